Source: an optimization exercise on an open RTL-to-GDS flow (aim: small area, a short achievable clock period and few clock cycles per item). Production flows keep margins and buffers that such runs may drop. Where RTL was checked, it was by simulation tests only, not by an equivalence proof against the original. Order is by start time. A run may have started before the one above it ended, and the first run may already hold edits. Not every run is shown, and edits may drop behaviour that the tests do not exercise. The RTL of runs 3 to 6 was laid out without a check of its function.

### flow/design.v
module wg_rc_counter #(
  parameter int ROWS = 8,
  parameter int COLS = 10
) (
  input  logic                    clk,
  input  logic                    rst_n,
  input  logic                    i_clr,
  input  logic                    i_en,
  output logic [$clog2(ROWS)-1:0] o_row,
  output logic [$clog2(COLS)-1:0] o_col,
  output logic                    o_last
);
  localparam int RW = $clog2(ROWS);
  localparam int CW = $clog2(COLS);
  localparam logic [RW-1:0] ROW_MAX = RW'(ROWS - 1);
  localparam logic [CW-1:0] COL_MAX = CW'(COLS - 1);
  logic [RW-1:0] r_row;
  logic [CW-1:0] r_col;
  always_ff @(posedge clk or negedge rst_n) begin
    if (!rst_n) begin
      r_row <= '0;
      r_col <= '0;
    end else if (i_clr) begin
      r_row <= '0;
      r_col <= '0;
    end else if (i_en) begin
      if (r_col != COL_MAX) begin
        r_col <= r_col + 1'b1;
      end else begin
        r_col <= '0;
        r_row <= (r_row == ROW_MAX) ? '0 : r_row + 1'b1;
      end
    end
  end
  assign o_row  = r_row;
  assign o_col  = r_col;
  assign o_last = (r_row == ROW_MAX) && (r_col == COL_MAX);
endmodule
module winograd_tile_serializer #(
  parameter int ROWS   = 8,
  parameter int COLS   = 10,
  parameter int DATA_W = 16
) (
  input  logic                         clk,
  input  logic                         rst_n,
  input  logic                         tile_valid,
  output logic                         tile_ready,
  input  logic [ROWS*COLS*DATA_W-1:0]  tile_data,
  output logic                         out_valid,
  input  logic                         out_ready,
  output logic [DATA_W-1:0]            out_data,
  output logic [$clog2(ROWS)-1:0]      out_row,
  output logic [$clog2(COLS)-1:0]      out_col,
  output logic                         out_last,
  output logic                         busy
);
  localparam logic IDLE   = 1'b0;
  localparam logic STREAM = 1'b1;
  logic r_state;
  logic w_state_next;
  logic [ROWS-1:0][COLS-1:0][DATA_W-1:0] r_hold;
  logic [$clog2(ROWS)-1:0] w_row;
  logic [$clog2(COLS)-1:0] w_col;
  logic                    w_cnt_last;
  logic                    w_tile_hs;
  logic                    w_elem_hs;
  assign w_tile_hs = tile_valid && tile_ready;
  assign w_elem_hs = out_valid && out_ready;
  wg_rc_counter #(
    .ROWS (ROWS),
    .COLS (COLS)
  ) u_rc_counter (
    .clk    (clk),
    .rst_n  (rst_n),
    .i_clr  (w_tile_hs),
    .i_en   (w_elem_hs),
    .o_row  (w_row),
    .o_col  (w_col),
    .o_last (w_cnt_last)
  );
  always_ff @(posedge clk or negedge rst_n) begin
    if (!rst_n) begin
      r_state <= IDLE;
    end else begin
      r_state <= w_state_next;
    end
  end
  always_ff @(posedge clk) begin
    if (w_tile_hs) begin
      r_hold <= tile_data;
    end
  end
  always_comb begin
    w_state_next = r_state;
    tile_ready   = 1'b0;
    out_valid    = 1'b0;
    out_data     = '0;
    out_row      = '0;
    out_col      = '0;
    out_last     = 1'b0;
    busy         = 1'b0;
    case (r_state)
      IDLE: begin
        tile_ready = 1'b1;
        if (tile_valid) begin
          w_state_next = STREAM;
        end
      end
      STREAM: begin
        out_valid = 1'b1;
        busy      = 1'b1;
        out_data  = r_hold[w_row][w_col];
        out_row   = w_row;
        out_col   = w_col;
        out_last  = w_cnt_last;
        tile_ready = w_cnt_last && out_ready;
        if (w_cnt_last && out_ready && !tile_valid) begin
          w_state_next = IDLE;
        end
      end
      default: begin
        w_state_next = IDLE;
      end
    endcase
  end
endmodule
### flow/run.sh
#!/bin/bash
# synth_recipe.tcl (not shown) runs the flow's synth.tcl, then flattens the netlist and writes it again
# the make line also repeats each setting of config.mk as NAME=value (left out here)
make -C /OpenROAD-flow-scripts/flow DESIGN_CONFIG=/design/flow/config.mk WORK_HOME=/design/flow/orfs CLKGATE_MAP_FILE= SYNTH_SCRIPT=/design/flow/synth_recipe.tcl finish
### flow/config.mk
export PLATFORM = sky130hd
export DESIGN_NAME = winograd_tile_serializer
export DESIGN_NICKNAME = winograd_tile_serializer
export VERILOG_FILES = /design/flow/design.v
export SDC_FILE = /design/flow/constraint.sdc
export NUM_CORES = 4
export LEC_CHECK = 0
export CAP_MARGIN = 20
export CORE_AREA = 10 10 450 450
export DIE_AREA = 0 0 460 460
export SETUP_SLACK_MARGIN = 0.3
export SLEW_MARGIN = 20
### flow/constraint.sdc
create_clock -name core_clock -period 7.0 [get_ports {clk}]
set_input_delay 1.4000 -clock core_clock [delete_from_list [all_inputs] [get_ports {clk}]]
set_output_delay 1.4000 -clock core_clock [all_outputs]
set_load 0.01 [all_outputs]
==> results.toml, run 1 <==
[run_status]
status = "complete, no violations"

[timing]
min_period_ps = 6680
maxSlewHeadroom_pct = 31.9
max_freq_ghz = 0.150
rsz0062_at_grt = "true"
final_hold_viol_count = 0
fin_tns_setup_ps = 0
fin_crit_sh_pct = 95.4
worst_pin_slew_ps = 1020
fin_worst_skew_ps = 36.0
drv_slew = 0
setup_viol = 0

[min_path]
hold_depth = 2
hp-class = "register to register"
worstHoldStart = "u_rc_counter.r_row[2]"
hold_end = "u_rc_counter.r_row[2]"

[worst_setup_path]
arrival_ps = 5280
cp-end-kind = "output pin"
r2r_setup_slack_ps = 2120
start_kind = "register"
r2r_end = "r_hold[782]"
worstPathRequired_ps = 5600
reg2reg_depth = 11
crit_type = "register to output pin"
critPathMaxFanout = 95
reg2reg_from = "u_rc_counter.r_col[0]"

[layout]
drive_gt1_share_pct = 17.5
syn2layout_area_growth_pct = 43.7
fillers = 17724
regArea_mm2 = 0.0386
final_nets = 4968
multi_input_comb_area_mm2 = 0.0104

[detailed_routing]
first_pass_iters = 5
via_per_inst = 4.76
drt_iter0_markers = 3378
avgRoutedWirePerCell_um = 34.6
drc_errors = 0
routed_wl_um = 221000
detail-route-antenna-nets = 0
vias = 30320

[floorplan]
core_area_mm2 = 0.193
die-area_mm2 = 0.212
die_x_um = 460
rows = 161
die_h_um = 460
start_util_pct = 25.7
pin_count = 1311

[cts]
cts_tree = "done"
postCtsHoldBufs = 0
path_clk_slew_ps = 60
worstSkewPairLatency_ps = 800
cts.sinks = 1288
clockBufferDepth = 3
htreeDepth = 4
numCtsBuffers = 145
root_buffer = "clkbuf_16"

[placed_design]
dp_hpwl_um = 176000
gp_congestion = 0.866
port_buffers = 1310

[grt]
grt_pass1_vias = 31432
grtUsageTotal_pct = 20.0
grt_pass1_wl_um = 286000
antenna_found_initial = 141
gr-total-overflow = 0
grt_max_degree = 168

[job]
drv_cap = 0

[logic_synthesis]
synth_cell_types = 42
ys_warn_count = 2
ys_ff_latch = 1288
netlist_instances = 2250
synth_nets = 3545
syn_avg_cell_area_um2 = 22.0
syn_area_mm2 = 0.0495
synth-seq-area-share_pct = 78.0
flip-flops by register name, indices dropped and copies added, names as in the netlist:
name	cells
r_hold	1280
u_rc_counter.r_col	4
u_rc_counter.r_row	3
r_state	1
final cells by class:
class / count / area share, %
Antenna cell: 52 / 0.183
Clock buffer: 169 / 5.22
Clock inverter: 95 / 1.42
Inverter: 6 / 0.0404
Multi-Input combinational cell: 825 / 14.5
Sequential cell: 1288 / 54.3
Tap cell: 2526 / 4.44
Timing Repair Buffer: 1407 / 19.9
synthesized netlist by cell type (all sizes together):
library cell	number	area (µm²)
inv	6	22.5
a41oi	15	131
nor2	21	81.3
a22o	1	8.76
nand3b	2	15.0
a21oi	20	100
a21o	3	22.5
ha	10	125
a22oi	62	465
a31oi	2	12.5
and3b	1	8.76
nand2	200	751
nor3	3	15.0
a211oi	1	7.51
dfrtp	8	200
mux2i	17	170
fa	1	20.0
nand3	3	15.0
xnor2	5	43.8
nand2b	3	18.8
o32ai	16	140
edfxtp	1280	38400
mux2	1	11.3
xor2	2	17.5
mux4	320	7210
or3b	1	8.76
buf	88	626
o41ai	1	8.76
nor2b	2	12.5
and2	9	56.3
and3	2	12.5
o21ai	20	104
nand4	80	500
o31ai	1	7.51
clkbuf	43	161
per-layer routing:
layer  global-route usage [%]  up-vias  routed length [µm]
met5                        0        -                 486
met4                     6.17       78                6400
met3                     7.76      382               21900
met2                     34.5     1592              112000
met1                     22.9    15827               80000
li1                         -    12441                   -
kinds of logic after synthesis:
family	count (synthesis)	synth area share, %
AO/OA/AOI/OAI	142	2.04
buffers and inverters	137	1.63
adder cells (fa/ha/maj)	11	0.293
flip-flops	1288	78.0
AND/OR/NAND/NOR	327	3.02
multiplexers	338	14.9
XOR/XNOR	7	0.124
layout by cell type (no fill, tap or decap), types with 24 or more instances in the layout:
cell	synthesis	layout
clkdlybuf4s50_1	0	1308
edfxtp_1	1280	1280
mux4_2	320	320
nand2_1	200	197
clkbuf_16	0	145
nand4_1	80	80
buf_4	10	71
a22oi_1	62	60
diode_2	0	52
clkinv_1	0	33
clkbuf_1	43	24
buf_12	0	24
through the flow:
stage / cell area, µm² / worst slack (ps) / hold WS (ps) / utilization (%) / std cells
final: 71200 / 320 / 608 / 37.0 / 6368
after global routing: 71100 / 268 / 624 / 36.9 / 6335
after CTS: 71000 / 164 / 594 / 36.9 / 6316
after detailed placement: 66200 / 606 / 575 / 34.4 / 6050
after global placement: 66200 / 458 / 563 / 34.4 / 6048
after floorplan: 49600 / -14370 / 521 / - / 2250
worst max-delay path, stage by stage, from the launching register on:
cell and delay, ps:
dfrtp_1 480, ha_4 180, inv_1 50, fa_4 530
xor2_4 420, buf_16 300, nand2_1 360, nand4_1 290
a41oi_1 160, buf_4 220, o32ai_1 470, clkdlybuf4s50_1 650
worst max-delay path by stage:
stage,start,endpoint,slack [ps]
finish,u_rc_counter.r_col[1],out_data[11],320
global route,u_rc_counter.r_col[1],out_data[9],270
CTS,u_rc_counter.r_col[1],out_data[3],160
detailed placement,u_rc_counter.r_col[1],out_data[5],610
global placement,u_rc_counter.r_row[0],out_data[4],460
floorplan,out_ready,r_hold[0],-14370
repair_timing:
action,4_1_cts,5_1_grt
setup buffers,2,0
resized for setup,18,11
setup endpoints to repair,10,7
pin swaps,1,1
Testbench counts, summed over its fixed seeds: cycles 15,368, items 15,360.
Power of run 1 is not shown: the default activity estimate is doubtful for this run.
==> inputs of run 2 (changes only) <==
--- a/flow/design.v
+++ b/flow/design.v
@@ -56,31 +56,55 @@
 );
-  localparam logic IDLE   = 1'b0;
-  localparam logic STREAM = 1'b1;
-  logic r_state;
-  logic w_state_next;
+  localparam int RW = $clog2(ROWS);
+  localparam int CW = $clog2(COLS);
+  localparam logic [RW-1:0] ROW_MAX = RW'(ROWS - 1);
+  localparam logic [CW-1:0] COL_MAX = CW'(COLS - 1);
   logic [ROWS-1:0][COLS-1:0][DATA_W-1:0] r_hold;
-  logic [$clog2(ROWS)-1:0] w_row;
-  logic [$clog2(COLS)-1:0] w_col;
-  logic                    w_cnt_last;
-  logic                    w_tile_hs;
-  logic                    w_elem_hs;
-  assign w_tile_hs = tile_valid && tile_ready;
-  assign w_elem_hs = out_valid && out_ready;
-  wg_rc_counter #(
-    .ROWS (ROWS),
-    .COLS (COLS)
-  ) u_rc_counter (
-    .clk    (clk),
-    .rst_n  (rst_n),
-    .i_clr  (w_tile_hs),
-    .i_en   (w_elem_hs),
-    .o_row  (w_row),
-    .o_col  (w_col),
-    .o_last (w_cnt_last)
-  );
+  logic          r_free;
+  logic [RW-1:0] r_prow;
+  logic [CW-1:0] r_pcol;
+  logic              r_valid;
+  logic [DATA_W-1:0] r_data;
+  logic [RW-1:0]     r_row;
+  logic [CW-1:0]     r_col;
+  logic              r_last;
+  logic w_accept;
+  logic w_adv;
+  logic w_ptr_last;
+  logic [DATA_W-1:0] w_rd;
+  always_comb begin
+    w_rd = '0;
+    for (int r = 0; r < ROWS; r++) begin
+      for (int c = 0; c < COLS; c++) begin
+        if (r_prow == RW'(r) && r_pcol == CW'(c)) begin
+          w_rd = w_rd | r_hold[r][c];
+        end
+      end
+    end
+  end
+  assign w_accept   = tile_valid && r_free;
+  assign w_adv      = !r_valid || out_ready;
+  assign w_ptr_last = (r_prow == ROW_MAX) && (r_pcol == COL_MAX);
+  always_ff @(posedge clk) begin
+    if (r_free) begin
+      r_hold <= tile_data;
+    end
+  end
   always_ff @(posedge clk or negedge rst_n) begin
     if (!rst_n) begin
-      r_state <= IDLE;
+      r_free  <= 1'b1;
+      r_valid <= 1'b0;
     end else begin
-      r_state <= w_state_next;
+      if (w_adv) begin
+        if (!r_free) begin
+          r_valid <= 1'b1;
+          if (w_ptr_last) r_free <= 1'b1;
+        end else if (tile_valid) begin
+          r_valid <= 1'b1;
+          r_free  <= 1'b0;
+        end else begin
+          r_valid <= 1'b0;
+        end
+      end else if (w_accept) begin
+        r_free <= 1'b0;
+      end
     end
@@ -88,39 +112,34 @@
   always_ff @(posedge clk) begin
-    if (w_tile_hs) begin
-      r_hold <= tile_data;
+    if (w_adv) begin
+      if (!r_free) begin
+        r_data <= w_rd;
+        r_row  <= r_prow;
+        r_col  <= r_pcol;
+        r_last <= w_ptr_last;
+        if (r_pcol != COL_MAX) begin
+          r_pcol <= r_pcol + 1'b1;
+        end else begin
+          r_pcol <= '0;
+          r_prow <= r_prow + 1'b1;
+        end
+      end else begin
+        r_data <= tile_data[DATA_W-1:0];
+        r_row  <= '0;
+        r_col  <= '0;
+        r_last <= 1'b0;
+        r_prow <= '0;
+        r_pcol <= CW'(1);
+      end
+    end else if (w_accept) begin
+      r_prow <= '0;
+      r_pcol <= '0;
     end
   end
-  always_comb begin
-    w_state_next = r_state;
-    tile_ready   = 1'b0;
-    out_valid    = 1'b0;
-    out_data     = '0;
-    out_row      = '0;
-    out_col      = '0;
-    out_last     = 1'b0;
-    busy         = 1'b0;
-    case (r_state)
-      IDLE: begin
-        tile_ready = 1'b1;
-        if (tile_valid) begin
-          w_state_next = STREAM;
-        end
-      end
-      STREAM: begin
-        out_valid = 1'b1;
-        busy      = 1'b1;
-        out_data  = r_hold[w_row][w_col];
-        out_row   = w_row;
-        out_col   = w_col;
-        out_last  = w_cnt_last;
-        tile_ready = w_cnt_last && out_ready;
-        if (w_cnt_last && out_ready && !tile_valid) begin
-          w_state_next = IDLE;
-        end
-      end
-      default: begin
-        w_state_next = IDLE;
-      end
-    endcase
-  end
+  assign tile_ready = r_free;
+  assign out_valid  = r_valid;
+  assign busy       = r_valid;
+  assign out_data   = r_data;
+  assign out_row    = r_row;
+  assign out_col    = r_col;
+  assign out_last   = r_last;
 endmodule
==> run 2 against run 1 <==
  * Still clean on timing, DRC and antenna
  * Setup slack gained 2100 ps
  * Fmax grew 46%
  * Synthesized cell count grew 18%
==> results.toml, run 2 <==
[grt]
grt_pass1_vias = 37801
global_route.usage.met2_pct = 51.1
grt_max_degree = 159
antenna_found_initial = 382
grt_pass1_wl_um = 456000
use_met3_pct = 16.8
grtUsageTotal_pct = 34.1
use_met1_pct = 38.7
gr-total-overflow = 0
grt_busiest_layer = "met2"

[min_path]
hp-class = "register to register"

[placed_design]
dpl_cell_area_mm2 = 0.0659
dp_hpwl_um = 303000
port_buffers = 1310
dpl.cell_count = 6462
gp_congestion = 1.02

[cts]
path_clk_slew_ps = 70
cts_tree = "done"
clockBufferDepth = 3
htreeDepth = 4
cts.sinks = 1313
post_cts_buffers = 0
postCtsHoldBufs = 0
numCtsBuffers = 158
cts-resized-gates = 0
root_buffer = "clkbuf_16"
worstSkewPairLatency_ps = 860

[detailed_routing]
routed_wl_um = 378000
via_per_inst = 5.79
avgRoutedWirePerCell_um = 54.5
drt_iter0_markers = 7274
drc_errors = 0
first_pass_iters = 11
detail-route-antenna-nets = 0
vias = 40088

[layout]
final_nets = 5392
largest_reg_flops = 1280
multi_input_comb_area_mm2 = 0.00921
syn2layout_area_growth_pct = 47.1
largest_register = "r_hold"
fin_cells = 6925
fin_util_pct = 37.3
regArea_mm2 = 0.0394
drive_gt1_share_pct = 11.4
stdcell_area_mm2 = 0.0717
fillers = 18195
largestRegisters = "r_hold (1280), r_data (16)"
final_cell_mix = "1311 x edfxtp_1, 1310 x clkdlybuf4s50_1, 341 x a22oi_1"
mostFrequentLayoutCell = "edfxtp_1"

[floorplan]
core_area_mm2 = 0.193
die_x_um = 460
die-area_mm2 = 0.212
die_h_um = 460
rows = 161
start_util_pct = 25.3
pin_count = 1311

[timing]
final_hold_viol_count = 0
worst_pin_slew_ps = 1260
fin_worst_skew_ps = 50.6
drv_slew = 0
setup_viol = 0
timing.hold.ws_ps = 657
max_freq_ghz = 0.219
maxSlewHeadroom_pct = 16.2
rsz0062_at_grt = "false"
fin_crit_sh_pct = 65.4
min_period_ps = 4580

[logic_synthesis]
ys_warn_count = 1
synth_most_common_cell = "edfxtp_1"
synth_cell_types = 73
ys_ff_latch = 1313
synth.largest_area_cell = "edfxtp_1"
synth_nets = 3955
netlist_instances = 2661
synth_ff_type = "edfxtp_1"
netlist_top_cells_area = "edfxtp_1 81%, a22oi_1 5.2%, a22o_1 1.6%"
synth_common_cells = "1311 x edfxtp_1, 341 x a22oi_1, 106 x clkbuf_1"
syn_avg_cell_area_um2 = 18.3
synthArstFlopShare_pct = 0.152
synth_edf_count = 1311
synth_top_cell_area_share_pct = 80.7
syn_area_mm2 = 0.0488
synth-seq-area-share_pct = 80.8

[worst_setup_path]
cp_cell_sequence = "inv_1 -> ha_4 -> nand3b_1 -> nor2_4 -> a2111oi_1 -> nand3_1 -> nor4_1 -> a32oi_1"
crit_type = "register to register"
slowest_delay_ps = 920
start_kind = "register"
worst_path_max_delay_cell = "a2111oi_1"
worstPathRequired_ps = 7580
arrival_ps = 5150
cp-end-kind = "register"
critPathMaxFanout = 30

[run_status]
status = "complete, no violations"

[job]
drv_cap = 0
==> run 2: cell count changes after synthesis, sizes merged, moves of 28 or more <==
cell | previous run | this run
and3 | 2 | 59
edfxtp | 1280 | 1311
buf | 88 | 44
clkbuf | 43 | 109
mux4 | 320 | 1
nand2 | 200 | 67
a22oi | 62 | 341
a22o | 1 | 88
a32oi | 0 | 41
nor2 | 21 | 78
a221oi | 0 | 53
nand3 | 3 | 31
==> run 2: cell families (layout without fill, tap and decap cells) <==
group                      after synthesis  after routing  synth area share, %
DFF                                   1313           1313                 80.8
AOI/OAI and AO/OA                      651            651                 10.6
and+or+nand+nor                        467            467                 5.60
buffers and inverters                  167           1734                 1.51
muxes                                   52             52                 1.14
adders and majority gates               10             10                0.257
xor gates and xnor gates                 1              1               0.0180
other                                    0            171                    0
==> run 2: through the flow <==
step	setup TNS, ps	setup WS (ps)
floorplan	-2137720	-2360
global placement	0	2170
detailed placement	0	2440
CTS	0	2420
global route	0	2480
finish	0	2420
==> run 2: layout make-up <==
| type | instances | share of cell area, % |
|---|---|---|
| inverter | 14 | 0.0733 |
| clock buffer | 186 | 5.72 |
| sequential | 1313 | 55.0 |
| antenna | 171 | 0.597 |
| timing repair buffer | 1430 | 19.7 |
| multi-input combinational | 1181 | 12.8 |
| tap | 2526 | 4.41 |
| clock inverter | 104 | 1.71 |
==> run 2: critical path: cells and delay by family (launching register included) <==
kind	cells	cell delay (ps)
simple gates	4	2150
compound gates	2	1090
buf+inv	1	190
flops	1	490
fa+ha+maj	1	350
==> run 2: metal layers <==
metal | part of all wire [%] | wire [µm] | vias up
met1 | 35 | 133000 | 20387
met3 | 13 | 50700 | 1267
met2 | 44 | 165000 | 3854
li1 | - | - | 14346
met5 | 0.41 | 1560 | -
met4 | 7.2 | 27300 | 234
==> run 2: path summary, 6_finish.rpt <==
kind                            from        end  slack, ps  cells after the start
setup / recovery           r_pcol[0]  r_data[0]       2420                      8
hold / removal             r_prow[0]  r_prow[0]        660                      1
setup reg to reg           r_pcol[0]  r_data[0]       2420                      8
hold reg to reg            r_prow[0]  r_prow[0]        660                      1
max in group asynchronous      rst_n     r_free       6000                      1
min in group asynchronous      rst_n    r_valid        750                      1
Testbench counts for the RTL of run 2, summed over its fixed seeds: cycles 15,368, items 15,360.
Power of run 2 is not shown: the default activity estimate is doubtful for this run.
==> inputs of run 3 (changes only) <==
--- a/flow/design.v
+++ b/flow/design.v
@@ -58,8 +58,6 @@
   localparam int CW = $clog2(COLS);
-  localparam logic [RW-1:0] ROW_MAX = RW'(ROWS - 1);
-  localparam logic [CW-1:0] COL_MAX = CW'(COLS - 1);
   logic [ROWS-1:0][COLS-1:0][DATA_W-1:0] r_hold;
-  logic          r_free;
-  logic [RW-1:0] r_prow;
-  logic [CW-1:0] r_pcol;
+  logic            r_free;
+  logic [ROWS-1:0] r_rsel;
+  logic [COLS-1:0] r_csel;
   logic              r_valid;
@@ -69,19 +67,28 @@
   logic              r_last;
-  logic w_accept;
-  logic w_adv;
-  logic w_ptr_last;
+  logic              w_accept;
+  logic              w_adv;
+  logic              w_ptr_last;
+  logic [RW-1:0]     w_row_bin;
+  logic [CW-1:0]     w_col_bin;
   logic [DATA_W-1:0] w_rd;
-  always_comb begin
-    w_rd = '0;
-    for (int r = 0; r < ROWS; r++) begin
-      for (int c = 0; c < COLS; c++) begin
-        if (r_prow == RW'(r) && r_pcol == CW'(c)) begin
-          w_rd = w_rd | r_hold[r][c];
-        end
-      end
-    end
-  end
+  logic [DATA_W-1:0][ROWS-1:0] w_rowv;
   assign w_accept   = tile_valid && r_free;
   assign w_adv      = !r_valid || out_ready;
-  assign w_ptr_last = (r_prow == ROW_MAX) && (r_pcol == COL_MAX);
+  assign w_ptr_last = r_rsel[ROWS-1] && r_csel[COLS-1];
+  always_comb begin
+    w_row_bin = '0;
+    w_col_bin = '0;
+    for (int r = 0; r < ROWS; r++) if (r_rsel[r]) w_row_bin = w_row_bin | RW'(r);
+    for (int c = 0; c < COLS; c++) if (r_csel[c]) w_col_bin = w_col_bin | CW'(c);
+  end
+  for (genvar b = 0; b < DATA_W; b++) begin : g_bit
+    for (genvar r = 0; r < ROWS; r++) begin : g_row
+      logic [COLS-1:0] w_d;
+      for (genvar c = 0; c < COLS; c++) begin : g_col
+        assign w_d[c] = r_hold[r][c][b];
+      end
+      wg_and_or #(.N(COLS)) u_cmux (.i_sel(r_csel), .i_d(w_d), .o_y(w_rowv[b][r]));
+    end
+    wg_and_or #(.N(ROWS)) u_rmux (.i_sel(r_rsel), .i_d(w_rowv[b]), .o_y(w_rd[b]));
+  end
   always_ff @(posedge clk) begin
@@ -115,10 +122,10 @@
         r_data <= w_rd;
-        r_row  <= r_prow;
-        r_col  <= r_pcol;
+        r_row  <= w_row_bin;
+        r_col  <= w_col_bin;
         r_last <= w_ptr_last;
-        if (r_pcol != COL_MAX) begin
-          r_pcol <= r_pcol + 1'b1;
+        if (r_csel[COLS-1]) begin
+          r_csel <= COLS'(1);
+          r_rsel <= {r_rsel[ROWS-2:0], r_rsel[ROWS-1]};
         end else begin
-          r_pcol <= '0;
-          r_prow <= r_prow + 1'b1;
+          r_csel <= {r_csel[COLS-2:0], 1'b0};
         end
@@ -129,8 +136,8 @@
         r_last <= 1'b0;
-        r_prow <= '0;
-        r_pcol <= CW'(1);
+        r_rsel <= ROWS'(1);
+        r_csel <= COLS'(2);
       end
     end else if (w_accept) begin
-      r_prow <= '0;
-      r_pcol <= '0;
+      r_rsel <= ROWS'(1);
+      r_csel <= COLS'(1);
     end
@@ -145 +152,10 @@
 endmodule
+module wg_and_or #(
+  parameter int N = 8
+) (
+  input  logic [N-1:0] i_sel,
+  input  logic [N-1:0] i_d,
+  output logic         o_y
+);
+  assign o_y = |(i_sel & i_d);
+endmodule
==> flow/flow/run.sh (new file) <==
#!/bin/bash
# The standard layout, with plain buf_1 cells as the port buffers.
set -euo pipefail
bash standard.sh BUFFER_PORTS_ARGS="-buffer_cell sky130_fd_sc_hd__buf_1" finish > standard_flow.log 2>&1
==> flow/standard.sh (new file) <==
#!/bin/bash
# synth_recipe.tcl (not shown) runs the flow's synth.tcl, then flattens the netlist and writes it again
# the make line also repeats each setting of config.mk as NAME=value (left out here)
make -C /OpenROAD-flow-scripts/flow DESIGN_CONFIG=/design/flow/config.mk WORK_HOME=/design/flow/orfs CLKGATE_MAP_FILE= SYNTH_SCRIPT=/design/flow/synth_recipe.tcl "${@:-finish}"
--- a/flow/config.mk
+++ b/flow/config.mk
@@ -8,5 +8,8 @@
 export CAP_MARGIN = 20
-export CORE_AREA = 10 10 450 450
-export DIE_AREA = 0 0 460 460
-export SETUP_SLACK_MARGIN = 0.3
+export CORE_AREA = 5 5 305 305
+export DIE_AREA = 0 0 310 310
+export SETUP_SLACK_MARGIN = 3.0
 export SLEW_MARGIN = 20
+export SYNTH_HIERARCHICAL = 1
+export SYNTH_MINIMUM_KEEP_SIZE = 0
+export TNS_END_PERCENT = 20
removed: flow/run.sh
==> run 3 against run 2 <==
  * The flow now stops in 3_2_place_iop
  * Area after synthesis decreased by 2.5%
  * Synthesized cell count fell by 16%
==> results.toml, run 3 <==
[logic_synthesis]
synth.largest_area_cell = "edfxtp_1"
netlist_top_cells_area = "edfxtp_1 84%, a22oi_1 7.1%, a221oi_2 4.0%"
synth_most_common_cell = "edfxtp_1"
synthXorXnorAreaFrac_pct = 0
synth_nets = 3523
synth_compound_area_share_pct = 13.5
ys_ff_latch = 1324
synth-seq-area-share_pct = 83.6
synth-adder-area-share_pct = 0
synth_comb_area_leader = "compound AO/OA/AOI/OAI gates"
synth_cell_types = 24
syn_avg_cell_area_um2 = 21.2
ys_warn_count = 7
synth_ff_type = "edfxtp_1"
netlist_instances = 2239
synthMuxAreaShare_pct = 0.379
synth_edf_count = 1322
synth_top_cell_area_share_pct = 83.5
synthArstFlopShare_pct = 0.151
synth_simple_gate_area_share_pct = 2.36
synth_common_cells = "1322 x edfxtp_1, 448 x a22oi_1, 144 x nand4_1"
syn_area_mm2 = 0.0475

[floorplan]
die_x_um = 310
die_h_um = 310
start_util_pct = 53.0
rows = 110

[run_status]
error = "[ERROR PPL-0024] Number of IO pins (1311) exceeds maximum number of available positions (1118). Increase the die perimeter from 1240.00um to 1782.96um."
status = "stopped before the end"
stop_stage = "3_2_place_iop"
-- run 3: cell types whose count changed after synthesis, moves of 25 or more --
cell	change
a22o_1	+40
a22oi_1	+107
a221oi_1	-53
nand2_1	-64
a21oi_1	-25
a32oi_1	-41
buf_2	-25
mux2i_1	-34
nand3_1	-31
nor2_1	-66
a221oi_2	+128
clkbuf_1	-106
and3_1	-57
nand4_1	+64
-- run 3: cells by family after synthesis --
kind of cell | count (synthesis)
muxes | 16
buffers and inverters | 6
and+or+nand+nor | 183
AOI/OAI and AO/OA | 710
DFF | 1324
==> inputs of run 4 (changes only) <==
--- a/flow/config.mk
+++ b/flow/config.mk
@@ -8,4 +8,4 @@
 export CAP_MARGIN = 20
-export CORE_AREA = 5 5 305 305
-export DIE_AREA = 0 0 310 310
+export CORE_AREA = 10 10 450 450
+export DIE_AREA = 0 0 460 460
 export SETUP_SLACK_MARGIN = 3.0
==> run 4 against run 3 <==
  * The run now finishes clean
  * Area after synthesis unchanged
  * Synthesized cell count unchanged
==> results.toml, run 4 <==
[run_status]
status = "complete, no violations"

[layout]
drive_gt1_share_pct = 11.2
final_nets = 5046
stdcell_area_mm2 = 0.0611
largestRegisters = "r_hold (1280), r_data (16), r_csel (10)"
final_cell_mix = "1322 x edfxtp_1, 1310 x buf_1, 448 x a22oi_1"
mostFrequentLayoutCell = "edfxtp_1"
largest_register = "r_hold"
largest_reg_flops = 1280
syn2layout_area_growth_pct = 28.5
fin_cells = 6449

[logic_synthesis]
synth_common_cells = "1322 x edfxtp_1, 448 x a22oi_1, 144 x nand4_1"
netlist_instances = 2239
syn_avg_cell_area_um2 = 21.2
syn_area_mm2 = 0.0475
ys_ff_latch = 1324
synth_ff_type = "edfxtp_1"
synth-seq-area-share_pct = 83.6
synth_cell_types = 24
synth_top_cell_area_share_pct = 83.5
synth_most_common_cell = "edfxtp_1"
ys_warn_count = 7
synth.largest_area_cell = "edfxtp_1"
synth_nets = 3523
synth_edf_count = 1322
netlist_top_cells_area = "edfxtp_1 84%, a22oi_1 7.1%, a221oi_2 4.0%"
synthArstFlopShare_pct = 0.151

[floorplan]
start_util_pct = 24.7
pin_count = 1311
die_h_um = 460
die_x_um = 460
rows = 161
core_area_mm2 = 0.193
die-area_mm2 = 0.212

[worst_setup_path]
critPathMaxFanout = 29
worstPathRequired_ps = 7550
critPathLaunch = "r_csel[9]"
arrival_ps = 3960
crit_type = "register to register"
reg2reg_from = "r_csel[9]"
cp-end-kind = "register"
start_kind = "register"

[timing]
timing.hold.ws_ps = 380
setup_viol = 0
max_freq_ghz = 0.293
rsz0062_at_grt = "false"
fin_tns_setup_ps = 0
fin_crit_sh_pct = 48.7
worst_pin_slew_ps = 1210
final_hold_viol_count = 0
drv_slew = 0
maxSlewHeadroom_pct = 19.5
min_period_ps = 3410
fin_worst_skew_ps = 54.7

[cts]
clockBufferDepth = 3
numCtsBuffers = 147
cts.sinks = 1324
path_clk_slew_ps = 60
root_buffer = "clkbuf_16"
postCtsHoldBufs = 0
worstSkewPairLatency_ps = 800
post_cts_buffers = 0
cts-resized-gates = 0
cts_tree = "done"
htreeDepth = 4

[detailed_routing]
first_pass_iters = 6
drc_errors = 0
vias = 31777
avgRoutedWirePerCell_um = 33.3
via_per_inst = 4.93
routed_wl_um = 215000
detail-route-antenna-nets = 0
drt_iter0_markers = 3872

[grt]
grt_pass1_wl_um = 281000
grtUsageTotal_pct = 19.2
antenna_found_initial = 92
global_route.usage.met2_pct = 34.5
use_met1_pct = 21.8
use_met3_pct = 5.23
grt_pass1_vias = 32709
gr-total-overflow = 0
grt_busiest_layer = "met2"
grt_max_degree = 189

[placed_design]
dpl_cell_area_mm2 = 0.0563
gp_congestion = 0.882
port_buffers = 1310
dpl.cell_count = 6139
dp_hpwl_um = 157000

[job]
drv_cap = 0

[min_path]
hp-class = "primary input to asynchronous set/reset pin"
==> run 4: stage by stage <==
stage	utilization, %	setup WS (ps)
2_1_floorplan	-	-2490
3_5_place_dp	29.2	3420
5_1_grt	31.7	3410
4_1_cts	31.7	3400
6_report	31.7	3590
3_3_place_gp	29.2	3430
==> run 4: cell families (layout without fill, tap and decap cells) <==
family / count (synthesis) / after routing / share of synthesized area, %
buffers and inverters: 6 / 1648 / 0.0869
other: 0 / 42 / 0
flip-flops: 1324 / 1324 / 83.6
multiplexers: 16 / 16 / 0.379
AND/OR/NAND/NOR: 183 / 183 / 2.36
AO/OA/AOI/OAI: 710 / 710 / 13.5
==> run 4: final timing paths <==
path	endpoint	slack, ps	cells after the start
min in group core_clock	r_hold[860]	760	1
worst max register to register	r_data[0]	3590	8
max in group asynchronous	r_free	6410	1
worst max-delay path	r_data[0]	3590	8
worst min-delay path	r_valid	380	1
worst min register to register	r_data[0]	820	3
==> run 4: cell type report <==
cell class | count | area, µm²
diodes | 42 | 105
clock buffers | 181 | 3810
inverters | 2 | 8.76
clock inverters | 87 | 888
multi-input cells | 909 | 7780
repair buffers | 1378 | 5600
well taps | 2526 | 3160
flip-flops and latches | 1324 | 39800
fillers | 18868 | 131000
==> run 4: worst max-delay path: stages, from the launching register on <==
cell      delay [ps]
edfxtp_1         560
buf_4            310
buf_4            360
a22o_1           290
a221oi_2         180
nand4_1          130
a22oi_1          760
nand4_1          170
mux2_2           310
==> run 4: metal layers <==
metal / routed length, µm / vias to the layer above
li1: - / 13208
met1: 75500 / 16074
met2: 112000 / 2080
met3: 20000 / 391
met4: 7250 / 24
met5: 132 / -
Power of run 4 is not shown: the default activity estimate is doubtful for this run.
==> inputs of run 5 (changes only) <==
--- a/flow/design.v
+++ b/flow/design.v
@@ -159,3 +159,26 @@
 );
-  assign o_y = |(i_sel & i_d);
+  localparam int N3 = N / 3;
+  localparam int N1 = N - 3 * N3;
+  logic [N3+N1-1:0] w_n;
+  for (genvar g = 0; g < N3; g++) begin : g_aoi3
+    wg_aoi3 u_aoi (.i_s(i_sel[3*g +: 3]), .i_d(i_d[3*g +: 3]), .o_n(w_n[g]));
+  end
+  for (genvar g = 0; g < N1; g++) begin : g_nand
+    wg_nand2 u_nand (.i_s(i_sel[3*N3+g]), .i_d(i_d[3*N3+g]), .o_n(w_n[N3+g]));
+  end
+  assign o_y = ~&w_n;
 endmodule
+module wg_aoi3 (
+  input  logic [2:0] i_s,
+  input  logic [2:0] i_d,
+  output logic       o_n
+);
+  assign o_n = ~|(i_s & i_d);
+endmodule
+module wg_nand2 (
+  input  logic i_s,
+  input  logic i_d,
+  output logic o_n
+);
+  assign o_n = ~(i_s & i_d);
+endmodule
==> run 5 against run 4 <==
  * Still clean
  * Via count up 0.14%
  * Hold slack better by 57 ps
  * Cell count down 1.7%
  * Fmax down 11%
  * Global-route usage down 0.36 points
  * Sequential share of layout area up 1.7 points
  * Critical path depth down 1
  * Non-clock buffer count down 5
  * Register-to-register slack worse by 400 ps
  * Clock skew down 14 ps
  * Critical path type unchanged
  * Highest routed layer unchanged
==> results.toml, run 5 <==
[run_status]
status = "complete, no violations"

[placed_design]
dp_hpwl_um = 155000
gp_congestion = 0.898
port_buffers = 1310
place_ws_ps = 3150

[layout]
final_nets = 4912
drive_gt1_share_pct = 8.06
final_cell_mix = "1322 x edfxtp_1, 1310 x buf_1, 416 x a222oi_1"
syn2layout_area_growth_pct = 29.8
mostFrequentLayoutCell = "edfxtp_1"
largest_reg_flops = 1280
regArea_mm2 = 0.0398
multi_input_comb_area_mm2 = 0.00614
largestRegisters = "r_hold (1280), r_data (16), r_csel (10)"
fillers = 18943
largest_register = "r_hold"

[grt]
grtUsageTotal_pct = 18.9
gr-total-overflow = 0
grt_max_degree = 195
grt_pass1_wl_um = 275000
grt_pass1_vias = 32418
antenna_found_initial = 103

[timing]
timing.hold.ws_ps = 437
drv_slew = 0
fin_crit_sh_pct = 54.5
worst_pin_slew_ps = 1170
fin_worst_skew_ps = 40.2
final_hold_viol_count = 0
finalWorstSetupSlack_ps = 3180
fin_tns_setup_ps = 0
min_period_ps = 3820
maxSlewHeadroom_pct = 21.8
rsz0062_at_grt = "false"
max_freq_ghz = 0.262
setup_viol = 0

[logic_synthesis]
netlist_instances = 2111
syn_area_mm2 = 0.0459
synth_cell_types = 22
synth_ff_type = "edfxtp_1"
ys_warn_count = 7
synthXorXnorAreaFrac_pct = 0
netlist_top_cells_area = "edfxtp_1 87%, a222oi_1 9.1%, nand4_1 2.0%"
synth_nets = 3395
synth_compound_area_share_pct = 9.15
ys_ff_latch = 1324
synth_comb_area_leader = "compound AO/OA/AOI/OAI gates"
synth_edf_count = 1322
synth-seq-area-share_pct = 86.6
synth.largest_area_cell = "edfxtp_1"
synth_most_common_cell = "edfxtp_1"
syn_avg_cell_area_um2 = 21.7
synth-adder-area-share_pct = 0
synth_simple_gate_area_share_pct = 3.76
synthArstFlopShare_pct = 0.151
synth_top_cell_area_share_pct = 86.5
synthMuxAreaShare_pct = 0.393
synth_common_cells = "1322 x edfxtp_1, 416 x a222oi_1, 163 x nand2_1"

[worst_setup_path]
cp_cell_sequence = "buf_4 -> buf_4 -> a222oi_1 -> nand4_1 -> a222oi_1 -> nand4_1 -> mux2_2"
start_kind = "register"
slowest_delay_ps = 850
worst_path_max_delay_cell = "a222oi_1"
cp-end-kind = "register"
crit_type = "register to register"
arrival_ps = 4330
worstPathRequired_ps = 7510
reg2reg_depth = 7
critPathMaxFanout = 33

[cts]
cts-resized-gates = 0
cts_tree = "done"
clockBufferDepth = 3
worstSkewPairLatency_ps = 780
postCtsHoldBufs = 0
cts.sinks = 1324
htreeDepth = 4
path_clk_slew_ps = 60
post_cts_buffers = 0
root_buffer = "clkbuf_16"
numCtsBuffers = 146

[job]
drv_cap = 0

[floorplan]
pin_count = 1311
start_util_pct = 23.8
rows = 161
die_x_um = 460
die_h_um = 460
core_area_mm2 = 0.193
die-area_mm2 = 0.212

[detailed_routing]
avgRoutedWirePerCell_um = 33.4
vias = 31820
routed_wl_um = 212000
drc_errors = 0
detail-route-antenna-nets = 0
via_per_inst = 5.02
first_pass_iters = 8
drt_iter0_markers = 6375

[min_path]
hp-class = "primary input to asynchronous set/reset pin"
[run 5: cell types whose count changed after synthesis]
cell      change
a221oi_2    -128
a222oi_1    +416
a22o_1      -128
a22oi_1     -448
nand2_1     +160
[run 5: modules after synthesis (local to each module, per instance), a selection]
| module | area [µm²] | flip-flops and latches | cells inside | copies in the design |
|---|---|---|---|---|
| wg_aoi3 | 10.0 | 0 | 1 | 416 |
| wg_nand2 | 3.75 | 0 | 1 | 160 |
| winograd_tile_serializer | 40200 | 1324 | 1391 | 1 |
[run 5: worst paths after layout]
check / start / end / slack [ps]
max: r_csel[1] / r_data[0] / 3180
min: rst_n / r_valid / 440
max reg2reg: r_csel[1] / r_data[0] / 3180
min reg2reg: r_hold[1274] / r_data[10] / 820
max in group asynchronous: rst_n / r_free / 6330
min in group core_clock: tile_data[1160] / r_hold[1160] / 770
[run 5: cells by family after synthesis]
group / after synthesis
buffers and inverters: 6
muxes: 16
DFF: 1324
AOI/OAI and AO/OA: 422
and+or+nand+nor: 343
[run 5: per-layer routing]
layer	vias up	track usage, %	wire [µm]
met5	-	0	189
met4	32	6.76	6410
met3	376	6.42	24800
met1	16076	21.6	72900
li1	12942	-	-
met2	2394	32.6	107000
[run 5: worst max-delay path, delay by kind of cell, from the launching register on]
kind            cells  cell delay [ps]
flops               1              560
buf+inv             2              690
simple gates        2              630
compound gates      2             1310
mux                 1              280
[run 5: layout make-up]
type                    instances  area share [%]
flip-flops and latches       1324            66.8
well taps                    2526            5.31
clock inverters                94            1.69
inverters                       2          0.0147
multi-input cells             781            10.3
diodes                         65           0.273
clock buffers                 174            6.35
repair buffers               1373            9.30
[run 5: through the flow]
step,cells,area [µm²],util (%)
after floorplan,2111,45900,-
after global placement,6003,54600,28.3
after detailed placement,6006,54600,28.4
after CTS,6274,59400,30.8
after global routing,6303,59500,30.9
final,6339,59600,30.9
Power of run 5 is not shown: the default activity estimate is doubtful for this run.
==> inputs of run 6 (changes only) <==
--- a/flow/config.mk
+++ b/flow/config.mk
@@ -10,3 +10,3 @@
 export DIE_AREA = 0 0 460 460
-export SETUP_SLACK_MARGIN = 3.0
+export SETUP_SLACK_MARGIN = 4.4
 export SLEW_MARGIN = 20
==> run 6 against run 5 <==
  * Die area stayed put
  * Count of clock-buffer cells in the layout stayed put
  * Via count is 5.3% higher
  * Highest routed layer unchanged
  * Synthesized cell count stayed put
  * Area after synthesis stayed put
  * Utilization is 1.5 points higher
  * Sequential share of layout area is 3.2 points lower
==> results.toml, run 6 <==
[logic_synthesis]
synth.largest_area_cell = "edfxtp_1"
netlist_instances = 2111
ys_warn_count = 7
synthArstFlopShare_pct = 0.151
synth_top_cell_area_share_pct = 86.5
synth_cell_types = 22
synth_ff_type = "edfxtp_1"
syn_area_mm2 = 0.0459
synth_most_common_cell = "edfxtp_1"
syn_avg_cell_area_um2 = 21.7
synth_nets = 3395
synth-seq-area-share_pct = 86.6
netlist_top_cells_area = "edfxtp_1 87%, a222oi_1 9.1%, nand4_1 2.0%"
synth_edf_count = 1322
synth_common_cells = "1322 x edfxtp_1, 416 x a222oi_1, 163 x nand2_1"
ys_ff_latch = 1324

[worst_setup_path]
slowest_delay_ps = 880
crit_type = "register to register"
start_kind = "register"
worst_path_max_delay_cell = "a222oi_1"
reg2reg_depth = 6
crit_family = "compound AO/OA/AOI/OAI gates"
reg2reg_from = "r_csel[4]"
cp-end-kind = "register"
crit_buf_inv = 1
worstPathRequired_ps = 7520
r2r_setup_slack_ps = 3830
cp_cell_sequence = "buf_16 -> a222oi_1 -> nand4_1 -> a222oi_1 -> nand4_1 -> mux2_4"
arrival_ps = 3690
r2r_end = "r_data[8]"
critPathMaxFanout = 20

[layout]
fillers = 18709
final_cell_mix = "1322 x edfxtp_1, 1294 x buf_1, 416 x a222oi_1"
syn2layout_area_growth_pct = 36.2
largest_reg_flops = 1280
largestRegisters = "r_hold (1280), r_data (16), r_csel (10)"
largest_register = "r_hold"
fin_cells = 6467
drive_gt1_share_pct = 11.8
final_nets = 5051
mostFrequentLayoutCell = "edfxtp_1"

[detailed_routing]
detail-route-antenna-nets = 0
via_per_inst = 5.18
routed_wl_um = 243000
drt_iter0_markers = 7093
drc_errors = 0
avgRoutedWirePerCell_um = 37.6
first_pass_iters = 10
vias = 33517

[grt]
grtUsageTotal_pct = 21.7
gr-total-overflow = 0
grt_pass1_vias = 33603
antenna_found_initial = 108
grt_pass1_wl_um = 308000
grt_max_degree = 142

[placed_design]
dp_hpwl_um = 155000
gp_congestion = 0.898
port_buffers = 1310
dpl.cell_count = 6006

[timing]
maxSlewHeadroom_pct = 29.1
worst_pin_slew_ps = 1060
fin_crit_sh_pct = 45.3
min_period_ps = 3170
setup_viol = 0
max_freq_ghz = 0.315
final_hold_viol_count = 0
drv_slew = 0
fin_worst_skew_ps = 43.4
fin_tns_setup_ps = 0
rsz0062_at_grt = "true"

[cts]
cts_tree = "done"
worstSkewPairLatency_ps = 790
postCtsHoldBufs = 0
path_clk_slew_ps = 60
htreeDepth = 4
cts.sinks = 1324
clockBufferDepth = 3
root_buffer = "clkbuf_16"
numCtsBuffers = 146

[job]
drv_cap = 0

[floorplan]
core_area_mm2 = 0.193
die_x_um = 460
start_util_pct = 23.8
pin_count = 1311
die_h_um = 460
rows = 161
die-area_mm2 = 0.212

[min_path]
hp-class = "primary input to asynchronous set/reset pin"

[run_status]
status = "complete, no violations"
==> run 6: cell counts after synthesis <==
No cell type changed its count.
==> run 6: layout make-up <==
type,count,area (µm²),share of cell area (%)
flip-flops and latches,1324,39800,63.6
diodes,54,135,0.216
multi-input cells,781,6180,9.88
repair buffers,1512,8490,13.6
clock buffers,174,3780,6.05
clock inverters,94,1010,1.61
well taps,2526,3160,5.06
inverters,2,8.76,0.0140
==> run 6: metrics by stage <==
stage | area, µm² | worst slack (ps) | util (%) | hold WS (ps)
floorplan | 45900 | -2490 | - | 755
global placement | 54600 | 3100 | 28.3 | 804
detailed placement | 54600 | 3150 | 28.4 | 809
CTS | 62000 | 3760 | 32.2 | 343
global route | 62400 | 3710 | 32.4 | 353
finish | 62500 | 3830 | 32.5 | 436
==> run 6: kinds of logic after synthesis <==
logic type      after synthesis  share of synthesized area [%]
simple gates                343                           3.76
buf+inv                       6                         0.0900
mux                          16                          0.393
flops                      1324                           86.6
compound gates              422                           9.15
==> run 6: timing repair <==
action | in CTS | in global routing
gates resized for setup | 175 | 60
setup buffers | 75 | 19
cloned | 43 | 1
setup endpoints to repair | 694 | 165
pin swaps | 106 | 53
==> run 6: how the worst max path moves through the flow <==
stage	cells after the start	startpoint	slack, ps	to
2_1_floorplan	2	r_free	-2490	r_data[10]
3_3_place_gp	7	r_csel[1]	3100	r_data[0]
3_5_place_dp	7	r_csel[1]	3150	r_data[0]
4_1_cts	7	r_csel[2]	3760	r_data[0]
5_1_grt	6	r_csel[4]	3710	r_data[8]
6_report	6	r_csel[4]	3830	r_data[8]
==> run 6: per-layer routing <==
metal	wire, µm	GRT usage, %
met5	244	0
met4	9490	8.32
met3	30100	7.91
met2	120000	36.8
met1	83600	24.9
==> run 6: Yosys stat by module, one instance, submodules excluded, a selection <==
module | cells | cell area, µm² | times used
winograd_tile_serializer | 1391 | 40200 | 1
wg_aoi3 | 1 | 10.0 | 416
wg_nand2 | 1 | 3.75 | 160
Power of run 6 is not shown: the default activity estimate is doubtful for this run.
==> inputs of run 7 (changes only) <==
--- a/flow/design.v
+++ b/flow/design.v
@@ -60,2 +60,3 @@
   logic            r_free;
+  logic            r_rdy;
   logic [ROWS-1:0] r_rsel;
@@ -101,2 +102,3 @@
       r_free  <= 1'b1;
+      r_rdy   <= 1'b1;
       r_valid <= 1'b0;
@@ -106,3 +108,6 @@
           r_valid <= 1'b1;
-          if (w_ptr_last) r_free <= 1'b1;
+          if (w_ptr_last) begin
+            r_free <= 1'b1;
+            r_rdy  <= 1'b1;
+          end
         end else if (tile_valid) begin
@@ -110,2 +115,3 @@
           r_free  <= 1'b0;
+          r_rdy   <= 1'b0;
         end else begin
@@ -115,2 +121,3 @@
         r_free <= 1'b0;
+        r_rdy  <= 1'b0;
       end
@@ -144,3 +151,3 @@
   end
-  assign tile_ready = r_free;
+  assign tile_ready = r_rdy;
   assign out_valid  = r_valid;
==> flow/flow/run.sh (replaced) <==
#!/bin/bash
# The standard layout, with plain buf_1 cells as the port buffers and pins
# allowed on neighbouring routing tracks, so that a compact die fits them.
set -euo pipefail
bash standard.sh BUFFER_PORTS_ARGS="-buffer_cell sky130_fd_sc_hd__buf_1" \
  PLACE_PINS_ARGS="-min_distance 1 -min_distance_in_tracks" finish > standard_flow.log 2>&1
--- a/flow/config.mk
+++ b/flow/config.mk
@@ -8,4 +8,7 @@
 export CAP_MARGIN = 20
-export CORE_AREA = 10 10 450 450
-export DIE_AREA = 0 0 460 460
+export CORE_AREA = 10 10 310 310
+export CTS_BUF_LIST = sky130_fd_sc_hd__clkbuf_8 sky130_fd_sc_hd__clkbuf_16
+export CTS_CLUSTER_DIAMETER = 100
+export CTS_CLUSTER_SIZE = 25
+export DIE_AREA = 0 0 320 320
 export SETUP_SLACK_MARGIN = 4.4
==> run 7 against run 6 <==
  * Still clean
  * Cell area is 8.6% lower
  * Register-to-register slack better by 300 ps
  * First-iteration DRC count is 12% lower
  * Die area is 52% lower
  * Flip-flop and latch count is 1 higher
  * Clock skew is 15 ps lower
  * Critical path depth is 3 higher
  * Global-route usage is 15 points higher
  * Largest cell class unchanged
==> results.toml, run 7 <==
[run_status]
status = "complete, no violations"

[floorplan]
die_h_um = 320
pin_count = 1311
die-area_mm2 = 0.102
core_area_mm2 = 0.0888
rows = 109
start_util_pct = 51.7
die_x_um = 320

[logic_synthesis]
synth.largest_area_cell = "edfxtp_1"
ys_ff_latch = 1325
synth_top_cell_area_share_pct = 86.5
ys_warn_count = 7
synth_cell_types = 22
synth_nets = 3397
synthArstFlopShare_pct = 0.226
netlist_instances = 2113
syn_avg_cell_area_um2 = 21.7
synth-seq-area-share_pct = 86.6
synth_most_common_cell = "edfxtp_1"
synth_common_cells = "1322 x edfxtp_1, 416 x a222oi_1, 165 x nand2_1"
synth_edf_count = 1322
synth_ff_type = "edfxtp_1"
syn_area_mm2 = 0.0459
netlist_top_cells_area = "edfxtp_1 86%, a222oi_1 9.1%, nand4_1 2.0%"

[detailed_routing]
detail-route-antenna-nets = 0
avgRoutedWirePerCell_um = 39.0
vias = 33393
drc_errors = 0
first_pass_iters = 9
via_per_inst = 6.63
wl_met1_um = 60500
routed-wl-met2_um = 89200
routed_wl_um = 196000
drt_iter0_markers = 6209
wl_met3_um = 26000
topRoutingLayerUsed = "met5"

[worst_setup_path]
worst_path_max_delay_cell = "a222oi_1"
worstPathRequired_ps = 7450
reg2reg_from = "r_csel[4]"
crit_type = "register to register"
critPathMaxFanout = 6
arrival_ps = 3330
critPathLaunch = "r_csel[4]"
start_kind = "register"
cp-end-kind = "register"
cp_cell_sequence = "buf_6 -> buf_16 -> buf_16 -> buf_8 -> a222oi_1 -> nand4_1 -> nand2_1 -> nand4_1 -> mux2_4"
slowest_delay_ps = 870

[layout]
final_cell_mix = "1322 x edfxtp_1, 1296 x buf_1, 416 x a222oi_1"
fin_cells = 5033
mostFrequentLayoutCell = "edfxtp_1"
largest_register = "r_hold"
largest_reg_flops = 1280
largestRegisters = "r_hold (1280), r_data (16), r_csel (10)"
regArea_mm2 = 0.0398
fillers = 6553
multi_input_comb_area_mm2 = 0.00616
fin_util_pct = 64.3
final_nets = 4929
syn2layout_area_growth_pct = 24.4
drive_gt1_share_pct = 7.27

[timing]
rsz0062_at_grt = "true"
fin_crit_sh_pct = 41.1
fin_worst_skew_ps = 28.1
setup_viol = 0
timing.hold.ws_ps = 480
worst_pin_slew_ps = 1380
drv_slew = 0
max_freq_ghz = 0.348
final_hold_viol_count = 0
min_period_ps = 2880
maxSlewHeadroom_pct = 7.69

[grt]
grt_max_degree = 212
grt_pass1_vias = 32608
antenna_found_initial = 227
grt_pass1_wl_um = 259000
grtUsageTotal_pct = 36.9
gr-total-overflow = 0

[cts]
numCtsBuffers = 58
root_buffer = "clkbuf_16"
path_clk_slew_ps = 100
worstSkewPairLatency_ps = 690
cts_tree = "done"
cts.sinks = 1325
htreeDepth = 2
clockBufferDepth = 3

[job]
drv_cap = 0

[placed_design]
dpl.cell_count = 4635
gp_congestion = 0.958
port_buffers = 1310
dp_hpwl_um = 124000

[min_path]
hp-class = "register to register"
worstHoldStart = "r_rdy"
==> run 7: changes by cell type in the layout (fill, tap and decap cells not counted), moves of 16 or more <==
| cell | delta |
|---|---|
| clkbuf_16 | -82 |
| diode_2 | +157 |
| buf_12 | -16 |
| clkinv_1 | -28 |
| clkbuf_1 | -27 |
| clkinv_2 | -24 |
==> run 7: critical path: cells and delay by family (launching register included) <==
kind	cells	cell delay, ps
flip-flops	1	410
multiplexers	1	290
buffers and inverters	4	560
AO/OA/AOI/OAI	1	870
AND/OR/NAND/NOR	3	510
==> run 7: final cells by class <==
cell class	count	share of cell area, %
Tap cell	1165	2.55
Multi-Input combinational cell	781	10.8
Sequential cell	1325	69.6
Antenna cell	211	0.924
Clock inverter	13	0.0942
Timing Repair Buffer	1476	13.4
Inverter	3	0.0197
Clock buffer	59	2.58
==> run 7: path summary, 6_finish.rpt <==
| path | endpoint | slack, ps | depth (start not counted) |
|---|---|---|---|
| min reg2reg | r_rdy | 480 | 2 |
| min in group asynchronous | r_valid | 520 | 1 |
| max reg2reg | r_data[2] | 4120 | 9 |
| min | r_rdy | 480 | 2 |
| max | r_data[2] | 4120 | 9 |
| max in group asynchronous | r_rdy | 6250 | 1 |
==> run 7: modules after synthesis, one instance, submodules excluded, a selection <==
module                    cells  times used
wg_nand2                      1         160
winograd_tile_serializer   1393           1
wg_aoi3                       1         416
==> run 7: cell families (layout without fill, tap and decap cells) <==
group	count (synthesis)	after routing	share of synthesized area, %
other cells	0	211	0
compound gates	421	421	9.12
buf+inv	7	1551	0.0845
flops	1325	1325	86.6
simple gates	344	344	3.76
mux	16	16	0.392
==> run 7: per-stage QoR <==
step                instance area, µm²   TNS, ps  setup slack, ps
floorplan                        46000  -2200280            -2660
global placement                 52800         0             3410
detailed placement               52800         0             3400
CTS                              56100         0             4200
global route                     57000         0             4070
finish                           57100         0             4120
==> run 7: timing repair <==
item	CTS	global route
hold buffers	0	0
gates resized for setup	106	86
setup endpoints to repair	446	230
pin swaps	87	68
cloned	26	7
setup buffers	59	23
==> run 7: per-layer routing <==
| metal | vias to the layer above | GRT usage (%) |
|---|---|---|
| li1 | 13041 | - |
| met1 | 16551 | 41.2 |
| met3 | 815 | 14.0 |
| met2 | 2880 | 54.5 |
| met5 | - | 4.30 |
| met4 | 106 | 32.6 |
Testbench counts for the RTL of run 7, summed over its fixed seeds: cycles 15,368, items 15,360.
Power of run 7 is not shown: the default activity estimate is doubtful for this run.
==> inputs of run 8 (changes only) <==
--- a/flow/config.mk
+++ b/flow/config.mk
@@ -8,3 +8,3 @@
 export CAP_MARGIN = 20
-export CORE_AREA = 10 10 310 310
+export CORE_AREA = 6 6 294 294
 export CTS_BUF_LIST = sky130_fd_sc_hd__clkbuf_8 sky130_fd_sc_hd__clkbuf_16
@@ -12,3 +12,3 @@
 export CTS_CLUSTER_SIZE = 25
-export DIE_AREA = 0 0 320 320
+export DIE_AREA = 0 0 300 300
 export SETUP_SLACK_MARGIN = 4.4
==> run 8 against run 7 <==
  * Cell area decreased by 0.76%
  * Count of clock-buffer cells in the layout did not move
  * Synthesized cell count is the same
  * Utilization rose by 4.7 points
  * Largest cell class unchanged
==> results.toml, run 8 <==
[detailed_routing]
first_pass_iters = 7
via_per_inst = 6.76
drc_errors = 0
routed_wl_um = 188000
detail-route-antenna-nets = 0
avgRoutedWirePerCell_um = 38.1
vias = 33315
drt_iter0_markers = 6235

[worst_setup_path]
start_kind = "register"
crit_top_cell = "nand4_1"
crit_family = "compound AO/OA/AOI/OAI gates"
cp_cell_sequence = "buf_4 -> buf_8 -> nand2_1 -> nand4_1 -> a222oi_1 -> nand4_1 -> mux2_4"
critPathMaxFanout = 54
crit_type = "register to register"
critPathLaunch = "r_csel[9]"
worst_path_max_delay_cell = "a222oi_1"
worstPathRequired_ps = 7430
crit_buf_inv = 2
crit_cells = 7
reg2reg_depth = 7
arrival_ps = 3500
reg2reg_from = "r_csel[9]"
cp-end-kind = "register"
slowest_delay_ps = 960

[run_status]
status = "complete, no violations"

[layout]
largest_reg_flops = 1280
multi_input_comb_area_mm2 = 0.00616
syn2layout_area_growth_pct = 23.5
fin_util_pct = 69.0
drive_gt1_share_pct = 6.12
largestRegisters = "r_hold (1280), r_data (16), r_csel (10)"
final_cell_mix = "1322 x edfxtp_1, 1309 x buf_1, 416 x a222oi_1"
largest_register = "r_hold"
mostFrequentLayoutCell = "edfxtp_1"
final_nets = 4899
fillers = 5681
regArea_mm2 = 0.0398

[min_path]
hold_depth = 2
hp-class = "register to register"
worstHoldStart = "r_rdy"

[cts]
numCtsBuffers = 58
cts_tree = "done"
clockBufferDepth = 3
cts.sinks = 1325
path_clk_slew_ps = 100
postCtsHoldBufs = 0
htreeDepth = 2
root_buffer = "clkbuf_16"
worstSkewPairLatency_ps = 690

[grt]
grt_busiest_layer = "met2"
use_met3_pct = 17.4
global_route.usage.met2_pct = 56.8
gr-total-overflow = 0
grtUsageTotal_pct = 39.5
grt_max_degree = 214
grt_pass1_wl_um = 247000
antenna_found_initial = 233
grt_pass1_vias = 32147
use_met1_pct = 47.1

[logic_synthesis]
synth_top_cell_area_share_pct = 86.5
synth_ff_type = "edfxtp_1"
ys_warn_count = 7
syn_area_mm2 = 0.0459
synth.largest_area_cell = "edfxtp_1"
synth_most_common_cell = "edfxtp_1"
synth_edf_count = 1322
syn_avg_cell_area_um2 = 21.7
synth_common_cells = "1322 x edfxtp_1, 416 x a222oi_1, 165 x nand2_1"
synth_cell_types = 22
synth_nets = 3397
netlist_instances = 2113
ys_ff_latch = 1325
netlist_top_cells_area = "edfxtp_1 86%, a222oi_1 9.1%, nand4_1 2.0%"
synth-seq-area-share_pct = 86.6
synthArstFlopShare_pct = 0.226

[timing]
maxSlewHeadroom_pct = 24.0
worst_pin_slew_ps = 1140
rsz0062_at_grt = "true"
max_freq_ghz = 0.326
setup_viol = 0
fin_crit_sh_pct = 43.9
fin_worst_skew_ps = 22.5
min_period_ps = 3070
drv_slew = 0
finalWorstSetupSlack_ps = 3930
final_hold_viol_count = 0

[floorplan]
rows = 105
start_util_pct = 55.9
die_x_um = 300
die_h_um = 300
core_area_mm2 = 0.0821
die-area_mm2 = 0.0900
pin_count = 1311

[placed_design]
dp_hpwl_um = 121000
port_buffers = 1310
gp_congestion = 0.968
place_ws_ps = 3280

[job]
drv_cap = 0
-- run 8: cell counts after synthesis --
Identical to the previous run, type by type.
-- run 8: tightest hold or removal path, delay by kind of cell, from the launching register on --
family        cells  cell delay [ps]
flops             1              380
simple gates      2              100
-- run 8: per-module statistics from Yosys (local to each module, per instance), a selection --
module	cells inside	cell area, µm²	flip-flops and latches	times used
wg_nand2	1	3.75	0	160
wg_aoi3	1	10.0	0	416
winograd_tile_serializer	1393	40200	1325	1
-- run 8: cell type report --
type / count / area share [%]
antenna: 229 / 1.01
clock buffer: 59 / 2.60
clock inverter: 12 / 0.0883
inverter: 3 / 0.0199
multi-input combinational: 781 / 10.9
sequential: 1325 / 70.2
tap: 1070 / 2.36
timing repair buffer: 1446 / 12.9
-- run 8: metrics by stage --
step	cell area [µm²]	TNS [ps]	cells	hold slack [ps]
floorplan	46000	-2200280	2113	465
global placement	52600	0	4539	448
detailed placement	52600	0	4539	453
CTS	55900	0	4688	469
global route	56500	0	4856	479
finish	56700	0	4925	469
-- run 8: path summary, 6_finish.rpt --
check | endpoint | slack [ps]
max reg2reg | r_data[0] | 3930
max in group asynchronous | r_rdy | 6260
min | r_rdy | 470
min in group asynchronous | r_valid | 510
min reg2reg | r_rdy | 470
max | r_data[0] | 3930
-- run 8: cells by family after synthesis --
kind of cell	Yosys count	synth area share, %
AO/OA/AOI/OAI	421	9.12
buffers and inverters	7	0.0845
multiplexers	16	0.392
AND/OR/NAND/NOR	344	3.76
flip-flops	1325	86.6
-- run 8: timing repair --
item                       4_1_cts  5_1_grt
setup buffers                   49        3
gates cloned                    29        4
pin swaps                       93       17
setup endpoints to repair      290       43
gates resized for setup        118        9
-- run 8: routing by layer --
metal  vias up  part of all wire (%)
li1      13021                     -
met1     16347                    31
met2      3173                    44
met3       700                    16
met4        74                   8.8
met5         -                  0.28
Power of run 8 is not shown: the default activity estimate is doubtful for this run.
==> inputs of run 9 (changes only) <==
--- a/flow/design.v
+++ b/flow/design.v
@@ -60,3 +60,3 @@
   logic            r_free;
-  logic            r_rdy;
+  logic            r_rdy_n;
   logic [ROWS-1:0] r_rsel;
@@ -92,3 +92,3 @@
     end
-    wg_and_or #(.N(ROWS)) u_rmux (.i_sel(r_rsel), .i_d(w_rowv[b]), .o_y(w_rd[b]));
+    wg_and_or2 #(.N(ROWS)) u_rmux (.i_sel(r_rsel), .i_d(w_rowv[b]), .o_y(w_rd[b]));
   end
@@ -102,3 +102,3 @@
       r_free  <= 1'b1;
-      r_rdy   <= 1'b1;
+      r_rdy_n <= 1'b0;
       r_valid <= 1'b0;
@@ -110,3 +110,3 @@
             r_free <= 1'b1;
-            r_rdy  <= 1'b1;
+            r_rdy_n <= 1'b0;
           end
@@ -115,3 +115,3 @@
           r_free  <= 1'b0;
-          r_rdy   <= 1'b0;
+          r_rdy_n <= 1'b1;
         end else begin
@@ -121,3 +121,3 @@
         r_free <= 1'b0;
-        r_rdy  <= 1'b0;
+        r_rdy_n <= 1'b1;
       end
@@ -151,3 +151,3 @@
   end
-  assign tile_ready = r_rdy;
+  assign tile_ready = !r_rdy_n;
   assign out_valid  = r_valid;
@@ -184,2 +184,22 @@
 endmodule
+module wg_and_or2 #(
+  parameter int N = 8
+) (
+  input  logic [N-1:0] i_sel,
+  input  logic [N-1:0] i_d,
+  output logic         o_y
+);
+  logic [N/2-1:0] w_n;
+  for (genvar g = 0; g < N/2; g++) begin : g_aoi2
+    wg_aoi2 u_aoi (.i_s(i_sel[2*g +: 2]), .i_d(i_d[2*g +: 2]), .o_n(w_n[g]));
+  end
+  assign o_y = ~&w_n;
+endmodule
+module wg_aoi2 (
+  input  logic [1:0] i_s,
+  input  logic [1:0] i_d,
+  output logic       o_n
+);
+  assign o_n = ~|(i_s & i_d);
+endmodule
 module wg_nand2 (
--- a/flow/config.mk
+++ b/flow/config.mk
@@ -8,3 +8,3 @@
 export CAP_MARGIN = 20
-export CORE_AREA = 6 6 294 294
+export CORE_AREA = 10 10 310 310
 export CTS_BUF_LIST = sky130_fd_sc_hd__clkbuf_8 sky130_fd_sc_hd__clkbuf_16
@@ -12,3 +12,3 @@
 export CTS_CLUSTER_SIZE = 25
-export DIE_AREA = 0 0 300 300
+export DIE_AREA = 0 0 320 320
 export SETUP_SLACK_MARGIN = 4.4
==> run 9 against run 8 <==
  * Non-clock buffer count is 79 lower
  * Synthesized cell count hardly changed
  * Cell area is 2.0% lower
  * Die area is 14% higher
  * Area after synthesis is 1.0% higher
  * Utilization is 6.5 points lower
  * Cell count is 0.47% lower
  * Fmax is 14% higher
  * Setup slack better by 380 ps
  * Count of clock-buffer cells in the layout is 2 higher
  * Critical path depth is 6 lower
==> results.toml, run 9 <==
[grt]
gr-total-overflow = 0
antenna_found_initial = 215
grt_pass1_vias = 31989
grt_pass1_wl_um = 244000
grt_max_degree = 188
grtUsageTotal_pct = 34.4

[timing]
fin_worst_skew_ps = 18.5
timing.hold.ws_ps = 528
max_freq_ghz = 0.371
final_hold_viol_count = 0
rsz0062_at_grt = "true"
maxSlewHeadroom_pct = 26.4
fin_crit_sh_pct = 38.5
drv_slew = 0
setup_viol = 0
min_period_ps = 2690
worst_pin_slew_ps = 1100

[cts]
root_buffer = "clkbuf_16"
htreeDepth = 2
worstSkewPairLatency_ps = 680
cts_tree = "done"
path_clk_slew_ps = 100
cts.sinks = 1325
clockBufferDepth = 3
numCtsBuffers = 58
postCtsHoldBufs = 0

[logic_synthesis]
synthArstFlopShare_pct = 0.226
synth_top_cell_area_share_pct = 85.6
syn_avg_cell_area_um2 = 21.9
netlist_instances = 2115
synth-seq-area-share_pct = 85.8
synth.largest_area_cell = "edfxtp_1"
synth_cell_types = 27
syn_area_mm2 = 0.0464
synth_common_cells = "1322 x edfxtp_1, 384 x a222oi_1, 144 x nand4_1"
synth_edf_count = 1322
ys_ff_latch = 1325
netlist_top_cells_area = "edfxtp_1 86%, a222oi_1 8.3%, nand4_1 1.9%"
synth_nets = 3399
ys_warn_count = 7
synth_ff_type = "edfxtp_1"
synth_most_common_cell = "edfxtp_1"

[run_status]
status = "complete, no violations"

[floorplan]
rows = 109
core_area_mm2 = 0.0888
die_h_um = 320
pin_count = 1311
die_x_um = 320
start_util_pct = 52.2
die-area_mm2 = 0.102

[layout]
syn2layout_area_growth_pct = 19.8
fin_cells = 4902
drive_gt1_share_pct = 6.37
largest_register = "r_hold"
largest_reg_flops = 1280
fillers = 6630
largestRegisters = "r_hold (1280), r_data (16), r_csel (10)"
mostFrequentLayoutCell = "edfxtp_1"
final_nets = 4821
fin_util_pct = 62.6
final_cell_mix = "1322 x edfxtp_1, 1291 x buf_1, 384 x a222oi_1"
stdcell_area_mm2 = 0.0555

[worst_setup_path]
cp-end-kind = "output pin"
slowest_delay_ps = 470
worst_path_max_delay_cell = "dfrtp_2"
crit_family = "flip-flops"
crit_buf_inv = 1
worstPathRequired_ps = 5600
cp_cell_sequence = "clkbuf_2"
arrival_ps = 1290
crit_type = "register to output pin"
start_kind = "register"
critPathMaxFanout = 3

[detailed_routing]
avgRoutedWirePerCell_um = 37.1
drt_iter0_markers = 5501
first_pass_iters = 7
vias = 32140
routed_wl_um = 182000
detail-route-antenna-nets = 0
via_per_inst = 6.56
drc_errors = 0

[placed_design]
port_buffers = 1310
gp_congestion = 0.967
dpl.cell_count = 4633
dpl_cell_area_mm2 = 0.0532
dp_hpwl_um = 124000

[min_path]
hp-class = "primary input to asynchronous set/reset pin"

[job]
drv_cap = 0
==> run 9: per-module statistics from Yosys (local to each module, per instance), excerpt <==
module,times used,cells
wg_nand2,128,1
wg_aoi3,384,1
wg_aoi2,64,1
winograd_tile_serializer,1,1395
==> run 9: cell type report <==
type,instances,area (µm²),share of cell area (%)
diodes,187,468,0.842
clock buffers,61,1530,2.75
clock inverters,12,45.0,0.0811
inverters,3,13.8,0.0248
multi-input cells,782,6560,11.8
flip-flops and latches,1325,39800,71.6
well taps,1165,1460,2.62
repair buffers,1367,5690,10.2
==> run 9: worst register-to-register path, delay by kind of cell, from the launching register on <==
kind | cells | cell delay (ps)
compound gates | 2 | 730
buf+inv | 2 | 610
flops | 1 | 400
simple gates | 2 | 310
mux | 1 | 280
==> run 9: path summary, 6_finish.rpt <==
check                           from  slack (ps)  cells after the start          to
setup / recovery             r_valid        4310                      1   out_valid
setup reg to reg           r_csel[1]        4440                      7  r_data[11]
hold / removal                 rst_n         530                      1     r_valid
max in group asynchronous      rst_n        6230                      1      r_free
min in group core_clock      r_rdy_n         620                      2     r_rdy_n
hold reg to reg              r_rdy_n         620                      2     r_rdy_n
==> run 9: through the flow <==
step | setup WS [ps] | TNS (ps)
after global placement | 3940 | 0
after global routing | 4270 | 0
after detailed placement | 4010 | 0
after floorplan | -2230 | -2167160
final | 4310 | 0
after CTS | 4250 | 0
==> run 9: per-layer routing <==
layer / up-vias / GRT usage [%] / share of wire, %
met5: - / 3.31 / 0.36
met4: 112 / 28.6 / 9.4
met3: 694 / 15.3 / 14
met2: 2715 / 49.6 / 44
met1: 15850 / 39.0 / 32
li1: 12769 / - / -
==> run 9: what timing repair did <==
item	4_1_cts	5_1_grt
endpoints found under the setup margin	150	114
pin swaps	1	10
hold endpoints to repair	0	0
gates cloned	1	1
gates resized for setup	29	60
setup buffers	6	1
==> run 9: logic make-up (layout without fill, tap and decap cells) <==
logic type,count (synthesis),in the layout,share of synthesized area [%]
DFF,1325,1325,85.8
AOI/OAI and AO/OA,454,454,10.1
and+or+nand+nor,311,311,3.48
muxes,17,17,0.540
buffers and inverters,8,1443,0.143
other,0,187,0
Testbench counts for the RTL of run 9, summed over its fixed seeds: cycles 15,368, items 15,360.
Power of run 9 is not shown: the default activity estimate is doubtful for this run.
==> inputs of run 10 (changes only) <==
--- a/flow/config.mk
+++ b/flow/config.mk
@@ -8,3 +8,3 @@
 export CAP_MARGIN = 20
-export CORE_AREA = 10 10 310 310
+export CORE_AREA = 10 10 330 330
 export CTS_BUF_LIST = sky130_fd_sc_hd__clkbuf_8 sky130_fd_sc_hd__clkbuf_16
@@ -12,3 +12,3 @@
 export CTS_CLUSTER_SIZE = 25
-export DIE_AREA = 0 0 320 320
+export DIE_AREA = 0 0 340 340
 export SETUP_SLACK_MARGIN = 4.4
==> run 10 against run 9 <==
  * Fmax shrank 4.3%
  * Utilization shrank 7.6 points
  * Flip-flop and latch count is the same
  * Still clean on timing, DRC and antenna
==> results.toml, run 10 <==
[placed_design]
dp_hpwl_um = 120000
dpl.cell_count = 4835
gp_congestion = 0.898
dpl_cell_area_mm2 = 0.0535
port_buffers = 1310

[timing]
max_freq_ghz = 0.355
maxSlewHeadroom_pct = 31.7
min_period_ps = 2810
worst_pin_slew_ps = 1020
drv_slew = 0
fin_crit_sh_pct = 40.2
final_hold_viol_count = 0
fin_worst_skew_ps = 33.0
setup_viol = 0
fin_tns_setup_ps = 0
rsz0062_at_grt = "true"

[floorplan]
rows = 117
die_x_um = 340
pin_count = 1311
die-area_mm2 = 0.116
core_area_mm2 = 0.102
die_h_um = 340
start_util_pct = 45.6

[cts]
numCtsBuffers = 59
path_clk_slew_ps = 100
root_buffer = "clkbuf_16"
cts_tree = "done"
postCtsHoldBufs = 0
worstSkewPairLatency_ps = 710
htreeDepth = 2
clockBufferDepth = 3
cts.sinks = 1325

[worst_setup_path]
reg2reg_from = "r_csel[3]"
cp_cell_sequence = "clkbuf_2"
crit_type = "register to output pin"
start_kind = "register"
reg2reg_depth = 7
worstPathRequired_ps = 5600
crit_family = "flip-flops"
r2r_setup_slack_ps = 4450
crit_cells = 1
critPathLaunch = "r_data[2]"
r2r_end = "r_data[15]"
arrival_ps = 1410
slowest_delay_ps = 520
cp-end-kind = "output pin"
worst_path_max_delay_cell = "edfxtp_1"
critPathMaxFanout = 1
crit_buf_inv = 1

[logic_synthesis]
synth_ff_type = "edfxtp_1"
netlist_top_cells_area = "edfxtp_1 86%, a222oi_1 8.3%, nand4_1 1.9%"
synth_cell_types = 27
synth_edf_count = 1322
syn_avg_cell_area_um2 = 21.9
synthXorXnorAreaFrac_pct = 0
syn_area_mm2 = 0.0464
synth_most_common_cell = "edfxtp_1"
synth-seq-area-share_pct = 85.8
synthMuxAreaShare_pct = 0.540
synthArstFlopShare_pct = 0.226
synth_common_cells = "1322 x edfxtp_1, 384 x a222oi_1, 144 x nand4_1"
synth_compound_area_share_pct = 10.1
ys_warn_count = 7
ys_ff_latch = 1325
netlist_instances = 2115
synth.largest_area_cell = "edfxtp_1"
synth-adder-area-share_pct = 0
synth_top_cell_area_share_pct = 85.6
synth_comb_area_leader = "compound AO/OA/AOI/OAI gates"
synth_simple_gate_area_share_pct = 3.48
synth_nets = 3399

[detailed_routing]
routed_wl_um = 176000
drc_errors = 0
via_per_inst = 6.15
drt_iter0_markers = 4844
first_pass_iters = 7
avgRoutedWirePerCell_um = 34.5
detail-route-antenna-nets = 0
vias = 31330

[layout]
multi_input_comb_area_mm2 = 0.00656
mostFrequentLayoutCell = "edfxtp_1"
regArea_mm2 = 0.0398
final_nets = 4825
final_cell_mix = "1322 x edfxtp_1, 1303 x buf_1, 384 x a222oi_1"
fillers = 8415
drive_gt1_share_pct = 6.22
stdcell_area_mm2 = 0.0559
largest_register = "r_hold"
largest_reg_flops = 1280
fin_cells = 5091
syn2layout_area_growth_pct = 20.6
largestRegisters = "r_hold (1280), r_data (16), r_csel (10)"

[min_path]
hp-class = "primary input to asynchronous set/reset pin"

[grt]
grt_pass1_vias = 30917
grt_max_degree = 214
grt_pass1_wl_um = 233000
antenna_found_initial = 176
gr-total-overflow = 0
grtUsageTotal_pct = 28.5

[run_status]
status = "complete, no violations"

[job]
drv_cap = 0
run 10: cell counts after synthesis:
Identical to the previous run, type by type.
run 10: repair_timing:
action,in CTS,in global routing
setup buffers,3,4
gates resized for setup,15,42
setup endpoints to repair,90,73
pin swaps,2,9
cloned,0,5
run 10: worst max path at each step:
stage / endpoint / slack, ps
after global routing: out_data[2] / 4140
final: out_data[2] / 4190
after floorplan: r_rsel[0] / -2230
after detailed placement: r_rdy_n / 3910
after CTS: out_data[2] / 4160
after global placement: r_data[8] / 3940
run 10: per-stage QoR:
step                util (%)  hold WS (ps)  setup WS [ps]
floorplan                  -           480          -2230
finish                  55.0           494           4190
detailed placement      52.6           506           3910
global placement        52.5           512           3940
global route            54.9           470           4140
CTS                     54.2           440           4160
run 10: cell type report:
cell class / instances / area share, %
antenna: 168 / 0.752
tap: 1368 / 3.06
timing repair buffer: 1370 / 10.4
inverter: 3 / 0.0224
multi-input combinational: 782 / 11.7
sequential: 1325 / 71.1
clock inverter: 16 / 0.224
clock buffer: 59 / 2.64
run 10: modules after synthesis, one instance, submodules excluded, excerpt:
module | cells | times used
winograd_tile_serializer | 1395 | 1
wg_aoi3 | 1 | 384
wg_aoi2 | 1 | 64
wg_nand2 | 1 | 128
run 10: worst reg2reg max path: stages (launching register included):
cell      delay [ps]
edfxtp_1         410
buf_6            250
buf_12           290
a222oi_1         580
nand4_1          210
a22oi_2          200
nand4_1          110
mux2_4           270
run 10: routing by layer:
layer | GRT usage [%] | vias to the layer above | routed length, µm
met5 | 1.87 | - | 458
met3 | 10.1 | 551 | 21700
li1 | - | 12765 | -
met1 | 34.3 | 15705 | 60400
met4 | 22.5 | 72 | 14600
met2 | 41.4 | 2237 | 78700
run 10: cells by family after synthesis:
kind of cell | Yosys count
compound gates | 454
buf+inv | 8
flops | 1325
mux | 17
simple gates | 311
Power of run 10 is not shown: the default activity estimate is doubtful for this run.
==> inputs of run 11 (changes only) <==
--- a/flow/config.mk
+++ b/flow/config.mk
@@ -8,8 +8,8 @@
 export CAP_MARGIN = 20
-export CORE_AREA = 10 10 330 330
+export CORE_AREA = 10 10 310 310
 export CTS_BUF_LIST = sky130_fd_sc_hd__clkbuf_8 sky130_fd_sc_hd__clkbuf_16
 export CTS_CLUSTER_DIAMETER = 100
-export CTS_CLUSTER_SIZE = 25
-export DIE_AREA = 0 0 340 340
-export SETUP_SLACK_MARGIN = 4.4
+export CTS_CLUSTER_SIZE = 30
+export DIE_AREA = 0 0 320 320
+export SETUP_SLACK_MARGIN = 4.5
 export SLEW_MARGIN = 20
@@ -17,2 +17,2 @@
 export SYNTH_MINIMUM_KEEP_SIZE = 0
-export TNS_END_PERCENT = 20
+export TNS_END_PERCENT = 100
==> run 11 against run 10 <==
  * Still clean on timing, DRC and antenna
  * First-iteration DRC count increased by 20%
  * Via count grew 3.0%
  * Cell area decreased by 0.20%
  * Cell count is 3.3% lower
  * Hold slack better by 43 ps
  * Global-route usage grew 5.9 points
  * Area after synthesis unchanged
  * Flip-flop and latch count did not move
  * Synthesized cell count unchanged
  * Utilization up 7.9 points
  * Clock skew down 8.2 ps
==> results.toml, run 11 <==
[run_status]
status = "complete, no violations"

[worst_setup_path]
r2r_end = "r_data[11]"
worst_path_max_delay_cell = "edfxtp_1"
worstPathRequired_ps = 5600
crit_buf_inv = 1
arrival_ps = 1280
reg2reg_depth = 7
cp_cell_sequence = "clkbuf_2"
start_kind = "register"
cp-end-kind = "output pin"
critPathMaxFanout = 1
r2r_setup_slack_ps = 4540
crit_family = "flip-flops"
slowest_delay_ps = 460
crit_type = "register to output pin"
reg2reg_from = "r_csel[2]"

[detailed_routing]
drt_iter0_markers = 5815
via_per_inst = 6.56
detail-route-antenna-nets = 0
avgRoutedWirePerCell_um = 37.5
drc_errors = 0
vias = 32280
first_pass_iters = 9
routed_wl_um = 184000

[cts]
cts_tree = "done"
worstSkewPairLatency_ps = 670
root_buffer = "clkbuf_16"
postCtsHoldBufs = 0
path_clk_slew_ps = 110
numCtsBuffers = 50
htreeDepth = 2
cts.sinks = 1325
clockBufferDepth = 3

[logic_synthesis]
synth_cell_types = 27
synth.largest_area_cell = "edfxtp_1"
synth_common_cells = "1322 x edfxtp_1, 384 x a222oi_1, 144 x nand4_1"
synth_top_cell_area_share_pct = 85.6
netlist_top_cells_area = "edfxtp_1 86%, a222oi_1 8.3%, nand4_1 1.9%"
synth_nets = 3399
netlist_instances = 2115
synth_most_common_cell = "edfxtp_1"
synth_ff_type = "edfxtp_1"
syn_area_mm2 = 0.0464
synthArstFlopShare_pct = 0.226
synth_edf_count = 1322
syn_avg_cell_area_um2 = 21.9
ys_ff_latch = 1325
ys_warn_count = 7
synth-seq-area-share_pct = 85.8

[layout]
syn2layout_area_growth_pct = 20.3
largestRegisters = "r_hold (1280), r_data (16), r_csel (10)"
largest_reg_flops = 1280
mostFrequentLayoutCell = "edfxtp_1"
final_nets = 4828
final_cell_mix = "1322 x edfxtp_1, 1283 x buf_1, 384 x a222oi_1"
largest_register = "r_hold"
drive_gt1_share_pct = 6.91

[grt]
grt_max_degree = 188
grt_pass1_vias = 31934
gr-total-overflow = 0
grt_pass1_wl_um = 244000
grtUsageTotal_pct = 34.4
antenna_found_initial = 222

[timing]
worst_pin_slew_ps = 1010
setup_viol = 0
rsz0062_at_grt = "true"
finalWorstSetupSlack_ps = 4320
fin_worst_skew_ps = 24.8
final_hold_viol_count = 0
timing.hold.ws_ps = 538
fin_tns_setup_ps = 0
min_period_ps = 2680
fin_crit_sh_pct = 38.3
max_freq_ghz = 0.373
drv_slew = 0
maxSlewHeadroom_pct = 32.4

[job]
drv_cap = 0

[placed_design]
gp_congestion = 0.967
dp_hpwl_um = 124000
place_ws_ps = 4010
port_buffers = 1310

[floorplan]
die_h_um = 320
pin_count = 1311
start_util_pct = 52.2
rows = 109
core_area_mm2 = 0.0888
die-area_mm2 = 0.102
die_x_um = 320

[min_path]
hp-class = "primary input to asynchronous set/reset pin"
-- run 11: worst max-delay path by stage --
stage,start,to,slack [ps],cells past startpoint
after global routing,r_data[12],out_data[12],4290,1
final,r_data[12],out_data[12],4320,1
after global placement,out_ready,r_rdy_n,3940,5
after CTS,r_data[1],out_data[1],4300,1
after detailed placement,r_csel[3],r_data[6],4010,6
after floorplan,r_free,r_rsel[0],-2230,4
-- run 11: cell families after synthesis --
group | synth area share (%)
mux | 0.540
flops | 85.8
buf+inv | 0.143
compound gates | 10.1
simple gates | 3.48
-- run 11: Yosys stat by module (local to each module, per instance), a selection --
module / times used / cells inside / area (µm²) / flip-flops and latches
wg_aoi3: 384 / 1 / 10.0 / 0
wg_aoi2: 64 / 1 / 12.5 / 0
winograd_tile_serializer: 1 / 1395 / 40400 / 1325
wg_nand2: 128 / 1 / 3.75 / 0
-- run 11: what timing repair did --
item,in CTS,in global routing
cloned,3,6
endpoints found under the setup margin,150,50
resized for setup,81,44
pin swaps,5,15
setup buffers,8,7
-- run 11: per-stage QoR --
stage | util [%] | instance area (µm²) | instances
2_1_floorplan | - | 46400 | 2115
3_3_place_gp | 59.9 | 53200 | 4633
3_5_place_dp | 59.9 | 53200 | 4633
4_1_cts | 61.9 | 55000 | 4711
5_1_grt | 62.7 | 55700 | 4868
6_report | 62.9 | 55800 | 4922
-- run 11: per-layer routing --
metal,part of all wire [%],track usage [%],vias to the layer above
met5,0.33,5.15,-
met4,9.0,28.0,102
met3,14,15.6,680
met2,45,50.0,2751
met1,32,38.5,15935
li1,-,-,12812
-- run 11: cell type report --
type	count	area, µm²
fill	6608	33000
timing repair buffer	1382	6110
clock inverter	14	67.6
antenna	198	495
clock buffer	53	1330
multi-input combinational	782	6560
tap	1165	1460
sequential	1325	39800
inverter	3	13.8
Power of run 11 is not shown: the default activity estimate is doubtful for this run.

## re-timing with driven ports
The flow's constraints put no driver on any port. The routed layouts listed below were extracted and timed again, unchanged, in two steps.
Step 1 sets driving cells, clkbuf_16 on the clock port and buf_2 on the other inputs (assumed; they add their load-dependent delay and slew).
Step 2 also shifts input and output timing later by t, the mid clock arrival at the registers, as if the neighbouring blocks saw the same clock.
Three values: ideal, step 1, step 2; two values: the first two.
| run | t (ns) | slack for setup (ns) | slew at the worst register clock pin (ns) | cell pins on the clock port's net |
|---|---|---|---|---|
| run 1 | 0.879 | 0.320 / 0.223 / 1.102 | 0.07 / 0.07 | 1 |
| run 2 | 0.925 | 2.424 / 2.424 / 2.424 | 0.07 / 0.07 | 1 |
| run 4 | 0.857 | 3.588 / 3.551 / 3.588 | 0.07 / 0.07 | 1 |
| run 5 | 0.858 | 3.183 / 3.183 / 3.183 | 0.07 / 0.07 | 1 |
| run 6 | 0.869 | 3.826 / 3.826 / 3.523 | 0.07 / 0.07 | 1 |
| run 7 | 0.746 | 4.123 / 4.123 / 3.810 | 0.10 / 0.10 | 1 |
| run 8 | 0.750 | 3.928 / 3.928 / 3.877 | 0.10 / 0.10 | 1 |
| run 9 | 0.738 | 4.307 / 4.236 / 4.175 | 0.10 / 0.10 | 1 |
| run 10 | 0.766 | 4.186 / 4.115 / 3.773 | 0.10 / 0.10 | 1 |
| run 11 | 0.722 | 4.320 / 4.250 / 4.156 | 0.12 / 0.12 | 1 |
After both steps every run listed still meets setup and hold. The setup slack of run 10, which loses most, moves by -0.071 ns with the drivers and by -0.413 ns with both steps.
